This is an optimization exercise on Yosys and OpenROAD, whose aim is small area and a short achievable clock period, not a production implementation.
Only simulation tests tie the RTL to the original design; equivalence was not proved.
Order is by start time. A run may have started before the one above it ended, and the first run may already hold edits.
Not every run is shown, and edits may drop behaviour that the tests do not exercise.
Power figures rest on the tool's default switching activity, not on a simulated workload.

==> flow/design.v <==
module vc_input_buffer_route #(
    parameter int num_vcs       = 4,
    parameter int buffer_length = 8,
    parameter int data_width    = 32
) (
    input  logic                                           clk,
    input  logic                                           rst_n,
    input  logic                                           push,
    input  logic [$clog2(num_vcs)-1:0]                     vc_id,
    input  logic [data_width+num_vcs+14:0]                 data_in,
    input  logic [num_vcs-1:0]                             pop,
    input  logic [num_vcs-1:0]                             select,
    output logic [data_width+num_vcs+14:0]                 data_out,
    output logic [data_width+num_vcs+14:0]                 data_in_reg,
    output logic [num_vcs*(data_width+num_vcs+15)-1:0]     flit_buffer_out,
    output logic [num_vcs*5-1:0]                           output_port,
    output logic [num_vcs-1:0]                             head_is_tail,
    output logic [num_vcs*4-1:0]                           flags,
    output logic [num_vcs-1:0]                             buf_finished_empty
);
    localparam int FW       = data_width + num_vcs + 15;
    localparam int VW       = $clog2(num_vcs);
    localparam int PW       = $clog2(buffer_length);
    localparam int OW       = PW + 1;
    localparam int Y_LSB    = data_width;
    localparam int X_LSB    = data_width + 4;
    localparam int PORT_LSB = data_width + 8;
    localparam int TAIL_BIT = data_width + num_vcs + 13;
    localparam int HEAD_BIT = data_width + num_vcs + 14;
    localparam logic [4:0] PORT_N = 5'b00001;
    localparam logic [4:0] PORT_E = 5'b00010;
    localparam logic [4:0] PORT_S = 5'b00100;
    localparam logic [4:0] PORT_W = 5'b01000;
    localparam logic [4:0] PORT_L = 5'b10000;
    logic [FW-1:0]      storage   [num_vcs][buffer_length];
    logic [PW-1:0]      wr_ptr    [num_vcs];
    logic [PW-1:0]      rd_ptr    [num_vcs];
    logic [OW-1:0]      occ       [num_vcs];
    logic [OW-1:0]      occ_next  [num_vcs];
    logic [FW-1:0]      head_flit [num_vcs];
    logic [4:0]         route     [num_vcs];
    logic [num_vcs-1:0] do_push;
    logic [num_vcs-1:0] do_pop;
    always_comb begin
        do_push = '0;
        do_pop  = '0;
        for (int v = 0; v < num_vcs; v++) begin
            do_pop[v]   = pop[v] && (occ[v] != '0);
            do_push[v]  = push && (vc_id == VW'(v)) &&
                          ((occ[v] != OW'(buffer_length)) || do_pop[v]);
            occ_next[v] = occ[v] + OW'(do_push[v]) - OW'(do_pop[v]);
        end
    end
    always_ff @(posedge clk) begin
        if (!rst_n) begin
            for (int v = 0; v < num_vcs; v++) begin
                wr_ptr[v]        <= '0;
                rd_ptr[v]        <= '0;
                occ[v]           <= '0;
                flags[4*v +: 4]  <= 4'b0011;
            end
            buf_finished_empty <= '0;
        end else begin
            for (int v = 0; v < num_vcs; v++) begin
                if (do_push[v]) begin
                    wr_ptr[v] <= wr_ptr[v] + PW'(1);
                end
                if (do_pop[v]) begin
                    rd_ptr[v] <= rd_ptr[v] + PW'(1);
                end
                occ[v]          <= occ_next[v];
                flags[4*v +: 4] <= {occ_next[v] == OW'(buffer_length),
                                    occ_next[v] >= OW'(buffer_length - 1),
                                    occ_next[v] <= OW'(1),
                                    occ_next[v] == '0};
                buf_finished_empty[v] <= do_pop[v] && !do_push[v] && (occ[v] == OW'(1));
            end
        end
    end
    always_ff @(posedge clk) begin
        if (!rst_n) begin
            data_in_reg <= '0;
        end else begin
            data_in_reg <= data_in;
        end
    end
    always_ff @(posedge clk) begin
        for (int v = 0; v < num_vcs; v++) begin
            if (do_push[v]) begin
                storage[v][wr_ptr[v]] <= data_in;
            end
        end
    end
    always_comb begin
        logic signed [3:0] x_disp;
        logic signed [3:0] y_disp;
        logic [FW-1:0]     routed;
        data_out        = '0;
        flit_buffer_out = '0;
        output_port     = '0;
        head_is_tail    = '0;
        x_disp          = '0;
        y_disp          = '0;
        routed          = '0;
        for (int v = 0; v < num_vcs; v++) begin
            head_flit[v] = (occ[v] == '0) ? '0 : storage[v][rd_ptr[v]];
            x_disp       = head_flit[v][X_LSB +: 4];
            y_disp       = head_flit[v][Y_LSB +: 4];
            if (occ[v] == '0) begin
                route[v] = '0;
            end else if (x_disp > 4'sd0) begin
                route[v] = PORT_E;
            end else if (x_disp < 4'sd0) begin
                route[v] = PORT_W;
            end else if (y_disp > 4'sd0) begin
                route[v] = PORT_N;
            end else if (y_disp < 4'sd0) begin
                route[v] = PORT_S;
            end else begin
                route[v] = PORT_L;
            end
            flit_buffer_out[v*FW +: FW] = head_flit[v];
            output_port[v*5 +: 5]       = route[v];
            head_is_tail[v]             = (occ[v] != '0) && head_flit[v][HEAD_BIT] &&
                                          head_flit[v][TAIL_BIT];
            routed                      = head_flit[v];
            routed[PORT_LSB +: 5]       = route[v];
            data_out                    = data_out | ({FW{select[v]}} & routed);
        end
    end
endmodule
==> flow/run.sh <==
#!/bin/bash
# synth_recipe.tcl (not shown) runs the flow's synth.tcl, then flattens the netlist and writes it again
# the make line also repeats each setting of config.mk as NAME=value (left out here)
make -C /OpenROAD-flow-scripts/flow DESIGN_CONFIG=/design/flow/config.mk WORK_HOME=/design/flow/orfs CLKGATE_MAP_FILE= SYNTH_SCRIPT=/design/flow/synth_recipe.tcl finish
==> flow/config.mk <==
export PLATFORM = sky130hd
export DESIGN_NAME = vc_input_buffer_route
export DESIGN_NICKNAME = vc_input_buffer_route
export VERILOG_FILES = /design/flow/design.v
export SDC_FILE = /design/flow/constraint.sdc
export NUM_CORES = 4
export LEC_CHECK = 0
export CAP_MARGIN = 20
export CORE_MARGIN = 2
export CORE_UTILIZATION = 40
export SLEW_MARGIN = 20
==> flow/constraint.sdc <==
create_clock -name core_clock -period 5.0 [get_ports {clk}]
set_input_delay 1.0000 -clock core_clock [delete_from_list [all_inputs] [get_ports {clk}]]
set_output_delay 1.0000 -clock core_clock [all_outputs]
set_load 0.01 [all_outputs]
==> out/metrics.yaml, run 1 <==
grt:
  grt_max_degree: 69
  grt_pass1_wl_um: 273000
  grt_usage: 0.224
  grt_overflow_total: 0
  antenna_found_initial: 13
  grt_pass1_vias: 35300
detailed_routing:
  dr.first_iter.drc_count: 4101
  viasPerCell: 5.62
  firstDrtPassIters: 6
  drc: 0
  wl_per_cell_um: 31.0
  num_vias: 35500
  drt_wl_total_um: 196000
  ant_nets: 0
sta:
  timing.final.crit_share: 0.977
  post-route-min-period_ns: 4.89
  setup_viol: 0
  clock.fmax_ghz: 0.205
  final_hold_viol_count: 0
  worst_hold_slack_ns: 0.484
  layout_setup_ws_ns: 0.113
  finalClockSkew_ns: 0.0299
  slew_violations: 0
  worstMarginPinSlew_ns: 0.935
  rsz0062_at_grt: "false"
  slew_headroom: 0.377
  finalSetupTns_ns: 0
floorplan:
  rows: 150
  io_pins: 414
  die_h_um: 415
  die-area_um2: 172000
  coreArea_um2: 167000
  die_w_um: 415
  start_util: 0.404
worst_hold_path:
  hp-class: "reg2reg"
  whs_path_depth: 2
  min-delay-start: "wr_ptr[1][1]$_SDFFE_PN0P_"
  hold_path_end: "wr_ptr[1][1]$_SDFFE_PN0P_"
cts:
  cts_tree: "built"
  ctsHoldBuffers: 0
  clk_pin_slew_ns: 0.06
  clk_latency_ns: 0.82
  clockBufferDepth: 3
  h-tree-depth: 4
  clkSinkCount: 1746
  cts_buffers: 179
  cts_root_buf: "clkbuf_16"
setup_path:
  cp-end-kind: "output port"
  crit_family: "buffers and inverters"
  slowest_delay_ns: 0.53
  required_ns: 4.00
  cp-start-kind: "flop"
  crit_buf_inv: 3
  reg2regPathDepth: 10
  r2r_end: "storage[18][39]$_DFFE_PP_"
  crit_arrival_ns: 3.89
  cp_max_fo: 29
  cpMaxStageDelayCell: "clkdlybuf4s50_1"
  rrSetupSlack_ns: 1.13
  cp_cell_sequence: "buf_16, buf_4, mux4_2, mux2i_1, nor2_1, a22oi_1, nand2_1, clkdlybuf4s50_1"
  crit_type: "reg2out"
  rr_startpoint: "occ[1][2]$_SDFF_PN0_"
placement:
  place_congestion: 0.908
  dp.cells: 5969
  portBuffers: 413
  dp_hpwl_um: 122000
  preCtsSetupSlack_ns: 0.124
  placed_area_um2: 76100
synthesis:
  syn_area_um2: 67600
  synth-seq-cells: 1746
  avgSynthCellArea_um2: 20.3
  syn_nets: 3431
  ys_seq_area_frac: 0.759
  syn_inst: 3331
  yosys.cell_types.count: 58
  ys_async_sr_fraction: 0
  synth_edf_count: 1632
  ys_warn_count: 7
  synth_flop_cell: "edfxtp_1"
layout:
  largest_reg_flops: 1632
  utilization: 0.491
  layout.nets: 4056
  fin_area_um2: 82200
  area_delta_synth_final_pct: 21.6
  instances_no_fill: 6315
  drive_above_1_share: 0.235
power:
  p_leak_nw: 25.9
  power_density_nw_per_um2: 545
  power_mw: 44.8
  vdd_drop_max_mv: 0.411
run:
  maxCapViolCount: 0
outcome:
  status: "timing/DRC/antenna clean"
[repair_timing]
action | in CTS | in global routing
setup buffers | 2 | 8
setup endpoints to repair | 17 | 15
pin swaps | 0 | 2
gates resized for setup | 15 | 19
[cells in the final DEF (no fill, tap or decap), types with 9 or more instances in the layout]
| cell | n |
|---|---|
| bufinv_16 | 15 |
| a21oi_1 | 14 |
| nor3_1 | 12 |
| a22oi_1 | 85 |
| and3_1 | 11 |
| dfxtp_1 | 102 |
| edfxtp_1 | 1632 |
| nand2_1 | 102 |
| dfxtp_4 | 12 |
| buf_4 | 138 |
| nand2b_1 | 10 |
| clkinv_1 | 28 |
| clkbuf_16 | 186 |
| clkbuf_1 | 42 |
| nor2_1 | 230 |
| mux4_2 | 380 |
| nand3_1 | 16 |
| xnor2_1 | 10 |
| buf_6 | 10 |
| ha_1 | 32 |
| buf_12 | 58 |
| clkinv_2 | 33 |
| inv_1 | 41 |
| clkdlybuf4s50_1 | 387 |
| and4_1 | 9 |
| mux2i_1 | 231 |
| nor2b_1 | 12 |
| xor2_1 | 14 |
| nor2_4 | 28 |
| buf_2 | 25 |
| and2_1 | 64 |
[metal layers]
layer,routed length [um],GRT usage
met4,5510,0.0709
met3,12500,0.0403
met5,21,0
met1,81300,0.305
met2,96300,0.367
[synthesized netlist by cell type (16+ instances only)]
cell type,instances,area [um^2]
edfxtp_1,1632,49000
mux4_2,380,8560
nor2_1,258,968
mux2i_1,240,2400
dfxtp_1,114,2280
nand2_1,102,383
a22oi_1,90,676
buf_2,80,400
and2_1,65,407
clkbuf_1,60,225
inv_1,41,154
ha_1,32,400
buf_1,27,101
nor3_1,20,100
nand3_1,16,80.1
[cells by family (layout without fill, tap and decap cells)]
family	after synthesis	after routing	synth area share
AO/OA/AOI/OAI	143	143	0.0158
AND/OR/NAND/NOR	535	535	0.0373
multiplexers	628	628	0.164
XOR/XNOR	24	24	0.00311
flip-flops	1746	1746	0.759
adder cells (fa/ha/maj)	36	36	0.00711
other	0	4	0
buffers and inverters	219	995	0.0142
[worst max-delay path by stage]
| stage | start | endpoint | slack, ns | depth (start not counted) |
|---|---|---|---|---|
| 2_1_floorplan | vc_id[1] | storage[10][0]$_DFFE_PP_ | -1.39 | 8 |
| 3_3_place_gp | vc_id[1] | storage[18][43]$_DFFE_PP_ | 0.14 | 9 |
| 3_5_place_dp | vc_id[1] | storage[18][42]$_DFFE_PP_ | 0.12 | 9 |
| 4_1_cts | flop | data_out[46] | 0.004 | 8 |
| 5_1_grt | flop | data_out[46] | 0.008 | 8 |
| 6_report | flop | data_out[46] | 0.11 | 8 |
[where the power goes]
| group | internal [mW] | switching (mW) |
|---|---|---|
| sequential | 16.4 | 0.338 |
| clock | 7.72 | 5.61 |
| combinational | 6.49 | 8.24 |
[tightest hold or removal path: cells and delay by family (launching register included)]
family,cells,cell delay (ns)
flip-flops,1,0.32
AND/OR/NAND/NOR,1,0.06
AO/OA/AOI/OAI,1,0.05
[area by class of cell]
cell class / count / area, um^2
Fill cell: 13800 / 85200
Sequential cell: 1746 / 51300
Multi-Input combinational cell: 1366 / 15700
Timing Repair Buffer: 621 / 6390
Clock buffer: 236 / 4920
Tap cell: 2204 / 2760
Clock inverter: 96 / 938
Inverter: 42 / 158
Antenna cell: 4 / 10.0
==> run 2: changes to the inputs <==
==> flow/design.v (replaced) <==
module vc_input_buffer_route #(
    parameter int num_vcs       = 4,
    parameter int buffer_length = 8,
    parameter int data_width    = 32
) (
    input  logic                                           clk,
    input  logic                                           rst_n,
    input  logic                                           push,
    input  logic [$clog2(num_vcs)-1:0]                     vc_id,
    input  logic [data_width+num_vcs+14:0]                 data_in,
    input  logic [num_vcs-1:0]                             pop,
    input  logic [num_vcs-1:0]                             select,
    output logic [data_width+num_vcs+14:0]                 data_out,
    output logic [data_width+num_vcs+14:0]                 data_in_reg,
    output logic [num_vcs*(data_width+num_vcs+15)-1:0]     flit_buffer_out,
    output logic [num_vcs*5-1:0]                           output_port,
    output logic [num_vcs-1:0]                             head_is_tail,
    output logic [num_vcs*4-1:0]                           flags,
    output logic [num_vcs-1:0]                             buf_finished_empty
);
    localparam int FW       = data_width + num_vcs + 15;
    localparam int VW       = $clog2(num_vcs);
    localparam int BL       = buffer_length - 1;           
    localparam int OW       = $clog2(buffer_length) + 1;
    localparam int Y_LSB    = data_width;
    localparam int X_LSB    = data_width + 4;
    localparam int PORT_LSB = data_width + 8;
    localparam int TAIL_BIT = data_width + num_vcs + 13;
    localparam int HEAD_BIT = data_width + num_vcs + 14;
    logic [FW-1:0] head  [num_vcs];
    logic [FW-1:0] body  [num_vcs][BL];
    logic [BL-1:0] rd_oh [num_vcs];
    logic [BL-1:0] wr_oh [num_vcs];
    logic [OW-1:0] occ   [num_vcs];
    logic [4:0]    route [num_vcs];
    always_ff @(posedge clk) begin
        if (!rst_n) data_in_reg <= '0;
        else        data_in_reg <= data_in;
    end
    for (genvar v = 0; v < num_vcs; v++) begin : g_vc
        logic          empty, one, full;
        logic          vsel, do_pop, do_push;
        logic          ld_in, hold, adv_rd, body_we;
        logic [BL-1:0] ld_body;
        logic [OW-1:0] occ_next;
        logic [FW-1:0] head_next;
        assign empty = flags[4*v];
        assign one   = flags[4*v+1] & ~flags[4*v];
        assign full  = flags[4*v+3];
        assign vsel     = push && (vc_id == VW'(v));
        assign do_pop   = pop[v] & ~empty;
        assign do_push  = vsel & (~full | pop[v]);
        assign occ_next = occ[v] + OW'(do_push) - OW'(do_pop);
        assign ld_in   = rst_n & vsel & (empty | (one & pop[v]));
        assign adv_rd  = rst_n & pop[v] & ~flags[4*v+1];
        assign ld_body = {BL{adv_rd}} & rd_oh[v];
        assign hold    = rst_n & (empty ? ~vsel : ~pop[v]);
        assign body_we = rst_n & vsel & ~empty & ~(one & pop[v]) & (~full | pop[v]);
        always_comb begin
            head_next = ({FW{ld_in}} & data_in) | ({FW{hold}} & head[v]);
            for (int k = 0; k < BL; k++)
                head_next = head_next | ({FW{ld_body[k]}} & body[v][k]);
        end
        always_ff @(posedge clk) begin
            head[v] <= head_next;
        end
        for (genvar k = 0; k < BL; k++) begin : g_body
            always_ff @(posedge clk) begin
                if (body_we && wr_oh[v][k]) body[v][k] <= data_in;
            end
        end
        always_ff @(posedge clk) begin
            if (!rst_n) begin
                rd_oh[v]              <= BL'(1);
                wr_oh[v]              <= BL'(1);
                occ[v]                <= '0;
                flags[4*v +: 4]       <= 4'b0011;
                buf_finished_empty[v] <= 1'b0;
            end else begin
                if (adv_rd)  rd_oh[v] <= {rd_oh[v][BL-2:0], rd_oh[v][BL-1]};
                if (body_we) wr_oh[v] <= {wr_oh[v][BL-2:0], wr_oh[v][BL-1]};
                occ[v]                <= occ_next;
                flags[4*v +: 4]       <= {occ_next == OW'(buffer_length),
                                          occ_next >= OW'(buffer_length - 1),
                                          occ_next <= OW'(1),
                                          occ_next == '0};
                buf_finished_empty[v] <= do_pop & ~do_push & one;
            end
        end
        logic [3:0] xd, yd;
        assign xd = head[v][X_LSB +: 4];
        assign yd = head[v][Y_LSB +: 4];
        assign route[v][1] = ~xd[3] & (|xd[2:0]);                     
        assign route[v][3] = xd[3];                                   
        assign route[v][0] = ~(|xd) & ~yd[3] & (|yd[2:0]);            
        assign route[v][2] = ~(|xd) & yd[3];                          
        assign route[v][4] = ~empty & ~(|xd) & ~(|yd);                
        assign flit_buffer_out[v*FW +: FW] = head[v];
        assign output_port[v*5 +: 5]       = route[v];
        assign head_is_tail[v]             = head[v][HEAD_BIT] & head[v][TAIL_BIT];
    end
    always_comb begin
        logic [FW-1:0] routed;
        data_out = '0;
        for (int v = 0; v < num_vcs; v++) begin
            routed                = head[v];
            routed[PORT_LSB +: 5] = route[v];
            data_out              = data_out | ({FW{select[v]}} & routed);
        end
    end
endmodule
==> out/metrics.yaml, run 2 <==
setup_path:
  cp_cell_sequence: "nor4_2, nor2b_1, a32oi_1, o211ai_1, clkdlybuf4s50_1"  # was buf_16, buf_4, mux4_2, mux2i_1, nor2_1, a22oi_1, nand2_1, clkdlybuf4s50_1
  cp_max_fo: 6  # was 29
  cpMaxStageDelayCell: "clkdlybuf4s50_1"  # unchanged
  crit_buf_inv: 1  # was 3
  slowest_delay_ns: 0.64  # was 0.53 ns
  r2r_end: "body[1][44]$_DFFE_PP_"  # was storage[18][39]$_DFFE_PP_
  required_ns: 4.00  # about the same
  crit_type: "reg2out"  # unchanged
  cp-start-kind: "flop"  # unchanged
  rrSetupSlack_ns: 2.22  # was 1.13 ns
  crit_family: "simple AND/OR/NAND/NOR gates"  # was buffers and inverters
  rr_startpoint: "flags[0]$_SDFF_PN1_"  # was occ[1][2]$_SDFF_PN0_
  crit_arrival_ns: 3.76  # was 3.89 ns
  reg2regPathDepth: 4  # was 10
  cp-end-kind: "output port"  # unchanged
detailed_routing:
  dr.first_iter.drc_count: 6976  # was 4101
  viasPerCell: 6.18  # was 5.62
  wl_per_cell_um: 34.4  # was 31.0 um
  drc: 0  # unchanged
  drt_wl_total_um: 227000  # was 196000 um
  num_vias: 40800  # was 35500
  firstDrtPassIters: 10  # was 6
  ant_nets: 0  # unchanged
placement:
  placed_area_um2: 70700  # was 76100 um^2
  place_congestion: 0.879  # was 0.908
  dp_hpwl_um: 144000  # was 122000 um
  portBuffers: 413  # unchanged
cts:
  clk_latency_ns: 0.82  # about the same
  cts_root_buf: "clkbuf_16"  # unchanged
  h-tree-depth: 4  # unchanged
  cts_tree: "built"  # unchanged
  ctsHoldBuffers: 0  # unchanged
  clkSinkCount: 1775  # was 1746
  clockBufferDepth: 3  # unchanged
  clk_pin_slew_ns: 0.06  # about the same
  cts_buffers: 181  # was 179
grt:
  grt_overflow_total: 0  # unchanged
  antenna_found_initial: 24  # was 13
  grt_pass1_wl_um: 311000  # was 273000 um
  grt_pass1_vias: 38300  # was 35300
  grt_usage: 0.274  # was 0.224
  grt_max_degree: 54  # was 69
synthesis:
  syn_area_um2: 63600  # was 67600 um^2
  synth_top_area_cell: "edfxtp_1"  # unchanged
  synth_edf_count: 1428  # was 1632
  synth_flop_cell: "edfxtp_1"  # unchanged
  synthTopCellsByCount: "edfxtp_1, dfxtp_1, nand2_1, a222oi_1, a22oi_1"  # was edfxtp_1, mux4_2, nor2_1, mux2i_1, dfxtp_1
  avgSynthCellArea_um2: 16.4  # was 20.3 um^2
  yosys.cell_types.count: 56  # was 58
  syn_inst: 3883  # was 3331
  ys_top_cells_by_area: "edfxtp_1, dfxtp_1, a222oi_1, a22oi_1, nand2_1"  # was edfxtp_1, mux4_2, mux2i_1, dfxtp_1, nor2_1
  post-synth-top-area-fraction: 0.674  # was 0.725
  synth-seq-cells: 1775  # was 1746
  syn_nets: 3967  # was 3431
  ys_seq_area_frac: 0.783  # was 0.759
  ys_warn_count: 7  # unchanged
  synth.most_common_cell: "edfxtp_1"  # unchanged
  ys_async_sr_fraction: 0  # unchanged
worst_hold_path:
  hp-class: "reg2reg"  # unchanged
  hold_path_end: "head[2][15]$_DFF_P_"  # was wr_ptr[1][1]$_SDFFE_PN0P_
  whs_path_depth: 2  # unchanged
  min-delay-start: "body[15][15]$_DFFE_PP_"  # was wr_ptr[1][1]$_SDFFE_PN0P_
layout:
  ff_latch_area_um2: 49900  # was 51300 um^2
  largest_reg_flops: 1428  # was 1632
  fin_area_um2: 76500  # was 82200 um^2
  most-common-layout-cells: "edfxtp_1, clkdlybuf4s50_1, dfxtp_1, nand2_1, a222oi_1"  # was edfxtp_1, clkdlybuf4s50_1, mux4_2, mux2i_1, nor2_1
  layout_commonest_cell: "edfxtp_1"  # unchanged
  layout.nets: 4434  # was 4056
  drive_above_1_share: 0.120  # was 0.235
  multi_input_area_um2: 12500  # was 15700 um^2
  fillers: 13500  # was 13800
  utilization: 0.484  # was 0.491
  area_delta_synth_final_pct: 20.2  # was 21.6%
sta:
  finalClockSkew_ns: 0.0300  # was 0.0299 ns
  final_hold_viol_count: 0  # unchanged
  worstMarginPinSlew_ns: 1.15  # was 0.935 ns
  setup_viol: 0  # unchanged
  worst_hold_slack_ns: 0.456  # was 0.484 ns
  timing.final.crit_share: 0.952  # was 0.977
  post-route-min-period_ns: 4.76  # was 4.89 ns
  slew_headroom: 0.236  # was 0.377
  rsz0062_at_grt: "false"  # unchanged
  slew_violations: 0  # unchanged
  finalSetupTns_ns: 0  # unchanged
  clock.fmax_ghz: 0.210  # was 0.205 GHz
floorplan:
  die_h_um: 403  # was 415 um
  io_pins: 414  # unchanged
  start_util: 0.402  # was 0.404
  coreArea_um2: 158000  # was 167000 um^2
  die-area_um2: 162000  # was 172000 um^2
  die_w_um: 403  # was 415 um
  rows: 146  # was 150
power:
  power_mw: 36.3  # was 44.8 mW
  power_density_nw_per_um2: 475  # was 545 nW/um^2
  vdd_drop_max_mv: 0.364  # was 0.411 mV
  p_leak_nw: 24.7  # was 25.9 nW
run:
  maxCapViolCount: 0  # unchanged
outcome:
  status: "timing/DRC/antenna clean"  # unchanged
run 2: per-layer routing:
| layer | GRT usage | share of wire | vias up | wire, um |
|---|---|---|---|---|
| li1 | - | - | 16900 | - |
| met1 | 0.385 | 0.39 | 20900 | 89200 |
| met2 | 0.409 | 0.44 | 2730 | 101000 |
| met3 | 0.0801 | 0.13 | 304 | 28900 |
| met4 | 0.0906 | 0.035 | 8 | 7990 |
| met5 | 0 | 0.00026 | - | 58 |
run 2: area by class of cell:
cell class / count / share of cell area
Tap cell: 2072 / 0.0339
Timing Repair Buffer: 573 / 0.0741
Clock inverter: 77 / 0.00810
Multi-Input combinational cell: 1795 / 0.164
Sequential cell: 1775 / 0.652
Inverter: 24 / 0.00118
Antenna cell: 11 / 0.000360
Clock buffer: 265 / 0.0669
run 2: worst max-delay path by stage:
stage | end | depth (start not counted) | slack, ns | start
after floorplan | body[14][0]$_DFFE_PP_ | 5 | 1.45 | vc_id[0]
after global placement | data_out[40] | 5 | 0.86 | head[2][39]$_DFF_P_
after detailed placement | data_out[40] | 5 | 0.87 | head[2][39]$_DFF_P_
after CTS | data_out[40] | 5 | 0.19 | head[2][39]$_DFF_P_
after global routing | data_out[40] | 5 | 0.17 | head[2][39]$_DFF_P_
final | data_out[40] | 5 | 0.24 | head[2][39]$_DFF_P_
run 2: stage by stage:
step / setup WS (ns) / std cells
CTS: 0.188 / 6581
global route: 0.173 / 6581
detailed placement: 0.875 / 6239
global placement: 0.856 / 6237
floorplan: 1.45 / 3883
finish: 0.238 / 6592
run 2: tightest hold or removal path, delay by kind of cell (launching register included):
| kind | cells | cell delay, ns |
|---|---|---|
| compound gates | 1 | 0.06 |
| flops | 1 | 0.32 |
| simple gates | 1 | 0.06 |
run 2: report_power, final:
group / switching [mW] / leakage, nW / internal [mW]
clock: 5.69 / 2.81 / 7.43
sequential: 1.31 / 15.7 / 16.5
combinational: 3.17 / 6.18 / 2.20
total: 10.2 / 24.7 / 26.2
run 2: cell families after synthesis:
family / count (synthesis) / synth area share
mux: 28 / 0.00440
fa+ha+maj: 20 / 0.00440
xor+xnor: 8 / 0.00110
simple gates: 810 / 0.0614
buf+inv: 313 / 0.0221
flops: 1775 / 0.783
compound gates: 929 / 0.124
run 2: timing repair:
action	CTS	global route
setup endpoints to repair	1	0
resized for setup	1	0
setup buffers	0	0
==> run 3: changes to the inputs <==
--- a/flow/design.v
+++ b/flow/design.v
@@ -89,14 +89,18 @@
         end
         logic [3:0] xd, yd;
-        assign xd = head[v][X_LSB +: 4];
-        assign yd = head[v][Y_LSB +: 4];
-        assign route[v][1] = ~xd[3] & (|xd[2:0]);                     
-        assign route[v][3] = xd[3];                                   
-        assign route[v][0] = ~(|xd) & ~yd[3] & (|yd[2:0]);            
-        assign route[v][2] = ~(|xd) & yd[3];                          
-        assign route[v][4] = ~empty & ~(|xd) & ~(|yd);                
+        logic [4:0] route_next;
+        assign xd = head_next[X_LSB +: 4];
+        assign yd = head_next[Y_LSB +: 4];
+        assign route_next[1] = ~xd[3] & (|xd[2:0]);                   
+        assign route_next[3] = xd[3];                                 
+        assign route_next[0] = ~(|xd) & ~yd[3] & (|yd[2:0]);          
+        assign route_next[2] = ~(|xd) & yd[3];                        
+        assign route_next[4] = rst_n & (occ_next != '0) & ~(|xd) & ~(|yd);  
+        always_ff @(posedge clk) begin
+            route[v]        <= route_next;
+            head_is_tail[v] <= head_next[HEAD_BIT] & head_next[TAIL_BIT];
+        end
         assign flit_buffer_out[v*FW +: FW] = head[v];
         assign output_port[v*5 +: 5]       = route[v];
-        assign head_is_tail[v]             = head[v][HEAD_BIT] & head[v][TAIL_BIT];
     end
     always_comb begin
--- a/flow/config.mk
+++ b/flow/config.mk
@@ -9,3 +9,4 @@
 export CORE_MARGIN = 2
 export CORE_UTILIZATION = 40
+export SETUP_SLACK_MARGIN = 2.2
 export SLEW_MARGIN = 20
==> out/metrics.yaml, run 3 <==
outcome:
  status: "timing/DRC/antenna clean"  # unchanged
sta:
  final_hold_viol_count: 0  # unchanged
  finalClockSkew_ns: 0.0450  # was 0.0300 ns
  finalSetupTns_ns: 0  # unchanged
  slew_violations: 0  # unchanged
  slew_headroom: 0.268  # was 0.236
  timing.final.crit_share: 0.600  # was 0.952
  clock.fmax_ghz: 0.333  # was 0.210 GHz
  rsz0062_at_grt: "true"  # was false
  post-route-min-period_ns: 3.00  # was 4.76 ns
  worstMarginPinSlew_ns: 1.10  # was 1.15 ns
  worst_hold_slack_ns: 0.428  # was 0.456 ns
  setup_viol: 0  # unchanged
detailed_routing:
  firstDrtPassIters: 9  # was 10
  drt_wl_total_um: 221000  # was 227000 um
  viasPerCell: 6.07  # was 6.18
  ant_nets: 0  # unchanged
  wl_per_cell_um: 33.5  # was 34.4 um
  dr.first_iter.drc_count: 6105  # was 6976
  num_vias: 40000  # was 40800
  drc: 0  # unchanged
synthesis:
  synth_compound_area_frac: 0.135  # was 0.124
  synthSimpleGateAreaFrac: 0.0449  # was 0.0614
  synth_edf_count: 1428  # unchanged
  synthTopCellsByCount: "edfxtp_1, a22oi_1, dfxtp_1, nand2_1, clkbuf_1"  # was edfxtp_1, dfxtp_1, nand2_1, a222oi_1, a22oi_1
  ys_async_sr_fraction: 0  # unchanged
  synth_flop_cell: "edfxtp_1"  # unchanged
  post-synth-top-area-fraction: 0.674  # about the same
  ys_warn_count: 7  # unchanged
  syn_nets: 3897  # was 3967
  ys_seq_area_frac: 0.790  # was 0.783
  synth_comb_area_leader: "compound AO/OA/AOI/OAI gates"  # unchanged
  syn_area_um2: 63600  # about the same
  synth_top_area_cell: "edfxtp_1"  # unchanged
  syn_inst: 3813  # was 3883
  synth_fa_ha_area_frac: 0.00441  # was 0.00440
  synth-seq-cells: 1795  # was 1775
  avgSynthCellArea_um2: 16.7  # was 16.4 um^2
  synth_mux_area_frac: 0.00378  # was 0.00440
  synth.most_common_cell: "edfxtp_1"  # unchanged
  ys_top_cells_by_area: "edfxtp_1, dfxtp_1, a22oi_1, a222oi_1, nand2_1"  # was edfxtp_1, dfxtp_1, a222oi_1, a22oi_1, nand2_1
  yosys.cell_types.count: 57  # was 56
  synth_xor_area_frac: 0.00165  # was 0.00110
power:
  p_leak_nw: 26.9  # was 24.7 nW
  power_density_nw_per_um2: 445  # was 475 nW/um^2
  swShare: 0.261  # was 0.280
  power_frac_comb: 0.115  # was 0.148
  vdd_drop_max_mv: 0.384  # was 0.364 mV
  clkPwrFrac: 0.379  # was 0.361
  p_int_mw: 25.9  # was 26.2 mW
  switchingPower_mw: 9.15  # was 10.2 mW
  p_seq_frac: 0.506  # was 0.491
setup_path:
  cp_max_fo: 6  # unchanged
  crit_type: "in2out"  # was reg2out
  crit_arrival_ns: 2.00  # was 3.76 ns
  cp-end-kind: "output port"  # unchanged
  required_ns: 4.00  # about the same
  cp-start-kind: "input port"  # was flop
layout:
  fin_area_um2: 78700  # was 76500 um^2
  layout_commonest_cell: "edfxtp_1"  # unchanged
  instances_no_fill: 6595  # was 6592
  area_delta_synth_final_pct: 23.8  # was 20.2%
  largest_reg_flops: 1428  # unchanged
  most-common-layout-cells: "edfxtp_1, a22oi_1, nand2_1, dfxtp_1, dlygate4sd2_1"  # was edfxtp_1, clkdlybuf4s50_1, dfxtp_1, nand2_1, a222oi_1
  layout.nets: 4443  # was 4434
  utilization: 0.497  # was 0.484
  drive_above_1_share: 0.202  # was 0.120
floorplan:
  io_pins: 414  # unchanged
  die_w_um: 403  # about the same
  die-area_um2: 162000  # about the same
  die_h_um: 403  # about the same
  coreArea_um2: 158000  # unchanged
  start_util: 0.402  # about the same
  rows: 146  # unchanged
placement:
  dp.cells: 6148  # was 6239
  dp_hpwl_um: 134000  # was 144000 um
  placed_area_um2: 70600  # was 70700 um^2
  portBuffers: 413  # unchanged
  place_congestion: 0.856  # was 0.879
grt:
  grt_pass1_wl_um: 303000  # was 311000 um
  grt_overflow_total: 0  # unchanged
  antenna_found_initial: 13  # was 24
  grt_usage: 0.267  # was 0.274
  grt_max_degree: 59  # was 54
  grt_pass1_vias: 37600  # was 38300
cts:
  cts_root_buf: "clkbuf_16"  # unchanged
  h-tree-depth: 4  # unchanged
  clk_latency_ns: 0.83  # was 0.82 ns
  clk_pin_slew_ns: 0.06  # about the same
  ctsHoldBuffers: 0  # unchanged
  clockBufferDepth: 3  # unchanged
  cts_tree: "built"  # unchanged
  cts_buffers: 176  # was 181
  clkSinkCount: 1795  # was 1775
worst_hold_path:
  hp-class: "reg2reg"  # unchanged
run:
  maxCapViolCount: 0  # unchanged
run 3: cell types whose count changed after synthesis, sizes merged, moves of 74 or more:
cell | before | now
a21oi | 36 | 163
nor2 | 143 | 48
nand2 | 324 | 231
a22oi | 291 | 458
a222oi | 311 | 198
nand3 | 119 | 45
run 3: timing repair:
action / in CTS / in global routing
pin swaps: 66 / 45
endpoints found under the setup margin: 1576 / 319
cloned: 24 / 0
gates resized for setup: 800 / 69
setup buffers: 68 / 13
run 3: per-layer routing:
layer | GRT usage | up-vias | part of all wire
met1 | 0.366 | 20700 | 0.40
li1 | - | 16800 | -
met3 | 0.0469 | 291 | 0.089
met5 | 0 | - | 0
met2 | 0.422 | 2217 | 0.47
met4 | 0.111 | 0 | 0.044
run 3: logic make-up after synthesis:
| kind of cell | count (synthesis) |
|---|---|
| AO/OA/AOI/OAI | 1087 |
| XOR/XNOR | 12 |
| adder cells (fa/ha/maj) | 20 |
| buffers and inverters | 323 |
| flip-flops | 1795 |
| multiplexers | 24 |
| AND/OR/NAND/NOR | 552 |
run 3: per-stage QoR:
stage	total power, mW	setup WS, ns
after floorplan	19.2	2.07
after global placement	21.9	0.800
after detailed placement	22.0	0.743
after CTS	35.1	1.94
after global routing	36.0	1.99
final	35.0	2.00
run 3: worst paths after layout:
path / from / to / slack (ns) / cells after the start
hold / removal: body[17][47]$_DFFE_PP_ / head[2][47]$_DFF_P_ / 0.43 / 2
hold reg to reg: body[17][47]$_DFFE_PP_ / head[2][47]$_DFF_P_ / 0.43 / 2
setup reg to reg: rd_oh[3][4]$_SDFFE_PN0N_ / route[3][4]$_DFF_P_ / 2.25 / 6
setup / recovery: select[2] / data_out[40] / 2.00 / 5
run 3: cell type report:
class,count,area (um^2)
well taps,2072,2590
fillers,13200,79500
clock inverters,92,1020
clock buffers,240,4800
flip-flops and latches,1795,50600
inverters,35,131
repair buffers,649,6730
multi-input cells,1702,12700
diodes,10,25.0
run 3: power by group through the flow:
stage                     clock network (mW)  registers (mW)  logic [mW]
after global routing                    14.0            17.7        4.28
final                                   13.3            17.7        4.03
after detailed placement                   0            17.9        4.02
after global placement                     0            17.9        3.99
after CTS                               13.4            17.7        3.96
after floorplan                            0            17.5        1.70
run 3: critical path, stage by stage:
cell     delay (ns)
buf_16         0.13
buf_16         0.15
a22oi_2        0.43
nand2_1        0.10
buf_2          0.16
==> run 4: changes to the inputs <==
--- a/flow/config.mk
+++ b/flow/config.mk
@@ -8,5 +8,5 @@
 export CAP_MARGIN = 20
 export CORE_MARGIN = 2
-export CORE_UTILIZATION = 40
-export SETUP_SLACK_MARGIN = 2.2
+export CORE_UTILIZATION = 60
+export SETUP_SLACK_MARGIN = 2.4
 export SLEW_MARGIN = 20
==> out/metrics.yaml, run 4 <==
power:
  vdd_drop_max_mv: 0.443  # was 0.384 mV
  swShare: 0.255  # was 0.261
  power_mw: 35.0  # about the same
  power_frac_comb: 0.117  # was 0.115
  p_seq_frac: 0.506  # about the same
  p_int_mw: 26.1  # was 25.9 mW
  switchingPower_mw: 8.93  # was 9.15 mW
  power_density_nw_per_um2: 453  # was 445 nW/um^2
  p_leak_nw: 27.0  # was 26.9 nW
  clkPwrFrac: 0.377  # was 0.379
setup_path:
  cp-start-kind: "input port"  # unchanged
  slowest_delay_ns: 0.41  # was 0.43 ns
  r2r_end: "route[2][4]$_DFF_P_"  # was route[3][4]$_DFF_P_
  crit_arrival_ns: 2.05  # was 2.00 ns
  crit_family: "buffers and inverters"  # unchanged
  cpMaxStageDelayCell: "a22oi_2"  # unchanged
  cp_cell_sequence: "buf_16, buf_16, a22oi_2, nand2_1, buf_2"  # unchanged
  cp-end-kind: "output port"  # unchanged
  crit_type: "in2out"  # unchanged
  reg2regPathDepth: 6  # unchanged
  rrSetupSlack_ns: 2.45  # was 2.25 ns
  cpMostUsedCell: "buf_16"  # unchanged
  required_ns: 4.00  # about the same
  rr_startpoint: "rd_oh[2][6]$_SDFFE_PN0N_"  # was rd_oh[3][4]$_SDFFE_PN0N_
  crit_buf_inv: 3  # unchanged
  cp_max_fo: 8  # was 6
run:
  maxCapViolCount: 0  # unchanged
synthesis:
  ys_seq_area_frac: 0.790  # unchanged
  synth.most_common_cell: "edfxtp_1"  # unchanged
  ys_async_sr_fraction: 0  # unchanged
  post-synth-top-area-fraction: 0.674  # unchanged
  synth-seq-cells: 1795  # unchanged
  synth_flop_cell: "edfxtp_1"  # unchanged
  syn_area_um2: 63600  # unchanged
  synth_top_area_cell: "edfxtp_1"  # unchanged
  syn_inst: 3813  # unchanged
  synthTopCellsByCount: "edfxtp_1, a22oi_1, dfxtp_1, nand2_1, clkbuf_1"  # unchanged
  ys_warn_count: 7  # unchanged
  synth_edf_count: 1428  # unchanged
  syn_nets: 3897  # unchanged
  ys_top_cells_by_area: "edfxtp_1, dfxtp_1, a22oi_1, a222oi_1, nand2_1"  # unchanged
  yosys.cell_types.count: 57  # unchanged
  avgSynthCellArea_um2: 16.7  # unchanged
sta:
  clock.fmax_ghz: 0.328  # was 0.333 GHz
  final_hold_viol_count: 0  # unchanged
  post-route-min-period_ns: 3.05  # was 3.00 ns
  slew_headroom: 0.256  # was 0.268
  timing.final.crit_share: 0.610  # was 0.600
  finalSetupTns_ns: 0  # unchanged
  setup_viol: 0  # unchanged
  finalClockSkew_ns: 0.0343  # was 0.0450 ns
  rsz0062_at_grt: "true"  # unchanged
  slew_violations: 0  # unchanged
  worstMarginPinSlew_ns: 1.12  # was 1.10 ns
layout:
  largest_reg_flops: 1428  # unchanged
  ff_latch_area_um2: 50600  # about the same
  layout_commonest_cell: "edfxtp_1"  # unchanged
  most-common-layout-cells: "edfxtp_1, a22oi_1, dlygate4sd2_1, nand2_1, dfxtp_1"  # was edfxtp_1, a22oi_1, nand2_1, dfxtp_1, dlygate4sd2_1
  multi_input_area_um2: 13100  # was 12700 um^2
  fillers: 6517  # was 13200
  layout.nets: 4433  # was 4443
  drive_above_1_share: 0.205  # was 0.202
  area_delta_synth_final_pct: 21.7  # was 23.8%
cts:
  h-tree-depth: 4  # unchanged
  cts_root_buf: "clkbuf_16"  # unchanged
  clkSinkCount: 1795  # unchanged
  clockBufferDepth: 3  # unchanged
  clk_latency_ns: 0.79  # was 0.83 ns
  cts_tree: "built"  # unchanged
  cts_buffers: 171  # was 176
  clk_pin_slew_ns: 0.06  # about the same
floorplan:
  die-area_um2: 109000  # was 162000 um^2
  die_w_um: 330  # was 403 um
  rows: 119  # was 146
  start_util: 0.604  # was 0.402
  die_h_um: 330  # was 403 um
  io_pins: 414  # unchanged
  coreArea_um2: 105000  # was 158000 um^2
detailed_routing:
  drc: 0  # unchanged
  ant_nets: 0  # unchanged
  firstDrtPassIters: 11  # was 9
  wl_per_cell_um: 36.6  # was 33.5 um
  viasPerCell: 7.01  # was 6.07
  drt_wl_total_um: 216000  # was 221000 um
  num_vias: 41300  # was 40000
  dr.first_iter.drc_count: 6563  # was 6105
placement:
  place_congestion: 0.912  # was 0.856
  portBuffers: 413  # unchanged
  dp_hpwl_um: 118000  # was 134000 um
grt:
  antenna_found_initial: 7  # was 13
  grt_pass1_wl_um: 296000  # was 303000 um
  grt_overflow_total: 0  # unchanged
  grt_max_degree: 54  # was 59
  grt_pass1_vias: 39000  # was 37600
  grt_usage: 0.394  # was 0.267
worst_hold_path:
  whs_path_depth: 2  # unchanged
  hold_path_end: "head[3][6]$_DFF_P_"  # was head[2][47]$_DFF_P_
  hp-class: "reg2reg"  # unchanged
  min-delay-start: "body[22][6]$_DFFE_PP_"  # was body[17][47]$_DFFE_PP_
outcome:
  status: "timing/DRC/antenna clean"  # unchanged
## run 4: cell counts after synthesis
No cell type changed its count.
## run 4: cell families (layout without fill, tap and decap cells)
family                   after synthesis  count (layout)  share of synthesized area
buffers and inverters                323             966                     0.0204
other                                  0               4                          0
AO/OA/AOI/OAI                       1087            1087                      0.135
adder cells (fa/ha/maj)               20              20                    0.00441
flip-flops                          1795            1795                      0.790
AND/OR/NAND/NOR                      552             593                     0.0449
XOR/XNOR                              12              12                    0.00165
multiplexers                          24              24                    0.00378
## run 4: area by class of cell
| cell class | instances | share of cell area |
|---|---|---|
| Antenna cell | 4 | 0.000129 |
| Tap cell | 1391 | 0.0225 |
| Multi-Input combinational cell | 1736 | 0.170 |
| Inverter | 35 | 0.00173 |
| Timing Repair Buffer | 610 | 0.0774 |
| Clock buffer | 251 | 0.0661 |
| Sequential cell | 1795 | 0.654 |
| Clock inverter | 70 | 0.00880 |
## run 4: per-stage QoR
step	instances	worst slack [ns]	hold slack (ns)	area [um^2]	util
after floorplan	3813	2.07	0.431	64000	-
after global placement	5430	0.977	0.437	69400	0.659
after detailed placement	5430	0.891	0.441	69400	0.659
after CTS	5865	2.00	0.454	77100	0.732
after global routing	5888	1.98	0.469	77400	0.735
final	5892	1.95	0.456	77400	0.735
## run 4: how the worst max path moves through the flow
stage,startpoint,endpoint,slack (ns),depth (start not counted)
3_5_place_dp,vc_id[0],body[4][14]$_DFFE_PP_,0.89,5
2_1_floorplan,vc_id[0],body[0][0]$_DFFE_PP_,2.07,7
3_3_place_gp,vc_id[0],body[4][17]$_DFFE_PP_,0.98,5
5_1_grt,select[2],data_out[20],1.98,5
6_report,select[2],data_out[20],1.95,5
4_1_cts,select[2],data_out[2],2.00,5
## run 4: power groups by stage
| stage | clock [mW] | sequential, mW | combinational (mW) |
|---|---|---|---|
| 4_1_cts | 13.2 | 17.7 | 3.91 |
| 2_1_floorplan | 0 | 17.5 | 1.78 |
| 3_5_place_dp | 0 | 17.9 | 4.03 |
| 6_report | 13.2 | 17.7 | 4.10 |
| 5_1_grt | 13.9 | 17.7 | 4.33 |
| 3_3_place_gp | 0 | 17.9 | 3.94 |
## run 4: worst min-delay path, cell delays in order (launching register included)
cell and delay [ns]:
edfxtp_1 0.32, a222oi_1 0.06, nand2_1 0.05
## run 4: routing by layer
metal  share of wire  track usage  up-vias  wire (um)
met5         0.00016            0        -         34
met2            0.46        0.599     3135      98400
met4           0.048        0.170        6      10300
met3            0.14        0.125      469      30200
li1                -            -    16800          -
met1            0.36        0.529    20900      76600
## run 4: what timing repair did
action,CTS,global route
pin swaps,102,38
hold buffers,0,0
gates cloned,56,2
setup endpoints to repair,1981,461
setup buffers,58,21
hold endpoints to repair,0,0
gates resized for setup,885,75
==> run 5: changes to the inputs <==
==> flow/flow/run.sh (new file) <==
#!/bin/bash
# The standard layout, with the select/data_out pins grouped on one edge and small port buffers.
set -euo pipefail
here=$(cd "$(dirname "${BASH_SOURCE[0]}")" && pwd)
export PRE_IO_PLACEMENT_TCL=$here/io.tcl
bash standard.sh "BUFFER_PORTS_ARGS=-buffer_cell sky130_fd_sc_hd__buf_2" finish > standard_flow.log 2>&1
==> flow/flow/io.tcl (new file) <==
# Keep the combinational select -> data_out pins together on one edge, select in the middle.
set pins {}
for {set i 0} {$i < 25} {incr i} { lappend pins "data_out\[$i\]" }
for {set i 0} {$i < 4} {incr i} { lappend pins "select\[$i\]" }
for {set i 25} {$i < 51} {incr i} { lappend pins "data_out\[$i\]" }
set_io_pin_constraint -pin_names $pins -region right:*
set_io_pin_constraint -group -order -pin_names $pins
==> flow/standard.sh (new file) <==
#!/bin/bash
# synth_recipe.tcl (not shown) runs the flow's synth.tcl, then flattens the netlist and writes it again
# the make line also repeats each setting of config.mk as NAME=value (left out here)
make -C /OpenROAD-flow-scripts/flow DESIGN_CONFIG=/design/flow/config.mk WORK_HOME=/design/flow/orfs CLKGATE_MAP_FILE= SYNTH_SCRIPT=/design/flow/synth_recipe.tcl "${@:-finish}"
--- a/flow/config.mk
+++ b/flow/config.mk
@@ -6,7 +6,9 @@
 export NUM_CORES = 4
 export LEC_CHECK = 0
+export ABC_AREA = 1
 export CAP_MARGIN = 20
 export CORE_MARGIN = 2
-export CORE_UTILIZATION = 60
+export CORE_UTILIZATION = 50
+export CTS_BUF_LIST = sky130_fd_sc_hd__clkbuf_4 sky130_fd_sc_hd__clkbuf_8
 export SETUP_SLACK_MARGIN = 2.4
 export SLEW_MARGIN = 20
removed: flow/run.sh
==> out/metrics.yaml, run 5 <==
detailed_routing:
  drt_wl_total_um: 252000  # was 216000 um
  firstDrtPassIters: 7  # was 11
  num_vias: 47800  # was 41300
  dr.first_iter.drc_count: 7048  # was 6563
  ant_nets: 0  # unchanged
  drc: 0  # unchanged
  viasPerCell: 5.98  # was 7.01
  wl_per_cell_um: 31.5  # was 36.6 um
synthesis:
  synth_edf_count: 1428  # unchanged
  synth_flop_cell: "edfxtp_1"  # unchanged
  syn_area_um2: 66400  # was 63600 um^2
  ys_async_sr_fraction: 0  # unchanged
  synth_top_area_cell: "edfxtp_1"  # unchanged
  post-synth-top-area-fraction: 0.646  # was 0.674
  ys_seq_area_frac: 0.757  # was 0.790
  synth.most_common_cell: "edfxtp_1"  # unchanged
  syn_inst: 5142  # was 3813
  synthTopCellsByCount: "edfxtp_1, nand2_1, inv_1, dfxtp_1, a21oi_1"  # was edfxtp_1, a22oi_1, dfxtp_1, nand2_1, clkbuf_1
  syn_nets: 5226  # was 3897
  ys_warn_count: 7  # unchanged
  yosys.cell_types.count: 46  # was 57
  avgSynthCellArea_um2: 12.9  # was 16.7 um^2
  ys_top_cells_by_area: "edfxtp_1, dfxtp_1, nand2_1, a21oi_1, inv_1"  # was edfxtp_1, dfxtp_1, a22oi_1, a222oi_1, nand2_1
  synth-seq-cells: 1795  # unchanged
sta:
  worstMarginPinSlew_ns: 1.03  # was 1.12 ns
  timing.final.crit_share: 0.635  # was 0.610
  slew_headroom: 0.310  # was 0.256
  rsz0062_at_grt: "true"  # unchanged
  clock.fmax_ghz: 0.315  # was 0.328 GHz
  slew_violations: 0  # unchanged
  layout_setup_ws_ns: 1.83  # was 1.95 ns
  finalClockSkew_ns: 0.0683  # was 0.0343 ns
  final_hold_viol_count: 0  # unchanged
  post-route-min-period_ns: 3.17  # was 3.05 ns
  setup_viol: 0  # unchanged
  finalSetupTns_ns: 0  # unchanged
layout:
  instances_no_fill: 7998  # was 5892
  most-common-layout-cells: "edfxtp_1, nand2_1, clkbuf_8, buf_2, a21oi_1"  # was edfxtp_1, a22oi_1, dlygate4sd2_1, nand2_1, dfxtp_1
  largest_reg_flops: 1428  # unchanged
  layout.nets: 6081  # was 4433
  fillers: 10100  # was 6517
  drive_above_1_share: 0.297  # was 0.205
  utilization: 0.626  # was 0.735
  layout_commonest_cell: "edfxtp_1"  # unchanged
  area_delta_synth_final_pct: 24.3  # was 21.7%
placement:
  dp.cells: 7206  # was 5430
  preCtsSetupSlack_ns: 0.925  # was 0.891 ns
  dp_hpwl_um: 161000  # was 118000 um
  place_congestion: 0.989  # was 0.912
  portBuffers: 413  # unchanged
floorplan:
  start_util: 0.504  # was 0.604
  rows: 133  # was 119
  die_w_um: 368  # was 330 um
  coreArea_um2: 132000  # was 105000 um^2
  io_pins: 414  # unchanged
  die-area_um2: 136000  # was 109000 um^2
  die_h_um: 368  # was 330 um
run:
  maxCapViolCount: 0  # unchanged
setup_path:
  required_ns: 4.00  # about the same
  crit_arrival_ns: 2.17  # was 2.05 ns
  crit_family: "buffers and inverters"  # unchanged
  slowest_delay_ns: 0.38  # was 0.41 ns
  crit_type: "reg2out"  # was in2out
  cp-start-kind: "flop"  # was input port
  cp-end-kind: "output port"  # unchanged
  cp_cell_sequence: "inv_1, o22ai_2, a21oi_2, o21ai_2, buf_2"  # was buf_16, buf_16, a22oi_2, nand2_1, buf_2
  cp_max_fo: 2  # was 8
  cpMaxStageDelayCell: "dfxtp_4"  # was a22oi_2
  crit_buf_inv: 2  # was 3
grt:
  antenna_found_initial: 18  # was 7
  grt_pass1_wl_um: 341000  # was 296000 um
  grt_usage: 0.364  # was 0.394
  grt_overflow_total: 0  # unchanged
  grt_pass1_vias: 43500  # was 39000
  grt_max_degree: 52  # was 54
power:
  power_density_nw_per_um2: 449  # was 453 nW/um^2
  power_mw: 37.1  # was 35.0 mW
  p_leak_nw: 31.0  # was 27.0 nW
  vdd_drop_max_mv: 0.307  # was 0.443 mV
cts:
  h-tree-depth: 5  # was 4
  cts_tree: "built"  # unchanged
  clk_pin_slew_ns: 0.06  # about the same
  clkSinkCount: 1795  # unchanged
  clk_latency_ns: 1.02  # was 0.79 ns
  cts_root_buf: "clkbuf_8"  # was clkbuf_16
  cts_buffers: 306  # was 171
  ctsHoldBuffers: 0  # unchanged
  clockBufferDepth: 4  # was 3
outcome:
  status: "timing/DRC/antenna clean"  # unchanged
worst_hold_path:
  hp-class: "in2reg"  # was reg2reg
run 5: path summary, 6_finish.rpt:
| path | from | end | slack, ns | depth (start not counted) |
|---|---|---|---|---|
| worst min-delay path | rst_n | flags[1]$_SDFF_PN1_ | 0.37 | 2 |
| worst min register to register | body[6][20]$_DFFE_PP_ | head[0][20]$_DFF_P_ | 0.42 | 2 |
| worst max-delay path | head[2][18]$_DFF_P_ | data_out[18] | 1.83 | 5 |
| worst max register to register | head[3][17]$_DFF_P_ | head[3][17]$_DFF_P_ | 1.83 | 23 |
run 5: where the power goes:
| part | internal [mW] | switching [mW] | leakage, nW | total [mW] |
|---|---|---|---|---|
| clock network | 7.54 | 5.82 | 3.31 | 13.4 |
| registers | 16.9 | 0.993 | 16.0 | 17.9 |
| logic | 2.12 | 3.72 | 11.7 | 5.84 |
| total | 26.5 | 10.5 | 31.0 | 37.1 |
run 5: kinds of logic (layout without fill, tap and decap cells):
| kind of cell | Yosys count | after routing | synth area share |
|---|---|---|---|
| other | 0 | 13 | 0 |
| adder cells (fa/ha/maj) | 20 | 20 | 0.00422 |
| buffers and inverters | 624 | 1705 | 0.0392 |
| AND/OR/NAND/NOR | 1855 | 1862 | 0.118 |
| AO/OA/AOI/OAI | 842 | 842 | 0.0808 |
| flip-flops | 1795 | 1795 | 0.757 |
| XOR/XNOR | 6 | 6 | 0.000792 |
run 5: cell type report:
type	instances	area, um^2	area share
Clock inverter	58	330	0.00401
Timing Repair Buffer	763	6280	0.0762
Timing Repair inverter	14	113	0.00137
Inverter	387	1890	0.0229
Clock buffer	483	5850	0.0709
Multi-Input combinational cell	2730	14900	0.181
Antenna cell	13	32.5	0.000395
Sequential cell	1795	50800	0.616
Tap cell	1755	2200	0.0266
run 5: layer usage:
layer,vias up,wire length (um),track usage
met1,23700,97600,0.519
met2,3351,107000,0.520
met4,4,10000,0.130
li1,20200,-,-
met3,523,37500,0.122
met5,-,218,0.0107
run 5: metrics by stage:
stage	instance area [um^2]	hold slack, ns
floorplan	66800	0.423
global placement	71400	0.429
detailed placement	71400	0.436
CTS	81100	0.289
global route	82400	0.347
finish	82500	0.367
run 5: timing repair:
action / in CTS / in global routing
pin swaps: 53 / 29
setup buffers: 148 / 65
cloned: 18 / 6
gates resized for setup: 772 / 167
endpoints found under the setup margin: 664 / 488
==> run 6: changes to the inputs <==
==> flow/run.sh (new file) <==
#!/bin/bash
# synth_recipe.tcl (not shown) runs the flow's synth.tcl, then flattens the netlist and writes it again
# the make line also repeats each setting of config.mk as NAME=value (left out here)
make -C /OpenROAD-flow-scripts/flow DESIGN_CONFIG=/design/flow/config.mk WORK_HOME=/design/flow/orfs CLKGATE_MAP_FILE= SYNTH_SCRIPT=/design/flow/synth_recipe.tcl finish
--- a/flow/config.mk
+++ b/flow/config.mk
@@ -6,9 +6,10 @@
 export NUM_CORES = 4
 export LEC_CHECK = 0
-export ABC_AREA = 1
 export CAP_MARGIN = 20
 export CORE_MARGIN = 2
 export CORE_UTILIZATION = 50
-export CTS_BUF_LIST = sky130_fd_sc_hd__clkbuf_4 sky130_fd_sc_hd__clkbuf_8
+export CTS_CLUSTER_DIAMETER = 80
+export CTS_CLUSTER_SIZE = 24
 export SETUP_SLACK_MARGIN = 2.4
 export SLEW_MARGIN = 20
+export TNS_END_PERCENT = 10
removed: flow/flow/run.sh
removed: flow/flow/io.tcl
removed: flow/standard.sh
==> out/metrics.yaml, run 6 <==
sta:
  rsz0062_at_grt: "true"  # unchanged
  worstMarginPinSlew_ns: 1.17  # was 1.03 ns
  final_hold_viol_count: 0  # unchanged
  finalSetupTns_ns: 0  # unchanged
  timing.final.crit_share: 0.596  # was 0.635
  setup_viol: 0  # unchanged
  clock.fmax_ghz: 0.336  # was 0.315 GHz
  finalClockSkew_ns: 0.0252  # was 0.0683 ns
  slew_headroom: 0.216  # was 0.310
  slew_violations: 0  # unchanged
  post-route-min-period_ns: 2.98  # was 3.17 ns
grt:
  grt_usage: 0.314  # was 0.364
  grt_pass1_wl_um: 290000  # was 341000 um
  grt_overflow_total: 0  # unchanged
  antenna_found_initial: 8  # was 18
  grt_pass1_vias: 37100  # was 43500
  grt_max_degree: 53  # was 52
synthesis:
  synth_top_area_cell: "edfxtp_1"  # unchanged
  synth-seq-cells: 1795  # unchanged
  syn_inst: 3813  # was 5142
  avgSynthCellArea_um2: 16.7  # was 12.9 um^2
  synth.most_common_cell: "edfxtp_1"  # unchanged
  yosys.cell_types.count: 57  # was 46
  synth_flop_cell: "edfxtp_1"  # unchanged
  syn_area_um2: 63600  # was 66400 um^2
  synthTopCellsByCount: "edfxtp_1, a22oi_1, dfxtp_1, nand2_1, clkbuf_1"  # was edfxtp_1, nand2_1, inv_1, dfxtp_1, a21oi_1
  ys_warn_count: 7  # unchanged
  syn_nets: 3897  # was 5226
  post-synth-top-area-fraction: 0.674  # was 0.646
  ys_async_sr_fraction: 0  # unchanged
  ys_top_cells_by_area: "edfxtp_1, dfxtp_1, a22oi_1, a222oi_1, nand2_1"  # was edfxtp_1, dfxtp_1, nand2_1, a21oi_1, inv_1
  ys_seq_area_frac: 0.790  # was 0.757
  synth_edf_count: 1428  # unchanged
placement:
  place_congestion: 0.834  # was 0.989
  portBuffers: 413  # unchanged
  dp_hpwl_um: 124000  # was 161000 um
power:
  power_density_nw_per_um2: 400  # was 449 nW/um^2
  switchingPower_mw: 7.88  # was 10.5 mW
  p_leak_nw: 25.0  # was 31.0 nW
  swShare: 0.263  # was 0.284
  p_seq_frac: 0.588  # was 0.482
  clkPwrFrac: 0.272  # was 0.361
  vdd_drop_max_mv: 0.253  # was 0.307 mV
  power_frac_comb: 0.140  # was 0.158
  p_int_mw: 22.1  # was 26.5 mW
cts:
  h-tree-depth: 3  # was 5
  cts_root_buf: "clkbuf_16"  # was clkbuf_8
  cts_buffers: 86  # was 306
  clkSinkCount: 1795  # unchanged
  clk_latency_ns: 0.70  # was 1.02 ns
  clk_pin_slew_ns: 0.08  # was 0.06 ns
  cts_tree: "built"  # unchanged
  clockBufferDepth: 3  # was 4
floorplan:
  die_h_um: 361  # was 368 um
  die_w_um: 361  # was 368 um
  start_util: 0.505  # was 0.504
  io_pins: 414  # unchanged
  rows: 130  # was 133
  coreArea_um2: 126000  # was 132000 um^2
  die-area_um2: 130000  # was 136000 um^2
detailed_routing:
  wl_per_cell_um: 34.8  # was 31.5 um
  dr.max_layer_used: "met5"  # unchanged
  num_vias: 39800  # was 47800
  wl_met3_um: 21300  # was 37500 um
  firstDrtPassIters: 9  # was 7
  viasPerCell: 6.63  # was 5.98
  route.met2.wl_um: 98000  # was 107000 um
  ant_nets: 0  # unchanged
  drc: 0  # unchanged
  drt_wl_total_um: 209000  # was 252000 um
  dr.first_iter.drc_count: 6401  # was 7048
  wl_met1_um: 83600  # was 97600 um
layout:
  largest_reg_flops: 1428  # unchanged
  fillers: 9576  # was 10100
  ff_latch_area_um2: 50400  # was 50800 um^2
  layout_commonest_cell: "edfxtp_1"  # unchanged
  drive_above_1_share: 0.152  # was 0.297
  most-common-layout-cells: "edfxtp_1, a22oi_1, clkdlybuf4s50_1, dfxtp_1, nand2_1"  # was edfxtp_1, nand2_1, clkbuf_8, buf_2, a21oi_1
  multi_input_area_um2: 12900  # was 14900 um^2
  area_delta_synth_final_pct: 17.9  # was 24.3%
  layout.nets: 4358  # was 6081
  utilization: 0.595  # was 0.626
setup_path:
  crit_buf_inv: 3  # was 2
  cpMaxStageDelayCell: "a22oi_2"  # was dfxtp_4
  crit_family: "buffers and inverters"  # unchanged
  crit_type: "in2out"  # was reg2out
  crit_arrival_ns: 1.98  # was 2.17 ns
  cp-start-kind: "input port"  # was flop
  slowest_delay_ns: 0.37  # was 0.38 ns
  cp_max_fo: 6  # was 2
  required_ns: 4.00  # about the same
  cp_cell_sequence: "buf_16, buf_6, a22oi_2, nand2_1, buf_2"  # was inv_1, o22ai_2, a21oi_2, o21ai_2, buf_2
  cp-end-kind: "output port"  # unchanged
worst_hold_path:
  hp-class: "reg2reg"  # was in2reg
run:
  maxCapViolCount: 0  # unchanged
outcome:
  status: "timing/DRC/antenna clean"  # unchanged
run 6: changes by cell type after synthesis, moves of 111 or more:
cell / before / now
a21oi_1: 341 / 163
a222oi_1: 0 / 198
a22oi_1: 43 / 458
buf_2: 122 / 11
clkbuf_1: 76 / 226
inv_1: 384 / 34
nand2_1: 1174 / 231
nand3_1: 281 / 45
nor2_1: 214 / 48
o22ai_1: 119 / 0
run 6: path summary, 6_finish.rpt:
kind,start,endpoint,slack (ns),depth (start not counted)
worst min register to register,body[22][5]$_DFFE_PP_,head[3][5]$_DFF_P_,0.46,2
worst max register to register,rd_oh[3][3]$_SDFFE_PN0N_,route[3][4]$_DFF_P_,2.42,6
worst max-delay path,select[1],data_out[44],2.02,5
worst min-delay path,body[22][5]$_DFFE_PP_,head[3][5]$_DFF_P_,0.46,2
run 6: repair_timing:
item	CTS	global route
setup buffers	38	20
hold buffers	0	0
setup endpoints to repair	1946	1746
pin swaps	89	32
resized for setup	368	200
cloned	39	3
run 6: power by group through the flow:
stage	Clock (mW)	Sequential, mW	Combinational [mW]
4_1_cts	8.21	17.6	4.03
3_3_place_gp	0	17.9	3.92
5_1_grt	8.73	17.7	4.47
3_5_place_dp	0	17.9	3.95
2_1_floorplan	0	17.5	1.69
6_report	8.15	17.6	4.20
run 6: logic make-up (layout without fill, tap and decap cells):
kind of cell	Yosys count	in the layout	synth area share
adders and majority gates	20	20	0.00441
buffers and inverters	323	836	0.0204
DFF	1795	1795	0.790
other	0	9	0
and+or+nand+nor	552	574	0.0449
muxes	24	24	0.00378
AOI/OAI and AO/OA	1087	1087	0.135
xor gates and xnor gates	12	12	0.00165
run 6: area by class of cell:
class	count	share of cell area
sequential	1795	0.673
multi-input combinational	1717	0.171
timing repair buffer	639	0.0911
clock buffer	150	0.0335
tap	1650	0.0275
inverter	35	0.00182
clock inverter	12	0.00155
antenna	9	0.000300
run 6: metal layers:
| layer | vias to the layer above | GRT usage |
|---|---|---|
| met2 | 2296 | 0.499 |
| met4 | 4 | 0.0747 |
| met1 | 20700 | 0.449 |
| li1 | 16600 | - |
| met3 | 248 | 0.0608 |
| met5 | - | 0 |
run 6: worst reg2reg max path: stages, from the launching register on:
cell,delay [ns]
dfxtp_4,0.48
buf_4,0.33
a222oi_1,0.37
a31oi_1,0.14
a221o_1,0.31
or4_1,0.59
nor4b_2,0.27
run 6: stage by stage:
step	std cells	total power [mW]	hold WS [ns]	area, um^2	worst slack, ns
after detailed placement	5736	21.8	0.439	70200	0.764
after global placement	5736	21.8	0.435	70200	0.754
after floorplan	3813	19.2	0.431	63700	2.07
final	6007	30.0	0.456	75000	2.02
after global routing	5998	30.9	0.482	74900	2.04
after CTS	5975	29.8	0.460	74200	2.04
==> run 7: changes to the inputs <==
==> flow/flow/run.sh (new file) <==
#!/bin/bash
# The standard layout, with plain buf_2 cells as the port buffers.
set -euo pipefail
bash standard.sh "BUFFER_PORTS_ARGS=-buffer_cell sky130_fd_sc_hd__buf_2" finish > standard_flow.log 2>&1
==> flow/standard.sh (new file) <==
#!/bin/bash
# synth_recipe.tcl (not shown) runs the flow's synth.tcl, then flattens the netlist and writes it again
# the make line also repeats each setting of config.mk as NAME=value (left out here)
make -C /OpenROAD-flow-scripts/flow DESIGN_CONFIG=/design/flow/config.mk WORK_HOME=/design/flow/orfs CLKGATE_MAP_FILE= SYNTH_SCRIPT=/design/flow/synth_recipe.tcl "${@:-finish}"
removed: flow/run.sh
==> out/metrics.yaml, run 7 <==
outcome:
  status: "timing/DRC/antenna clean"  # unchanged
sta:
  worstMarginPinSlew_ns: 1.17  # about the same
  setup_viol: 0  # unchanged
  layout_setup_ws_ns: 2.01  # was 2.02 ns
  slew_violations: 0  # unchanged
  timing.final.crit_share: 0.597  # was 0.596
  clock.fmax_ghz: 0.335  # was 0.336 GHz
  final_hold_viol_count: 0  # unchanged
  slew_headroom: 0.219  # was 0.216
  post-route-min-period_ns: 2.99  # was 2.98 ns
  finalClockSkew_ns: 0.0463  # was 0.0252 ns
  finalSetupTns_ns: 0  # unchanged
  rsz0062_at_grt: "true"  # unchanged
  worst_hold_slack_ns: 0.451  # was 0.456 ns
placement:
  dp.cells: 5652  # was 5736
  dp_hpwl_um: 114000  # was 124000 um
  portBuffers: 413  # unchanged
  place_congestion: 0.822  # was 0.834
  placed_area_um2: 67300  # was 70200 um^2
  preCtsSetupSlack_ns: 1.00  # was 0.764 ns
setup_path:
  crit_arrival_ns: 1.99  # was 1.98 ns
  cp-start-kind: "input port"  # unchanged
  required_ns: 4.00  # about the same
  cp_max_fo: 12  # was 6
  cp-end-kind: "output port"  # unchanged
  reg2regPathDepth: 6  # unchanged
  crit_type: "in2out"  # unchanged
cts:
  clk_latency_ns: 0.72  # was 0.70 ns
  clkSinkCount: 1795  # unchanged
  cts_tree: "built"  # unchanged
  cts_root_buf: "clkbuf_16"  # unchanged
  clockBufferDepth: 3  # unchanged
  cts_buffers: 87  # was 86
  h-tree-depth: 3  # unchanged
  clk_pin_slew_ns: 0.10  # was 0.08 ns
grt:
  grt_max_degree: 59  # was 53
  grt_pass1_wl_um: 284000  # was 290000 um
  grt_overflow_total: 0  # unchanged
  grt_usage: 0.309  # was 0.314
  antenna_found_initial: 9  # was 8
  grt_pass1_vias: 36500  # was 37100
floorplan:
  die-area_um2: 130000  # unchanged
  io_pins: 414  # unchanged
  coreArea_um2: 126000  # unchanged
  start_util: 0.505  # unchanged
  die_h_um: 361  # unchanged
  die_w_um: 361  # unchanged
  rows: 130  # unchanged
synthesis:
  avgSynthCellArea_um2: 16.7  # unchanged
  synth-seq-cells: 1795  # unchanged
  synthTopCellsByCount: "edfxtp_1, a22oi_1, dfxtp_1, nand2_1, clkbuf_1"  # unchanged
  synth_edf_count: 1428  # unchanged
  syn_inst: 3813  # unchanged
  synth_flop_cell: "edfxtp_1"  # unchanged
  synth_top_area_cell: "edfxtp_1"  # unchanged
  yosys.cell_types.count: 57  # unchanged
  synth.most_common_cell: "edfxtp_1"  # unchanged
  ys_top_cells_by_area: "edfxtp_1, dfxtp_1, a22oi_1, a222oi_1, nand2_1"  # unchanged
  ys_seq_area_frac: 0.790  # unchanged
  syn_nets: 3897  # unchanged
  post-synth-top-area-fraction: 0.674  # unchanged
  ys_async_sr_fraction: 0  # unchanged
  syn_area_um2: 63600  # unchanged
  ys_warn_count: 7  # unchanged
detailed_routing:
  viasPerCell: 6.69  # was 6.63
  firstDrtPassIters: 8  # was 9
  ant_nets: 0  # unchanged
  drt_wl_total_um: 212000  # was 209000 um
  drc: 0  # unchanged
  num_vias: 39400  # was 39800
  dr.first_iter.drc_count: 6438  # was 6401
  wl_per_cell_um: 36.0  # was 34.8 um
power:
  vdd_drop_max_mv: 0.261  # was 0.253 mV
  p_leak_nw: 24.0  # was 25.0 nW
  power_density_nw_per_um2: 411  # was 400 nW/um^2
layout:
  layout_commonest_cell: "edfxtp_1"  # unchanged
  most-common-layout-cells: "edfxtp_1, a22oi_1, buf_2, dfxtp_1, nand2_1"  # was edfxtp_1, a22oi_1, clkdlybuf4s50_1, dfxtp_1, nand2_1
  largest_reg_flops: 1428  # unchanged
  layout.nets: 4247  # was 4358
  drive_above_1_share: 0.187  # was 0.152
  instances_no_fill: 5890  # was 6007
  area_delta_synth_final_pct: 12.5  # was 17.9%
  fin_area_um2: 71500  # was 75000 um^2
run:
  maxCapViolCount: 0  # unchanged
worst_hold_path:
  whs_path_depth: 2  # unchanged
  hp-class: "reg2reg"  # unchanged
run 7: cell type report:
cell class / count / area (um^2)
sequential: 1795 / 50300
fill: 9852 / 54400
timing repair buffer: 519 / 3560
clock inverter: 12 / 144
antenna: 3 / 7.51
tap: 1650 / 2060
multi-input combinational: 1725 / 12800
clock buffer: 151 / 2550
inverter: 35 / 136
run 7: power breakdown:
part | switching [mW] | internal [mW]
Combinational | 2.29 | 1.36
Clock | 4.69 | 3.60
Sequential | 0.810 | 16.7
run 7: worst paths after layout:
path	slack, ns	from	to
worst max register to register	2.26	flags[5]$_SDFF_PN1_	route[1][4]$_DFF_P_
worst min-delay path	0.45	body[22][25]$_DFFE_PP_	head[3][25]$_DFF_P_
worst max-delay path	2.01	select[1]	data_out[4]
worst min register to register	0.45	body[22][25]$_DFFE_PP_	head[3][25]$_DFF_P_
run 7: worst max-delay path, stage by stage:
cell,delay [ns]
buf_16,0.14
buf_16,0.17
buf_4,0.15
a22oi_2,0.25
nand2_1,0.08
buf_2,0.15
run 7: repair_timing:
| action | in CTS | in global routing |
|---|---|---|
| setup endpoints to repair | 1613 | 1418 |
| gates cloned | 32 | 9 |
| setup buffers | 13 | 18 |
| resized for setup | 121 | 45 |
| pin swaps | 53 | 15 |
| hold buffers | 0 | 0 |
run 7: routing by layer:
metal,wire length [um],global-route usage,vias up
li1,-,-,16300
met1,81500,0.432,20400
met2,99500,0.497,2360
met3,23600,0.0570,294
met4,7580,0.0903,0
met5,0,0,-
run 7: cells by family after synthesis:
logic type	share of synthesized area
simple gates	0.0449
fa+ha+maj	0.00441
mux	0.00378
flops	0.790
buf+inv	0.0204
xor+xnor	0.00165
compound gates	0.135
run 7: metrics by stage:
step	power, mW	utilization
floorplan	19.2	-
global route	30.3	0.568
global placement	21.1	0.534
detailed placement	21.1	0.534
CTS	29.3	0.565
finish	29.4	0.568
==> run 8: changes to the inputs <==
--- a/flow/design.v
+++ b/flow/design.v
@@ -57,9 +57,15 @@
         assign hold    = rst_n & (empty ? ~vsel : ~pop[v]);
         assign body_we = rst_n & vsel & ~empty & ~(one & pop[v]) & (~full | pop[v]);
-        always_comb begin
-            head_next = ({FW{ld_in}} & data_in) | ({FW{hold}} & head[v]);
-            for (int k = 0; k < BL; k++)
-                head_next = head_next | ({FW{ld_body[k]}} & body[v][k]);
-        end
+        logic [FW-1:0] grp [3];
+        vc_ibr_aoi222 #(.W(FW)) u_grp0 (
+            .a0({FW{hold}}), .b0(head[v]), .a1({FW{ld_in}}), .b1(data_in),
+            .a2({FW{ld_body[0]}}), .b2(body[v][0]), .y(grp[0]));
+        vc_ibr_aoi222 #(.W(FW)) u_grp1 (
+            .a0({FW{ld_body[1]}}), .b0(body[v][1]), .a1({FW{ld_body[2]}}), .b1(body[v][2]),
+            .a2({FW{ld_body[3]}}), .b2(body[v][3]), .y(grp[1]));
+        vc_ibr_aoi222 #(.W(FW)) u_grp2 (
+            .a0({FW{ld_body[4]}}), .b0(body[v][4]), .a1({FW{ld_body[5]}}), .b1(body[v][5]),
+            .a2({FW{ld_body[6]}}), .b2(body[v][6]), .y(grp[2]));
+        assign head_next = ~(grp[0] & grp[1] & grp[2]);
         always_ff @(posedge clk) begin
             head[v] <= head_next;
@@ -114,2 +120,10 @@
     end
 endmodule
+module vc_ibr_aoi222 #(
+    parameter int W = 1
+) (
+    input  logic [W-1:0] a0, b0, a1, b1, a2, b2,
+    output logic [W-1:0] y
+);
+    assign y = ~((a0 & b0) | (a1 & b1) | (a2 & b2));
+endmodule
--- a/flow/config.mk
+++ b/flow/config.mk
@@ -13,3 +13,5 @@
 export SETUP_SLACK_MARGIN = 2.4
 export SLEW_MARGIN = 20
+export SYNTH_HIERARCHICAL = 1
+export SYNTH_MINIMUM_KEEP_SIZE = 0
 export TNS_END_PERCENT = 10
==> out/metrics.yaml, run 8 <==
outcome:
  status: "timing/DRC/antenna clean"  # unchanged
detailed_routing:
  num_vias: 37600  # was 39400
  drc: 0  # unchanged
  dr.first_iter.drc_count: 7015  # was 6438
  drt_wl_total_um: 191000  # was 212000 um
  viasPerCell: 6.72  # was 6.69
  firstDrtPassIters: 10  # was 8
  wl_per_cell_um: 34.2  # was 36.0 um
  ant_nets: 0  # unchanged
cts:
  clk_pin_slew_ns: 0.09  # was 0.10 ns
  clkSinkCount: 1795  # unchanged
  clockBufferDepth: 3  # unchanged
  cts_tree: "built"  # unchanged
  clk_latency_ns: 0.71  # was 0.72 ns
  h-tree-depth: 3  # unchanged
  ctsHoldBuffers: 0  # unchanged
  cts_buffers: 86  # was 87
  cts_root_buf: "clkbuf_16"  # unchanged
grt:
  grt_pass1_wl_um: 261000  # was 284000 um
  grt_usage: 0.288  # was 0.309
  grt_overflow_total: 0  # unchanged
  antenna_found_initial: 15  # was 9
  grt_max_degree: 53  # was 59
  grt_pass1_vias: 35000  # was 36500
synthesis:
  synth_top_area_cell: "edfxtp_1"  # unchanged
  synth.most_common_cell: "edfxtp_1"  # unchanged
  ys_top_cells_by_area: "edfxtp_1, dfxtp_1, a222oi_1, nand3_1, a22oi_1"  # was edfxtp_1, dfxtp_1, a22oi_1, a222oi_1, nand2_1
  ys_warn_count: 23  # was 7
  post-synth-top-area-fraction: 0.698  # was 0.674
  synth-seq-cells: 1795  # unchanged
  ys_async_sr_fraction: 0  # unchanged
  synth_edf_count: 1428  # unchanged
  synth_flop_cell: "edfxtp_1"  # unchanged
  syn_inst: 3264  # was 3813
  syn_nets: 3348  # was 3897
  avgSynthCellArea_um2: 18.8  # was 16.7 um^2
  ys_seq_area_frac: 0.818  # was 0.790
  yosys.cell_types.count: 48  # was 57
  syn_area_um2: 61400  # was 63600 um^2
  synthTopCellsByCount: "edfxtp_1, a222oi_1, dfxtp_1, nand3_1, nand2_1"  # was edfxtp_1, a22oi_1, dfxtp_1, nand2_1, clkbuf_1
sta:
  slew_violations: 0  # unchanged
  finalSetupTns_ns: 0  # unchanged
  setup_viol: 0  # unchanged
  rsz0062_at_grt: "true"  # unchanged
  slew_headroom: 0.289  # was 0.219
  clock.fmax_ghz: 0.344  # was 0.335 GHz
  post-route-min-period_ns: 2.91  # was 2.99 ns
  worstMarginPinSlew_ns: 1.07  # was 1.17 ns
  finalClockSkew_ns: 0.0296  # was 0.0463 ns
  final_hold_viol_count: 0  # unchanged
  timing.final.crit_share: 0.581  # was 0.597
worst_hold_path:
  min-delay-start: "body[0][10]$_DFFE_PP_"  # was body[22][25]$_DFFE_PP_
  hold_path_end: "head[0][10]$_DFF_P_"  # was head[3][25]$_DFF_P_
  whs_path_depth: 2  # unchanged
  hp-class: "reg2reg"  # unchanged
power:
  p_seq_frac: 0.595  # was 0.594
  power_density_nw_per_um2: 413  # was 411 nW/um^2
  power_mw: 29.3  # was 29.4 mW
  switchingPower_mw: 7.66  # was 7.78 mW
  clkPwrFrac: 0.276  # was 0.282
  vdd_drop_max_mv: 0.262  # was 0.261 mV
  p_leak_nw: 24.2  # was 24.0 nW
  p_int_mw: 21.6  # about the same
  swShare: 0.261  # was 0.265
  power_frac_comb: 0.129  # was 0.124
floorplan:
  io_pins: 414  # unchanged
  die_h_um: 354  # was 361 um
  coreArea_um2: 122000  # was 126000 um^2
  die-area_um2: 126000  # was 130000 um^2
  die_w_um: 354  # was 361 um
  rows: 128  # was 130
  start_util: 0.504  # was 0.505
setup_path:
  rrSetupSlack_ns: 2.32  # was 2.26 ns
  cp_max_fo: 6  # was 12
  cp-start-kind: "input port"  # unchanged
  crit_type: "in2out"  # unchanged
  r2r_end: "route[1][4]$_DFF_P_"  # unchanged
  reg2regPathDepth: 8  # was 6
  crit_arrival_ns: 1.91  # was 1.99 ns
  rr_startpoint: "flags[4]$_SDFF_PN1_"  # was flags[5]$_SDFF_PN1_
  cp-end-kind: "output port"  # unchanged
  required_ns: 4.00  # about the same
placement:
  dp_hpwl_um: 110000  # was 114000 um
  portBuffers: 413  # unchanged
  place_congestion: 0.844  # was 0.822
layout:
  layout.nets: 3983  # was 4247
  largest_reg_flops: 1428  # unchanged
  area_delta_synth_final_pct: 15.5  # was 12.5%
  most-common-layout-cells: "edfxtp_1, a222oi_1, buf_2, dfxtp_1, nand3_1"  # was edfxtp_1, a22oi_1, buf_2, dfxtp_1, nand2_1
  utilization: 0.582  # was 0.568
  layout_commonest_cell: "edfxtp_1"  # unchanged
  drive_above_1_share: 0.220  # was 0.187
run:
  maxCapViolCount: 0  # unchanged
[run 8: cell types whose count changed in the layout (fill, tap and decap cells not counted), sizes merged, moves of 83 or more]
cell / change
a21oi: -130
a221oi: -83
a222oi: +414
a22oi: -358
nand2: -121
nand3: +162
[run 8: worst max-delay path, cell delays in order]
cell	delay [ns]
buf_16	0.14
buf_12	0.16
a22oi_2	0.35
nand2_1	0.08
buf_2	0.15
[run 8: repair_timing]
action	4_1_cts	5_1_grt
resized for setup	121	121
pin swaps	53	54
gates cloned	22	16
setup endpoints to repair	1252	1128
setup buffers	14	38
[run 8: layer usage]
layer  global-route usage  vias to the layer above  wire length [um]
met5                    0                        -                71
met4               0.0777                       10              6130
met3               0.0551                      261             21900
met2                0.454                     2258             88500
met1                0.415                    19400             74900
li1                     -                    15700                 -
[run 8: how the worst max path moves through the flow]
| stage | slack (ns) | from | to | cells after the start |
|---|---|---|---|---|
| after floorplan | 1.59 | rst_n | route[1][4]$_DFF_P_ | 10 |
| after global placement | 0.98 | rst_n | body[7][10]$_DFFE_PP_ | 6 |
| after detailed placement | 0.92 | rst_n | body[7][10]$_DFFE_PP_ | 6 |
| after CTS | 2.07 | select[2] | data_out[38] | 4 |
| after global routing | 2.06 | rst_n | route[1][4]$_DFF_P_ | 10 |
| final | 2.09 | select[3] | data_out[28] | 5 |
[run 8: kinds of logic (layout without fill, tap and decap cells)]
logic type / count (synthesis) / in the layout / share of synthesized area
and+or+nand+nor: 532 / 552 / 0.0447
xor gates and xnor gates: 14 / 14 / 0.00200
other: 0 / 7 / 0
adders and majority gates: 20 / 20 / 0.00456
buffers and inverters: 103 / 791 / 0.00766
muxes: 26 / 26 / 0.00424
DFF: 1795 / 1795 / 0.818
AOI/OAI and AO/OA: 774 / 774 / 0.119
[run 8: stage by stage]
step	instances	hold WS, ns	cell area, um^2	worst slack (ns)
after floorplan	3264	0.432	61700	1.59
after global placement	5344	0.437	66400	0.982
after detailed placement	5346	0.447	66400	0.919
after CTS	5543	0.456	70100	2.07
after global routing	5599	0.481	70900	2.06
final	5604	0.460	70900	2.09
[run 8: area by class of cell]
| type | instances | area, um^2 |
|---|---|---|
| Multi-Input combinational cell | 1386 | 11500 |
| Inverter | 38 | 223 |
| Clock buffer | 151 | 2490 |
| Fill cell | 9273 | 51000 |
| Tap cell | 1625 | 2030 |
| Timing Repair Buffer | 591 | 4340 |
| Antenna cell | 7 | 17.5 |
| Clock inverter | 10 | 115 |
| Sequential cell | 1795 | 50200 |
| Timing Repair inverter | 1 | 11.3 |
[run 8: power by group through the flow]
stage | logic, mW | clock network [mW] | registers (mW)
after floorplan | 1.68 | 0 | 17.5
final | 3.77 | 8.09 | 17.4
after global routing | 4.06 | 8.70 | 17.5
after detailed placement | 3.40 | 0 | 17.7
after CTS | 3.56 | 8.18 | 17.4
after global placement | 3.35 | 0 | 17.7
==> run 9: changes to the inputs <==
==> flow/flow/run.sh (replaced) <==
#!/bin/bash
# The standard layout with three changes: plain buf_2 cells as the port buffers, the select and
# data_out pins kept to the middle of one edge (io.tcl), and after global placement the select -> data_out
# logic pulled next to those pins (move.tcl); detailed placement then legalizes it as usual.
set -euo pipefail
here=$(cd "$(dirname "${BASH_SOURCE[0]}")" && pwd)
export PRE_IO_PLACEMENT_TCL=$here/io.tcl
export POST_GLOBAL_PLACE_TCL=$here/move.tcl
bash standard.sh "BUFFER_PORTS_ARGS=-buffer_cell sky130_fd_sc_hd__buf_2" finish > standard_flow.log 2>&1
==> flow/flow/io.tcl (new file) <==
# Keep the combinational select -> data_out pins on one edge, over the middle 40% of it.
set pins {}
for {set i 0} {$i < 4} {incr i} { lappend pins "select\[$i\]" }
for {set i 0} {$i < 51} {incr i} { lappend pins "data_out\[$i\]" }
set die [[ord::get_db_block] getDieArea]
set h [expr {([$die yMax] - [$die yMin]) / 1000.0}]
set lo [expr {int($h * 0.3)}]
set hi [expr {int($h * 0.7)}]
set_io_pin_constraint -pin_names $pins -region right:$lo-$hi
==> flow/flow/move.tcl (new file) <==
# After global placement: pull the select -> data_out logic (select input buffers and their buffer
# trees, the gates that combine select with the heads, and the data_out output buffers) next to
# the data_out/select pins, so the select nets stay short. Detailed placement legalizes it later.
set block [ord::get_db_block]
set ::mv_block $block
proc pin_xy {bterm} {
  foreach bp [$bterm getBPins] {
    set bb [$bp getBBox]
    return [list [expr {([$bb xMin] + [$bb xMax]) / 2}] [expr {([$bb yMin] + [$bb yMax]) / 2}]]
  }
}
proc is_buf {inst} {
  set m [[$inst getMaster] getName]
  return [regexp {__(buf|clkbuf|bufbuf|inv|clkinv)_[0-9]+$} $m]
}
set die [$block getDieArea]
set ::mv_dx [$die xMax]
set ::mv_dy [$die yMax]
# target point: average of the group's pin locations, 
set sx 0; set sy 0; set n 0
foreach bt [$block getBTerms] {
  if {[regexp {^(data_out|select)\[} [$bt getName]]} {
    lassign [pin_xy $bt] x y
    set sx [expr {$sx + $x}]; set sy [expr {$sy + $y}]; incr n
  }
}
set ::mv_moved 0
proc place_near {inst x y} {
  set dx $::mv_dx; set dy $::mv_dy
  set in 6000
  if {$x > $dx - $in} { set x [expr {$dx - $in}] }
  if {$x < $in} { set x $in }
  if {$y > $dy - $in} { set y [expr {$dy - $in}] }
  if {$y < $in} { set y $in }
  $inst setLocation [expr {int($x)}] [expr {int($y)}]
  incr ::mv_moved
}
# The cell driving net, or "" for a port or an undriven net.
proc mv_driver {net} {
  if {$net eq "NULL"} { return "" }
  foreach d [$net getITerms] {
    if {[$d isOutputSignal]} { return [$d getInst] }
  }
  return ""
}
# Move inst and, through buffers, the logic feeding it, down to `levels` logic gates deep.
proc mv_pull {inst x y levels} {
  if {$inst eq "" || [[$inst getMaster] isSequential]} return
  # one column per logic level, further in from the pins as the level gets deeper
  place_near $inst [expr {$x - (30 - 8 * $levels) * 1000}] $y
  set buf [is_buf $inst]
  if {!$buf} { incr levels -1 }
  if {$levels <= 0} return
  foreach ii [$inst getITerms] {
    if {[$ii isInputSignal]} { mv_pull [mv_driver [$ii getNet]] $x $y $levels }
  }
}
# data_out: the output buffer and the two logic levels before it, with any buffers between
foreach bt [$block getBTerms] {
  if {![regexp {^data_out\[} [$bt getName]]} continue
  lassign [pin_xy $bt] x y
  foreach it [[$bt getNet] getITerms] {
    set ob [$it getInst]
    place_near $ob [expr {$x - 6000}] $y
    foreach ii [$ob getITerms] {
      if {[$ii isInputSignal]} { mv_pull [mv_driver [$ii getNet]] $x $y 2 }
    }
  }
}
# select: each buffer of the select trees goes to the centre of the cells it drives, leaves first,
# so the trees follow the moved gates without piling up at the select pins.
proc mv_center {inst} {
  set sx 0; set sy 0; set n 0
  foreach o [$inst getITerms] {
    if {![$o isOutputSignal] || [$o getNet] eq "NULL"} continue
    foreach it [[$o getNet] getITerms] {
      if {![$it isInputSignal]} continue
      set l [[$it getInst] getLocation]
      set sx [expr {$sx + [lindex $l 0]}]; set sy [expr {$sy + [lindex $l 1]}]; incr n
    }
  }
  if {$n > 0} { $inst setLocation [expr {int($sx / $n)}] [expr {int($sy / $n)}]; incr ::mv_moved }
}
foreach bt [$block getBTerms] {
  if {![regexp {^select\[} [$bt getName]]} continue
  set order {}
  set front [list [$bt getNet]]
  while {[llength $front]} {
    set net [lindex $front 0]; set front [lrange $front 1 end]
    foreach it [$net getITerms] {
      if {![$it isInputSignal]} continue
      set g [$it getInst]
      if {[is_buf $g]} {
        lappend order $g
        foreach o [$g getITerms] { if {[$o isOutputSignal]} { lappend front [$o getNet] } }
      }
    }
  }
  foreach g [lreverse $order] { mv_center $g }
}
puts "move.tcl: moved $::mv_moved cells toward the data_out pins"
--- a/flow/config.mk
+++ b/flow/config.mk
@@ -11,7 +11,7 @@
 export CTS_CLUSTER_DIAMETER = 80
 export CTS_CLUSTER_SIZE = 24
-export SETUP_SLACK_MARGIN = 2.4
+export SETUP_SLACK_MARGIN = 2.7
 export SLEW_MARGIN = 20
 export SYNTH_HIERARCHICAL = 1
 export SYNTH_MINIMUM_KEEP_SIZE = 0
-export TNS_END_PERCENT = 10
+export TNS_END_PERCENT = 20
==> out/metrics.yaml, run 9 <==
grt:
  grt_pass1_wl_um: 313000  # was 261000 um
  global_route.usage.met2: 0.527  # was 0.454
  grt_overflow_total: 0  # unchanged
  busiest_layer: "met2"  # unchanged
  use_met3: 0.152  # was 0.0551
  grt_max_degree: 53  # unchanged
  antenna_found_initial: 36  # was 15
  met1_usage: 0.488  # was 0.415
  grt_pass1_vias: 37400  # was 35000
  grt_usage: 0.365  # was 0.288
placement:
  portBuffers: 413  # unchanged
  dp.cells: 5340  # was 5346
  dp_hpwl_um: 138000  # was 110000 um
detailed_routing:
  num_vias: 41500  # was 37600
  firstDrtPassIters: 13  # was 10
  ant_nets: 0  # unchanged
  drc: 0  # unchanged
  dr.first_iter.drc_count: 10300  # was 7015
  wl_per_cell_um: 41.2  # was 34.2 um
  viasPerCell: 7.22  # was 6.72
  drt_wl_total_um: 237000  # was 191000 um
power:
  power_density_nw_per_um2: 424  # was 413 nW/um^2
  p_leak_nw: 25.2  # was 24.2 nW
  power_mw: 31.2  # was 29.3 mW
  vdd_drop_max_mv: 0.349  # was 0.262 mV
cts:
  ctsHoldBuffers: 0  # unchanged
  clkSinkCount: 1795  # unchanged
  cts_tree: "built"  # unchanged
  clk_pin_slew_ns: 0.10  # was 0.09 ns
  h-tree-depth: 3  # unchanged
  clk_latency_ns: 0.72  # was 0.71 ns
  cts_root_buf: "clkbuf_16"  # unchanged
  clockBufferDepth: 3  # unchanged
  cts_buffers: 88  # was 86
sta:
  post-route-min-period_ns: 2.80  # was 2.91 ns
  finalClockSkew_ns: 0.0374  # was 0.0296 ns
  setup_viol: 0  # unchanged
  clock.fmax_ghz: 0.357  # was 0.344 GHz
  worstMarginPinSlew_ns: 1.15  # was 1.07 ns
  final_hold_viol_count: 0  # unchanged
  timing.final.crit_share: 0.560  # was 0.581
  slew_headroom: 0.231  # was 0.289
  rsz0062_at_grt: "true"  # unchanged
  finalSetupTns_ns: 0  # unchanged
  slew_violations: 0  # unchanged
setup_path:
  slowest_delay_ns: 0.15  # was 0.35 ns
  cp_cell_sequence: "buf_16, buf_12, buf_12, a22oi_2, nand2_1, buf_2"  # was buf_16, buf_12, a22oi_2, nand2_1, buf_2
  reg2regPathDepth: 9  # was 8
  required_ns: 4.00  # about the same
  rr_startpoint: "flags[5]$_SDFF_PN1_"  # was flags[4]$_SDFF_PN1_
  rrSetupSlack_ns: 2.46  # was 2.32 ns
  cpMaxStageDelayCell: "buf_12"  # was a22oi_2
  cpMostUsedCell: "buf_12"
  r2r_end: "route[1][4]$_DFF_P_"  # unchanged
  cp_max_fo: 8  # was 6
  crit_arrival_ns: 1.80  # was 1.91 ns
  cp-start-kind: "input port"  # unchanged
  cp-end-kind: "output port"  # unchanged
  crit_type: "in2out"  # unchanged
floorplan:
  coreArea_um2: 122000  # unchanged
  die_h_um: 354  # unchanged
  start_util: 0.504  # unchanged
  rows: 128  # unchanged
  die-area_um2: 126000  # unchanged
  die_w_um: 354  # unchanged
  io_pins: 414  # unchanged
layout:
  multi_input_area_um2: 12100  # was 11500 um^2
  area_delta_synth_final_pct: 19.8  # was 15.5%
  most-common-layout-cells: "edfxtp_1, a222oi_1, buf_2, nand3_1, dfxtp_1"  # was edfxtp_1, a222oi_1, buf_2, dfxtp_1, nand3_1
  fillers: 8947  # was 9273
  instances_no_fill: 5743  # was 5604
  layout_commonest_cell: "edfxtp_1"  # unchanged
  largest_reg_flops: 1428  # unchanged
  ff_latch_area_um2: 50800  # was 50200 um^2
  layout.nets: 4099  # was 3983
  drive_above_1_share: 0.303  # was 0.220
synthesis:
  synth_edf_count: 1428  # unchanged
  synth_top_area_cell: "edfxtp_1"  # unchanged
  syn_inst: 3264  # unchanged
  post-synth-top-area-fraction: 0.698  # unchanged
  ys_top_cells_by_area: "edfxtp_1, dfxtp_1, a222oi_1, nand3_1, a22oi_1"  # unchanged
  synthTopCellsByCount: "edfxtp_1, a222oi_1, dfxtp_1, nand3_1, nand2_1"  # unchanged
  synth.most_common_cell: "edfxtp_1"  # unchanged
  ys_async_sr_fraction: 0  # unchanged
  syn_area_um2: 61400  # unchanged
  synth-seq-cells: 1795  # unchanged
  ys_warn_count: 23  # unchanged
  synth_flop_cell: "edfxtp_1"  # unchanged
  syn_nets: 3348  # unchanged
  ys_seq_area_frac: 0.818  # unchanged
  yosys.cell_types.count: 48  # unchanged
  avgSynthCellArea_um2: 18.8  # unchanged
outcome:
  status: "timing/DRC/antenna clean"  # unchanged
run:
  maxCapViolCount: 0  # unchanged
worst_hold_path:
  min-delay-start: "body[14][7]$_DFFE_PP_"  # was body[0][10]$_DFFE_PP_
  whs_path_depth: 2  # unchanged
  hp-class: "reg2reg"  # unchanged
  hold_path_end: "head[2][7]$_DFF_P_"  # was head[0][10]$_DFF_P_
run 9: cell counts after synthesis:
No cell type changed its count.
run 9: area by class of cell:
type	instances	share of cell area
Antenna cell	31	0.00105
Clock buffer	148	0.0340
Clock inverter	14	0.00238
Inverter	38	0.00322
Multi-Input combinational cell	1400	0.165
Sequential cell	1795	0.690
Tap cell	1625	0.0276
Timing Repair Buffer	689	0.0761
Timing Repair inverter	3	0.000289
run 9: cells by family (layout without fill, tap and decap cells):
family	after synthesis	in the layout	synth area share
simple gates	532	566	0.0447
buf+inv	103	892	0.00766
xor+xnor	14	14	0.00200
other cells	0	31	0
mux	26	26	0.00424
flops	1795	1795	0.818
compound gates	774	774	0.119
fa+ha+maj	20	20	0.00456
run 9: worst max-delay path: cells and delay by family:
kind / cells / cell delay [ns]
buffers and inverters: 4 / 0.57
and+or+nand+nor: 1 / 0.09
AOI/OAI and AO/OA: 1 / 0.13
run 9: worst max-delay path by stage:
stage                     slack (ns)      start             endpoint
after floorplan                 1.59      rst_n  route[1][4]$_DFF_P_
after global placement          1.02      rst_n  route[1][4]$_DFF_P_
after detailed placement        1.00      rst_n  route[1][4]$_DFF_P_
after CTS                       2.24  select[1]          data_out[2]
after global routing            2.19  select[1]          data_out[2]
final                           2.20  select[1]          data_out[2]
run 9: stage by stage:
step | setup slack, ns | util | hold slack [ns] | cell area (um^2)
after floorplan | 1.59 | - | 0.432 | 61700
after global placement | 1.02 | 0.545 | 0.444 | 66400
after detailed placement | 1.00 | 0.545 | 0.451 | 66400
after CTS | 2.24 | 0.593 | 0.464 | 72300
after global routing | 2.19 | 0.603 | 0.487 | 73500
final | 2.20 | 0.603 | 0.457 | 73500
run 9: power breakdown:
group	leakage (nW)	internal (mW)	switching (mW)
sequential	16.0	16.8	1.73
combinational	8.00	1.86	2.55
clock	1.28	3.56	4.71
run 9: timing repair:
action,4_1_cts,5_1_grt
setup buffers,103,41
setup endpoints to repair,1916,1208
resized for setup,453,241
pin swaps,116,94
cloned,60,6
run 9: metal layers:
layer  vias to the layer above  routed length [um]
met4                        10               12500
met2                      3823              101000
met5                         -                 322
met1                     21000               82600
met3                       646               40100
li1                      16000                   -
==> run 10: changes to the inputs <==
==> flow/flow/run.sh (replaced) <==
#!/bin/bash
# The standard layout, with plain buf_2 cells as the port buffers.
set -euo pipefail
bash standard.sh "BUFFER_PORTS_ARGS=-buffer_cell sky130_fd_sc_hd__buf_2" finish > standard_flow.log 2>&1
removed: flow/flow/io.tcl
removed: flow/flow/move.tcl
==> out/metrics.yaml, run 10 <==
sta:
  worstMarginPinSlew_ns: 1.15  # about the same
  worst_hold_slack_ns: 0.458  # was 0.457 ns
  finalSetupTns_ns: 0  # unchanged
  post-route-min-period_ns: 2.93  # was 2.80 ns
  clock.fmax_ghz: 0.341  # was 0.357 GHz
  setup_viol: 0  # unchanged
  rsz0062_at_grt: "true"  # unchanged
  slew_violations: 0  # unchanged
  timing.final.crit_share: 0.586  # was 0.560
  slew_headroom: 0.235  # was 0.231
  final_hold_viol_count: 0  # unchanged
  finalClockSkew_ns: 0.0316  # was 0.0374 ns
layout:
  area_delta_synth_final_pct: 18.6  # was 19.8%
  fillers: 9065  # was 8947
  utilization: 0.598  # was 0.603
  layout_commonest_cell: "edfxtp_1"  # unchanged
  most-common-layout-cells: "edfxtp_1, a222oi_1, buf_2, dfxtp_1, nand3_1"  # was edfxtp_1, a222oi_1, buf_2, nand3_1, dfxtp_1
  largest_reg_flops: 1428  # unchanged
  layout.nets: 4108  # was 4099
  drive_above_1_share: 0.257  # was 0.303
worst_hold_path:
  hp-class: "reg2reg"  # unchanged
  min-delay-start: "body[21][25]$_DFFE_PP_"  # was body[14][7]$_DFFE_PP_
synthesis:
  ys_warn_count: 23  # unchanged
  syn_nets: 3348  # unchanged
  synth.most_common_cell: "edfxtp_1"  # unchanged
  syn_area_um2: 61400  # unchanged
  synth-seq-cells: 1795  # unchanged
  ys_async_sr_fraction: 0  # unchanged
  synthTopCellsByCount: "edfxtp_1, a222oi_1, dfxtp_1, nand3_1, nand2_1"  # unchanged
  yosys.cell_types.count: 48  # unchanged
  ys_seq_area_frac: 0.818  # unchanged
  synth_edf_count: 1428  # unchanged
  avgSynthCellArea_um2: 18.8  # unchanged
  synth_top_area_cell: "edfxtp_1"  # unchanged
  synth_flop_cell: "edfxtp_1"  # unchanged
  syn_inst: 3264  # unchanged
  ys_top_cells_by_area: "edfxtp_1, dfxtp_1, a222oi_1, nand3_1, a22oi_1"  # unchanged
  post-synth-top-area-fraction: 0.698  # unchanged
grt:
  antenna_found_initial: 13  # was 36
  grt_usage: 0.318  # was 0.365
  grt_pass1_wl_um: 282000  # was 313000 um
  global_route.usage.met2: 0.520  # was 0.527
  grt_max_degree: 54  # was 53
  grt_overflow_total: 0  # unchanged
  met1_usage: 0.435  # was 0.488
  grt_pass1_vias: 35800  # was 37400
  use_met3: 0.0534  # was 0.152
  busiest_layer: "met2"  # unchanged
detailed_routing:
  ant_nets: 0  # unchanged
  viasPerCell: 6.84  # was 7.22
  drc: 0  # unchanged
  dr.first_iter.drc_count: 7548  # was 10300
  firstDrtPassIters: 9  # was 13
  drt_wl_total_um: 208000  # was 237000 um
  wl_per_cell_um: 36.4  # was 41.2 um
  num_vias: 39200  # was 41500
cts:
  ctsHoldBuffers: 0  # unchanged
  clkSinkCount: 1795  # unchanged
  h-tree-depth: 3  # unchanged
  clk_pin_slew_ns: 0.09  # was 0.10 ns
  cts_tree: "built"  # unchanged
  clk_latency_ns: 0.71  # was 0.72 ns
  clockBufferDepth: 3  # unchanged
  cts_root_buf: "clkbuf_16"  # unchanged
  cts_buffers: 89  # was 88
setup_path:
  cp-start-kind: "input port"  # unchanged
  crit_path_start: "select[1]"  # unchanged
  required_ns: 4.00  # about the same
  crit_type: "in2out"  # unchanged
  rrSetupSlack_ns: 2.44  # was 2.46 ns
  cp_max_fo: 8  # unchanged
  cp-end-kind: "output port"  # unchanged
  crit_arrival_ns: 1.93  # was 1.80 ns
  rr_startpoint: "flags[1]$_SDFF_PN1_"  # was flags[5]$_SDFF_PN1_
floorplan:
  die_h_um: 354  # unchanged
  die-area_um2: 126000  # unchanged
  die_w_um: 354  # unchanged
  coreArea_um2: 122000  # unchanged
  rows: 128  # unchanged
  start_util: 0.504  # unchanged
  io_pins: 414  # unchanged
outcome:
  status: "timing/DRC/antenna clean"  # unchanged
placement:
  place_congestion: 0.800
  dp_hpwl_um: 109000  # was 138000 um
  portBuffers: 413  # unchanged
power:
  power_density_nw_per_um2: 409  # was 424 nW/um^2
  p_leak_nw: 25.1  # was 25.2 nW
  vdd_drop_max_mv: 0.291  # was 0.349 mV
  power_mw: 29.8  # was 31.2 mW
run:
  maxCapViolCount: 0  # unchanged
==> run 10: cell count changes in the layout (fill, tap and decap cells not counted), moves of 6 or more <==
cell	delta
buf_6	-16
a22oi_2	-23
buf_2	+13
inv_8	-6
dfxtp_4	-132
diode_2	-29
buf_16	+9
buf_4	+8
inv_6	+7
buf_8	-6
dfxtp_2	-32
a22oi_1	+23
dfxtp_1	+164
==> run 10: through the flow <==
step	area [um^2]	worst slack [ns]	instances
after floorplan	61700	1.59	3264
after global placement	66300	1.06	5335
after detailed placement	66300	0.982	5335
after CTS	72100	2.08	5657
after global routing	72800	2.07	5721
final	72900	2.07	5723
==> run 10: where the power goes <==
group	internal, mW	total (mW)	switching [mW]
registers	16.7	17.5	0.820
clock network	3.50	8.16	4.67
logic	1.71	4.18	2.47
==> run 10: cell type report <==
class                           count  area [um^2]  area share
Sequential cell                  1795        50200       0.690
Clock inverter                     19          191     0.00263
Timing Repair Buffer              696         5720      0.0786
Inverter                           38          251     0.00345
Multi-Input combinational cell   1398        11900       0.163
Timing Repair inverter              6         48.8    0.000670
Clock buffer                      144         2470      0.0340
Antenna cell                        2         5.00   0.0000687
Tap cell                         1625         2030      0.0279
==> run 10: logic make-up (layout without fill, tap and decap cells) <==
family / after synthesis / in the layout / synth area share
mux: 26 / 26 / 0.00424
buf+inv: 103 / 903 / 0.00766
other cells: 0 / 2 / 0
simple gates: 532 / 564 / 0.0447
xor+xnor: 14 / 14 / 0.00200
flops: 1795 / 1795 / 0.818
fa+ha+maj: 20 / 20 / 0.00456
compound gates: 774 / 774 / 0.119
==> run 10: path summary, 6_finish.rpt <==
path                                            end  cells after the start
worst min-delay path            head[3][25]$_DFF_P_                      2
worst max-delay path                   data_out[32]                      5
worst max register to register  route[0][4]$_DFF_P_                      8
worst min register to register  head[3][25]$_DFF_P_                      2
==> run 10: what timing repair did <==
item,CTS,global route
hold endpoints to repair,0,0
pin swaps,118,72
setup buffers,98,56
gates cloned,61,8
setup endpoints to repair,1834,1184
gates resized for setup,283,56
==> run 10: routing by layer <==
metal,routed length [um],up-vias
li1,-,16000
met1,76500,20300
met2,99400,2542
met3,22100,356
met4,9980,6
met5,37,-
==> run 10: worst max-delay path, cell delays in order <==
cell and delay [ns]:
buf_16 0.15, buf_16 0.18, a22oi_2 0.29, nand2_1 0.12, buf_2 0.15
==> run 11: changes to the inputs <==
==> flow/flow/run.sh (replaced) <==
#!/bin/bash
# The standard layout with three changes: plain buf_2 cells as the port buffers, the select and
# data_out pins kept to the middle of one edge (io.tcl), and after global placement the select -> data_out
# logic pulled next to those pins (move.tcl); detailed placement then legalizes it as usual.
set -euo pipefail
here=$(cd "$(dirname "${BASH_SOURCE[0]}")" && pwd)
export PRE_IO_PLACEMENT_TCL=$here/io.tcl
export POST_GLOBAL_PLACE_TCL=$here/move.tcl
bash standard.sh "BUFFER_PORTS_ARGS=-buffer_cell sky130_fd_sc_hd__buf_2" finish > standard_flow.log 2>&1
==> flow/flow/io.tcl (new file) <==
# Keep the combinational select -> data_out pins on one edge, over the middle 40% of it.
set pins {}
for {set i 0} {$i < 4} {incr i} { lappend pins "select\[$i\]" }
for {set i 0} {$i < 51} {incr i} { lappend pins "data_out\[$i\]" }
set die [[ord::get_db_block] getDieArea]
set h [expr {([$die yMax] - [$die yMin]) / 1000.0}]
set lo [expr {int($h * 0.3)}]
set hi [expr {int($h * 0.7)}]
set_io_pin_constraint -pin_names $pins -region right:$lo-$hi
==> flow/flow/move.tcl: back to that of run 9 <==
--- a/flow/config.mk
+++ b/flow/config.mk
@@ -11,7 +11,7 @@
 export CTS_CLUSTER_DIAMETER = 80
 export CTS_CLUSTER_SIZE = 24
-export SETUP_SLACK_MARGIN = 2.7
+export SETUP_SLACK_MARGIN = 2.4
 export SLEW_MARGIN = 20
 export SYNTH_HIERARCHICAL = 1
 export SYNTH_MINIMUM_KEEP_SIZE = 0
-export TNS_END_PERCENT = 20
+export TNS_END_PERCENT = 10
==> out/metrics.yaml, run 11 <==
outcome:
  status: "timing/DRC/antenna clean"  # unchanged
power:
  vdd_drop_max_mv: 0.322  # was 0.291 mV
  p_leak_nw: 24.1  # was 25.1 nW
  power_density_nw_per_um2: 429  # was 409 nW/um^2
  power_mw: 30.5  # was 29.8 mW
sta:
  timing.final.crit_share: 0.574  # was 0.586
  slew_violations: 0  # unchanged
  finalSetupTns_ns: 0  # unchanged
  setup_viol: 0  # unchanged
  post-route-min-period_ns: 2.87  # was 2.93 ns
  rsz0062_at_grt: "true"  # unchanged
  clock.fmax_ghz: 0.349  # was 0.341 GHz
  final_hold_viol_count: 0  # unchanged
  worstMarginPinSlew_ns: 1.09  # was 1.15 ns
  slew_headroom: 0.271  # was 0.235
  finalClockSkew_ns: 0.0540  # was 0.0316 ns
  layout_setup_ws_ns: 2.13  # was 2.07 ns
grt:
  grt_usage: 0.335  # was 0.318
  grt_overflow_total: 0  # unchanged
  antenna_found_initial: 25  # was 13
  grt_pass1_vias: 36000  # was 35800
  grt_max_degree: 53  # was 54
  grt_pass1_wl_um: 291000  # was 282000 um
cts:
  clk_pin_slew_ns: 0.09  # about the same
  clkSinkCount: 1795  # unchanged
  clk_latency_ns: 0.73  # was 0.71 ns
  clockBufferDepth: 3  # unchanged
  h-tree-depth: 3  # unchanged
  cts_buffers: 88  # was 89
  cts_tree: "built"  # unchanged
  ctsHoldBuffers: 0  # unchanged
  cts_root_buf: "clkbuf_16"  # unchanged
synthesis:
  post-synth-top-area-fraction: 0.698  # unchanged
  syn_nets: 3348  # unchanged
  avgSynthCellArea_um2: 18.8  # unchanged
  synth.most_common_cell: "edfxtp_1"  # unchanged
  synth-seq-cells: 1795  # unchanged
  synthTopCellsByCount: "edfxtp_1, a222oi_1, dfxtp_1, nand3_1, nand2_1"  # unchanged
  ys_seq_area_frac: 0.818  # unchanged
  synth_top_area_cell: "edfxtp_1"  # unchanged
  synth_flop_cell: "edfxtp_1"  # unchanged
  ys_top_cells_by_area: "edfxtp_1, dfxtp_1, a222oi_1, nand3_1, a22oi_1"  # unchanged
  ys_warn_count: 23  # unchanged
  synth_edf_count: 1428  # unchanged
  ys_async_sr_fraction: 0  # unchanged
  yosys.cell_types.count: 48  # unchanged
  syn_inst: 3264  # unchanged
  syn_area_um2: 61400  # unchanged
placement:
  dp.cells: 5330  # was 5335
  portBuffers: 413  # unchanged
  preCtsSetupSlack_ns: 0.804  # was 0.982 ns
  dp_hpwl_um: 136000  # was 109000 um
setup_path:
  cp_cell_sequence: "buf_16, buf_12, a22oi_1, nand2_1, buf_2"  # was buf_16, buf_16, a22oi_2, nand2_1, buf_2
  cpMaxStageDelayCell: "a22oi_1"  # was a22oi_2
  crit_type: "in2out"  # unchanged
  rrSetupSlack_ns: 2.32  # was 2.44 ns
  rr_startpoint: "flags[5]$_SDFF_PN1_"  # was flags[1]$_SDFF_PN1_
  r2r_end: "route[1][4]$_DFF_P_"  # was route[0][4]$_DFF_P_
  cp-start-kind: "input port"  # unchanged
  crit_arrival_ns: 1.87  # was 1.93 ns
  reg2regPathDepth: 9  # was 8
  required_ns: 4.00  # about the same
  crit_family: "buffers and inverters"  # unchanged
  crit_buf_inv: 3  # unchanged
  slowest_delay_ns: 0.28  # was 0.29 ns
  cp-end-kind: "output port"  # unchanged
  cp_max_fo: 10  # was 8
worst_hold_path:
  hp-class: "reg2reg"  # unchanged
  hold_path_end: "head[3][12]$_DFF_P_"  # was head[3][25]$_DFF_P_
  min-delay-start: "body[21][12]$_DFFE_PP_"  # was body[21][25]$_DFFE_PP_
  whs_path_depth: 2  # unchanged
layout:
  area_delta_synth_final_pct: 15.8  # was 18.6%
  fillers: 9152  # was 9065
  largest_reg_flops: 1428  # unchanged
  multi_input_area_um2: 11400  # was 11900 um^2
  most-common-layout-cells: "edfxtp_1, a222oi_1, buf_2, dfxtp_1, nand3_1"  # unchanged
  utilization: 0.583  # was 0.598
  drive_above_1_share: 0.245  # was 0.257
  ff_latch_area_um2: 50400  # was 50200 um^2
  layout.nets: 3954  # was 4108
  instances_no_fill: 5583  # was 5723
  layout_commonest_cell: "edfxtp_1"  # unchanged
floorplan:
  die_w_um: 354  # unchanged
  io_pins: 414  # unchanged
  start_util: 0.504  # unchanged
  rows: 128  # unchanged
  die-area_um2: 126000  # unchanged
  coreArea_um2: 122000  # unchanged
  die_h_um: 354  # unchanged
detailed_routing:
  viasPerCell: 7.06  # was 6.84
  num_vias: 39400  # was 39200
  drt_wl_total_um: 219000  # was 208000 um
  ant_nets: 0  # unchanged
  dr.first_iter.drc_count: 9612  # was 7548
  wl_per_cell_um: 39.3  # was 36.4 um
  firstDrtPassIters: 10  # was 9
  drc: 0  # unchanged
run:
  maxCapViolCount: 0  # unchanged
==> run 11: area by class of cell <==
| type | instances | area share |
|---|---|---|
| diodes | 12 | 0.000422 |
| clock buffers | 150 | 0.0363 |
| clock inverters | 16 | 0.00271 |
| inverters | 38 | 0.00282 |
| multi-input cells | 1379 | 0.161 |
| flip-flops and latches | 1795 | 0.709 |
| well taps | 1625 | 0.0286 |
| repair buffers | 566 | 0.0587 |
| repair inverters | 2 | 0.000246 |
==> run 11: repair_timing <==
action | CTS | global route
setup endpoints to repair | 1081 | 172
setup buffers | 28 | 13
pin swaps | 33 | 33
gates cloned | 17 | 17
gates resized for setup | 175 | 138
==> run 11: how the worst max path moves through the flow <==
stage                        start                   to  slack (ns)  cells past startpoint
3_3_place_gp                 rst_n  route[2][0]$_DFF_P_        0.77                     10
5_1_grt                  select[0]         data_out[27]        2.16                      5
6_report                 select[0]         data_out[27]        2.13                      5
4_1_cts        head[2][48]$_DFF_P_         data_out[48]        2.19                      3
2_1_floorplan                rst_n  route[1][4]$_DFF_P_        1.59                     10
3_5_place_dp                 rst_n  route[2][0]$_DFF_P_        0.80                     10
==> run 11: tightest hold or removal path, cell delays in order, from the launching register on <==
cell	delay (ns)
edfxtp_1	0.33
a222oi_1	0.06
nand3_1	0.06
==> run 11: layer usage <==
| layer | part of all wire | global-route usage | vias up |
|---|---|---|---|
| li1 | - | - | 15600 |
| met1 | 0.37 | 0.468 | 20100 |
| met2 | 0.43 | 0.478 | 3211 |
| met3 | 0.17 | 0.137 | 496 |
| met4 | 0.038 | 0.105 | 4 |
| met5 | 0.000096 | 0.0136 | - |
==> run 11: stage by stage <==
| step | hold slack (ns) | area (um^2) |
|---|---|---|
| 2_1_floorplan | 0.432 | 61700 |
| 3_3_place_gp | 0.443 | 66400 |
| 3_5_place_dp | 0.448 | 66400 |
| 4_1_cts | 0.461 | 70100 |
| 5_1_grt | 0.480 | 71100 |
| 6_report | 0.458 | 71100 |
==> run 11: logic make-up after synthesis <==
logic type,count (synthesis),synth area share
buffers and inverters,103,0.00766
DFF,1795,0.818
muxes,26,0.00424
adders and majority gates,20,0.00456
and+or+nand+nor,532,0.0447
xor gates and xnor gates,14,0.00200
AOI/OAI and AO/OA,774,0.119
==> run 11: report_power, final <==
part | switching [mW] | internal, mW
sequential | 1.61 | 16.7
combinational | 2.28 | 1.46
clock | 4.71 | 3.71

[port drivers added, routing unchanged]
The results above use ideal ports. As a check the final layouts listed here were re-extracted and re-timed, cells and wires unchanged.
Step 1 sets driving cells, clkbuf_16 on the clock port and buf_2 on the other inputs (assumed; they add their load-dependent delay and slew).
Step 2 times the ports against the registers' clock, not the clock port: input delays grow and output delays shrink by t, the midpoint of the rising clock arrivals with the driver on.
a / b / c = no drivers / after step 1 / after step 2; a / b = the first two.
| run | shift t [ns] | setup slack, ns | clock arrival spread, ns | worst data-port slew with drivers (ns) |
|---|---|---|---|---|
| run 1 | 0.879 | 0.113 / 0.035 / 0.061 | 0.031 / 0.032 | 0.12 |
| run 2 | 0.886 | 0.238 / 0.154 / 0.803 | 0.032 / 0.032 | 0.20 |
| run 3 | 0.895 | 2.001 / 1.811 / 1.411 | 0.052 / 0.051 | 0.37 |
| run 4 | 0.851 | 1.949 / 1.882 / 1.582 | 0.034 / 0.035 | 0.28 |
| run 5 | 1.067 | 1.825 / 1.742 / 1.391 | 0.071 / 0.070 | 0.28 |
| run 6 | 0.766 | 2.022 / 1.753 / 1.663 | 0.032 / 0.033 | 0.47 |
| run 7 | 0.772 | 2.013 / 1.820 / 1.348 | 0.047 / 0.048 | 0.38 |
| run 8 | 0.768 | 2.094 / 1.939 / 1.410 | 0.035 / 0.035 | 0.28 |
| run 9 | 0.774 | 2.200 / 2.047 / 1.569 | 0.042 / 0.041 | 0.28 |
| run 10 | 0.768 | 2.070 / 1.910 / 1.615 | 0.043 / 0.043 | 0.32 |
| run 11 | 0.772 | 2.132 / 1.990 / 1.420 | 0.055 / 0.056 | 0.24 |
After both steps every run listed still meets setup and hold. For run 11, which loses most, drivers alone change the setup slack by -0.142 ns; drivers and shift together by -0.712 ns.
